This is an optimization exercise on Yosys and OpenROAD, whose aim is small area, a short achievable clock period and few clock cycles per item, not a production implementation.
In this exercise RTL edits were held to simulation tests only and were not proved equivalent to the original.
Order is by start time. A run may have started before the one above it ended, and the first run may already hold edits.
Not every run is shown, and edits may drop behaviour that the tests do not exercise.
Power is estimated from default activity; no workload was simulated.

`design.v`:
```
module process_scheduler #(
  parameter int NUM_PROC = 32,
  parameter int IDX_W    = 5,
  parameter int ADDR_W   = 16
) (
  input  logic              clock,
  input  logic              reset,
  input  logic              create_en,
  input  logic [IDX_W-1:0]  create_idx,
  input  logic [ADDR_W-1:0] create_pc,
  input  logic              save_en,
  input  logic [IDX_W-1:0]  save_idx,
  input  logic [ADDR_W-1:0] save_pc,
  input  logic              save_halt,
  input  logic              sched_req,
  output logic              sched_busy,
  output logic              sched_done,
  output logic              next_valid,
  output logic [IDX_W-1:0]  indice_prox_proc,
  output logic [ADDR_W-1:0] pc_prox_proc,
  output logic [IDX_W:0]    ready_count
);
  typedef enum logic [1:0] {E_FREE = 2'd0, E_READY = 2'd1, E_RUNNING = 2'd2} entry_t;
  typedef enum logic {S_IDLE = 1'b0, S_SCAN = 1'b1} sched_t;
  localparam logic [IDX_W-1:0] MAX_IDX = IDX_W'(NUM_PROC - 1);
  localparam logic [IDX_W-1:0] ONE_IDX = IDX_W'(1);
  localparam logic [IDX_W:0]   ONE_CNT = (IDX_W + 1)'(1);
  entry_t            r_state [NUM_PROC];
  entry_t            w_state_nxt [NUM_PROC];
  logic [ADDR_W-1:0] r_pc [NUM_PROC];
  sched_t           r_fsm, w_fsm_nxt;
  logic [IDX_W-1:0] r_ptr, w_ptr_nxt;
  logic [IDX_W-1:0] r_examined, w_examined_nxt;
  logic [IDX_W-1:0] r_last;
  logic             w_hit, w_done;
  logic [IDX_W:0]   w_ready_cnt;
  function automatic logic [IDX_W-1:0] wrap_inc(input logic [IDX_W-1:0] idx);
    if (idx == MAX_IDX) wrap_inc = ONE_IDX;
    else wrap_inc = idx + ONE_IDX;
  endfunction
  assign sched_busy = (r_fsm == S_SCAN);
  always_ff @(posedge clock) begin
    if (reset) begin
      r_fsm      <= S_IDLE;
      r_ptr      <= '0;
      r_examined <= '0;
    end else begin
      r_fsm      <= w_fsm_nxt;
      r_ptr      <= w_ptr_nxt;
      r_examined <= w_examined_nxt;
    end
  end
  always_comb begin
    w_fsm_nxt      = r_fsm;
    w_ptr_nxt      = r_ptr;
    w_examined_nxt = r_examined;
    w_hit          = 1'b0;
    w_done         = 1'b0;
    case (r_fsm)
      S_IDLE: begin
        if (sched_req) begin
          w_fsm_nxt      = S_SCAN;
          w_ptr_nxt      = wrap_inc(r_last);
          w_examined_nxt = '0;
        end
      end
      S_SCAN: begin
        if (r_state[r_ptr] == E_READY) begin
          w_hit     = 1'b1;
          w_done    = 1'b1;
          w_fsm_nxt = S_IDLE;
        end else if (r_examined == MAX_IDX - ONE_IDX) begin
          w_done    = 1'b1;
          w_fsm_nxt = S_IDLE;
        end else begin
          w_ptr_nxt      = wrap_inc(r_ptr);
          w_examined_nxt = r_examined + ONE_IDX;
        end
      end
      default: w_fsm_nxt = S_IDLE;
    endcase
  end
  always_comb begin
    w_ready_cnt = '0;
    for (int i = 0; i < NUM_PROC; i++) begin
      w_state_nxt[i] = r_state[i];
      if (i != 0) begin
        if (w_hit && r_ptr == IDX_W'(i))
          w_state_nxt[i] = E_RUNNING;
        if (save_en && save_idx == IDX_W'(i))
          w_state_nxt[i] = save_halt ? E_FREE : E_READY;
        if (create_en && create_idx == IDX_W'(i))
          w_state_nxt[i] = E_READY;
      end
      if (w_state_nxt[i] == E_READY)
        w_ready_cnt = w_ready_cnt + ONE_CNT;
    end
  end
  always_ff @(posedge clock) begin
    if (reset) begin
      for (int i = 0; i < NUM_PROC; i++) begin
        r_state[i] <= E_FREE;
        r_pc[i]    <= '0;
      end
      ready_count <= '0;
    end else begin
      for (int i = 1; i < NUM_PROC; i++) begin
        r_state[i] <= w_state_nxt[i];
        if (create_en && create_idx == IDX_W'(i))
          r_pc[i] <= create_pc;
        else if (save_en && save_idx == IDX_W'(i) && !save_halt)
          r_pc[i] <= save_pc;
      end
      ready_count <= w_ready_cnt;
    end
  end
  always_ff @(posedge clock) begin
    if (reset) begin
      sched_done       <= 1'b0;
      next_valid       <= 1'b0;
      indice_prox_proc <= '0;
      pc_prox_proc     <= '0;
      r_last           <= '0;
    end else begin
      sched_done <= w_done;
      if (w_hit) begin
        next_valid       <= 1'b1;
        indice_prox_proc <= r_ptr;
        pc_prox_proc     <= r_pc[r_ptr];
        r_last           <= r_ptr;
      end else if (w_done) begin
        next_valid       <= 1'b0;
        indice_prox_proc <= '0;
        pc_prox_proc     <= '0;
      end
    end
  end
endmodule
```
`run.sh`:
```
#!/bin/bash
# synth_recipe.tcl (not shown) runs the flow's synth.tcl, then flattens the netlist and writes it again
# the make line also repeats each setting of config.mk as NAME=value (left out here)
make -C /OpenROAD-flow-scripts/flow DESIGN_CONFIG=/design/flow/config.mk WORK_HOME=/design/flow/orfs CLKGATE_MAP_FILE= SYNTH_SCRIPT=/design/flow/synth_recipe.tcl finish
```
`config.mk`:
```
export PLATFORM = sky130hd
export DESIGN_NAME = process_scheduler
export DESIGN_NICKNAME = process_scheduler
export VERILOG_FILES = /design/flow/design.v
export SDC_FILE = /design/flow/constraint.sdc
export NUM_CORES = 4
export LEC_CHECK = 0
export CAP_MARGIN = 20
export CORE_MARGIN = 2
export CORE_UTILIZATION = 40
export SLEW_MARGIN = 20
```
`constraint.sdc`:
```
create_clock -name core_clock -period 20.0 [get_ports {clock}]
set_input_delay 4.0000 -clock core_clock [delete_from_list [all_inputs] [get_ports {clock}]]
set_output_delay 4.0000 -clock core_clock [all_outputs]
set_load 0.01 [all_outputs]
```
==> results of run 1 <==
[registers in the layout, indices dropped and copies added (netlist names)]
signal / count
pc_prox_proc: 16
r_ptr: 5
r_last: 5
r_pc: 496
r_fsm: 1
r_examined: 5
ready_count: 6
sched_done: 1
indice_prox_proc: 5
r_state: 62
next_valid: 1
[cells in the final DEF, fill, tap and decap left out, types with 13 or more instances in the layout]
master,n
nor2_1,630
nor3_1,55
xor2_1,33
clkdlybuf4s50_1,71
nand2_1,287
nand3_1,138
xnor2_2,14
a222oi_1,35
and2_1,22
inv_1,58
a311oi_1,103
and3_1,22
clkbuf_8,18
mux2_2,15
clkbuf_16,71
a211oi_1,419
nor2b_1,19
a22o_1,42
a221oi_1,57
o21ai_0,36
a31oi_1,56
a31o_2,13
nand4_1,40
a21oi_1,106
buf_4,267
xnor2_1,67
dfxtp_1,600
a22oi_1,88
nor2_2,20
ha_1,35
nand2b_1,25
mux2i_1,427
[metal layers]
layer | wire length, µm | global-route usage | up-vias | share of wire
li1 | - | - | 15530 | -
met1 | 59540 | 0.4164 | 16540 | 0.40
met2 | 63930 | 0.4786 | 1994 | 0.43
met3 | 15550 | 0.06789 | 546 | 0.10
met4 | 11120 | 0.2114 | 12 | 0.074
met5 | 73 | 0 | - | 0.00049
[final timing paths]
path                                       endpoint  depth (start not counted)  slack (ps)
worst max register to register       ready_count[5]                         95        1730
worst max-delay path                 ready_count[5]                         91         830
worst min-delay path            indice_prox_proc[3]                          2         460
worst min register to register  indice_prox_proc[3]                          2         460
[stage by stage]
stage	utilization	TNS, ps	hold slack, ps	worst slack [ps]
floorplan	-	0	445.6	1.668
global placement	0.4376	-227.2	455.2	-132.1
detailed placement	0.4376	-1152	453.6	-474.7
CTS	0.4637	0	461.5	105.8
global route	0.4682	-117.1	488.6	-117.1
finish	0.4682	0	456.9	834.8
[power breakdown]
group	switching [µW]	internal (µW)	leakage, µW
sequential	14.6	1230	0.00487
combinational	344	263	0.00840
clock	542	766	0.00113
total	901	2250	0.0144
[timing repair]
item                       in CTS  in global routing
resized for setup               0                 62
setup endpoints to repair       0                  5
setup buffers                   0                 12
[cells by family after synthesis]
logic type,after synthesis
multiplexers,446
AND/OR/NAND/NOR,1349
adder cells (fa/ha/maj),41
flip-flops,603
XOR/XNOR,139
AO/OA/AOI/OAI,1119
buffers and inverters,497
[worst register-to-register path, delay by kind of cell (launching register included)]
| family | cells | cell delay, ps |
|---|---|---|
| adders and majority gates | 20 | 5600 |
| xor gates and xnor gates | 9 | 1670 |
| DFF | 1 | 550 |
| buffers and inverters | 8 | 1090 |
| and+or+nand+nor | 17 | 2130 |
| muxes | 7 | 1390 |
| AOI/OAI and AO/OA | 34 | 5700 |
[area by class of cell]
cell class,instances,area share
clock buffer,101,0.05087
clock inverter,18,0.004829
inverter,65,0.005997
multi-input combinational,3094,0.5363
sequential,603,0.2968
tap,1155,0.03552
timing repair buffer,348,0.06963
==> impl_metrics.json, run 1 <==
{
  "crit_start": "create_idx[4]",
  "routedWlPerCell_um": 27.90,
  "drtIter0Drc": 3984,
  "cts_buffers": 69,
  "crit_fanout": 5,
  "synth_top_area_frac": 0.3434,
  "antenna_found_initial": 6,
  "start_util": 0.4046,
  "grt_use_total": 0.3203,
  "fin_cells": 5384,
  "max_cap_viol_count": 0,
  "first_pass_iters": 8,
  "synthTopCellsByCount": "654 x nor2_1, 603 x dfxtp_1, 428 x mux2i_1",
  "cts_hold_repair.buffers": 0,
  "routed_via_density": 6.429,
  "synthAdderAreaFrac": 0.01452,
  "yosys.area_share.simple": 0.1703,
  "clkTransAtPathRegs_ps": 60,
  "report.final.slew_viol_count": 0,
  "ys.flop_type": "dfxtp_1",
  "synth_comb_area_leader": "compound AO/OA/AOI/OAI gates",
  "critical_path.startpoint_type": "primary input",
  "core_area_mm2": 0.08689,
  "dp_hpwl_um": 92910,
  "drive_gt1_frac": 0.1367,
  "synth.most_common_cell": "nor2_1",
  "seqCellArea_mm2": 0.01208,
  "fin_area_mm2": 0.04068,
  "cp_top_family": "adder cells",
  "endpoint_kind": "register",
  "placed_cells": 5253,
  "htreeDepth": 3,
  "clkLatencyLatePin_ps": 630,
  "synth-async-reset-ratio": 0,
  "cts_tree": "done",
  "synth_largest_area_cell": "dfxtp_1",
  "drt-total-wl_um": 150200,
  "clock.fmax_mhz": 52.18,
  "grt_max_degree": 203,
  "p_leak_uw": 0.01440,
  "dieWidth_um": 300.5,
  "finalSetupViolations": 0,
  "syn_inst": 4194,
  "crit_buf_inv": 8,
  "rr_startpoint": "r_ptr[4]",
  "multi_input_area_mm2": 0.02182,
  "antennaDiodeCount": 0,
  "clk_path_buf_depth": 3,
  "critPathMostFrequentCell": "ha_1",
  "first_global_vias": 31660,
  "path_class": "in -> reg",
  "synth-xor-area-share": 0.04755,
  "maxSlewHeadroom": 0.1603,
  "numPortBuffers": 77,
  "slowest_stage": "clkdlybuf4s50_1",
  "ant_nets": 0,
  "synth-seq-area-share": 0.3434,
  "power.density_mw_per_mm2": 77.55,
  "synthMuxAreaShare": 0.1280,
  "worstPathRequired_ps": 20510,
  "place.gp.congestion": 0.9886,
  "fin_skew_ps": 30.16,
  "fill_cells": 8495,
  "synthTopCellsByArea": "dfxtp_1 34%, mux2i_1 12%, a211oi_1 9.0%, nor2_1 7.0%, clkbuf_1 4.0%",
  "finalHoldViolations": 0,
  "fin_crit_sh": 0.9583,
  "std_cell_rows": 108,
  "area_growth_pct": 15.72,
  "slowest_delay_ps": 420,
  "ios": 78,
  "synth_edf_count": 0,
  "cp.arrival_ps": 19680,
  "fin_crit_ps": 19170,
  "drc_errors": 0,
  "yosys_register_bits": 603,
  "max-vdd-ir-drop_uv": 53.30,
  "dieArea_mm2": 0.09027,
  "mappedNetlistArea_mm2": 0.03515,
  "die_h_um": 300.5,
  "status": "no timing/DRC/antenna violations",
  "synth_warnings": 4,
  "worst_slew_pin_slew_ps": 1260,
  "cts_root_buf": "clkbuf_16",
  "power_uw": 3155,
  "gr-total-overflow": 0,
  "hold_class": "reg -> reg",
  "yosysUniqueCellTypes": 106,
  "syn_avg_cell_area_um2": 8.382,
  "cts_sinks": 603,
  "place_area_mm2": 0.03803,
  "via_count": 34610,
  "synth-compound-area-share": 0.2402,
  "min-delay-start": "indice_prox_proc[3]",
  "grt_pass1_wl_um": 216800,
  "nNetsFinal": 4269
}
Testbench counts, summed over its fixed seeds: cycles 41,022, requests 2,400.
==> inputs of run 2 (changes only) <==
==> design.v (replaced) <==
module process_scheduler #(
  parameter int NUM_PROC = 32,
  parameter int IDX_W    = 5,
  parameter int ADDR_W   = 16
) (
  input  logic              clock,
  input  logic              reset,
  input  logic              create_en,
  input  logic [IDX_W-1:0]  create_idx,
  input  logic [ADDR_W-1:0] create_pc,
  input  logic              save_en,
  input  logic [IDX_W-1:0]  save_idx,
  input  logic [ADDR_W-1:0] save_pc,
  input  logic              save_halt,
  input  logic              sched_req,
  output logic              sched_busy,
  output logic              sched_done,
  output logic              next_valid,
  output logic [IDX_W-1:0]  indice_prox_proc,
  output logic [ADDR_W-1:0] pc_prox_proc,
  output logic [IDX_W:0]    ready_count
);
  logic [NUM_PROC-1:0] r_rdy;
  logic [ADDR_W-1:0]   r_pc [NUM_PROC];
  logic [IDX_W-1:0]    r_last;
  logic                r_valid;
  logic                r_pend;
  logic [IDX_W:0]      r_cnt;
  logic [NUM_PROC-1:0] w_hi, w_rdy_hi, w_oh_hi, w_oh_all, w_c0_oh;
  logic                w_any_hi, w_c0_v;
  logic [IDX_W-1:0]    w_c0_idx;
  logic [ADDR_W-1:0]   w_c0_pc;
  always_comb begin
    logic seen_hi, seen_all;
    seen_hi  = 1'b0;
    seen_all = 1'b0;
    for (int i = 0; i < NUM_PROC; i++) begin
      w_hi[i]     = (i != 0) && (IDX_W'(i) > r_last);
      w_rdy_hi[i] = r_rdy[i] & w_hi[i];
      w_oh_hi[i]  = w_rdy_hi[i] & ~seen_hi;
      w_oh_all[i] = r_rdy[i] & ~seen_all;
      seen_hi     = seen_hi | w_rdy_hi[i];
      seen_all    = seen_all | r_rdy[i];
    end
    w_any_hi = seen_hi;
    w_c0_v   = seen_all;
    w_c0_oh  = w_any_hi ? w_oh_hi : w_oh_all;
    w_c0_idx = '0;
    w_c0_pc  = '0;
    for (int i = 1; i < NUM_PROC; i++) begin
      w_c0_idx = w_c0_idx | ({IDX_W{w_c0_oh[i]}} & IDX_W'(i));
      w_c0_pc  = w_c0_pc | ({ADDR_W{w_c0_oh[i]}} & r_pc[i]);
    end
  end
  logic w_cv, w_sv, w_svr, w_svh;
  assign w_cv  = create_en && create_idx != '0;
  assign w_sv  = save_en && save_idx != '0 && !(w_cv && create_idx == save_idx);
  assign w_svr = w_sv && !save_halt;
  assign w_svh = w_sv && save_halt;
  logic c_wrap, s_wrap, a_wrap;
  logic c_le_a, s_le_a, c_lt_s;
  assign c_wrap = create_idx <= r_last;
  assign s_wrap = save_idx <= r_last;
  assign a_wrap = !w_any_hi;
  assign c_le_a = (c_wrap != a_wrap) ? a_wrap : (create_idx <= w_c0_idx);
  assign s_le_a = (s_wrap != a_wrap) ? a_wrap : (save_idx <= w_c0_idx);
  assign c_lt_s = (c_wrap != s_wrap) ? s_wrap : (create_idx < save_idx);
  logic w_req, w_slow, w_fast;
  logic w_sel_c, w_sel_s, w_sel_a, w_hit;
  logic [IDX_W-1:0]  w_sel_idx;
  logic [ADDR_W-1:0] w_sel_pc;
  assign w_req   = sched_req | r_pend;
  assign w_slow  = sched_req && w_svh && w_c0_v && save_idx == w_c0_idx;
  assign w_fast  = w_req && !w_slow;
  assign w_sel_c = w_cv && (!w_c0_v || c_le_a) && (!w_svr || c_lt_s);
  assign w_sel_s = w_svr && !w_sel_c && (!w_c0_v || s_le_a);
  assign w_sel_a = w_c0_v && !w_sel_c && !w_sel_s;
  assign w_hit   = w_cv || w_svr || w_c0_v;
  assign w_sel_idx = w_sel_c ? create_idx : (w_sel_s ? save_idx : w_c0_idx);
  assign w_sel_pc  = w_sel_c ? create_pc : (w_sel_s ? save_pc : w_c0_pc);
  logic [NUM_PROC-1:0] w_wc, w_ws, w_rdy_nxt;
  always_comb begin
    for (int i = 0; i < NUM_PROC; i++) begin
      w_wc[i] = w_cv && create_idx == IDX_W'(i);
      w_ws[i] = w_sv && save_idx == IDX_W'(i);
      w_rdy_nxt[i] = (w_wc[i] | (w_ws[i] ? !save_halt : r_rdy[i])) &
                     ~(w_fast & ((w_sel_c & w_wc[i]) | (w_sel_s & w_ws[i]) |
                                 (w_sel_a & w_c0_oh[i])));
    end
    w_rdy_nxt[0] = 1'b0;
  end
  always_ff @(posedge clock) begin
    for (int i = 1; i < NUM_PROC; i++) begin
      logic wr_c, wr_s, hold;
      wr_c = w_wc[i];
      wr_s = w_ws[i] & !save_halt;
      hold = !(wr_c | wr_s);
      r_pc[i] <= ({ADDR_W{wr_c}} & create_pc) | ({ADDR_W{wr_s}} & save_pc) |
                 ({ADDR_W{hold}} & r_pc[i]);
    end
  end
  logic c_old, s_old;
  logic [IDX_W:0] w_cnt_nxt;
  assign c_old = r_rdy[create_idx];
  assign s_old = r_rdy[save_idx];
  always_comb begin
    w_cnt_nxt = r_cnt;
    if (w_cv && !c_old) w_cnt_nxt = w_cnt_nxt + 1'b1;
    if (w_svr && !s_old) w_cnt_nxt = w_cnt_nxt + 1'b1;
    if (w_svh && s_old) w_cnt_nxt = w_cnt_nxt - 1'b1;
    if (w_fast && w_hit) w_cnt_nxt = w_cnt_nxt - 1'b1;
  end
  always_ff @(posedge clock) begin
    if (reset) begin
      r_rdy        <= '0;
      r_cnt        <= '0;
      r_pend       <= 1'b0;
      sched_done   <= 1'b0;
      r_valid      <= 1'b0;
      r_last       <= '0;
      pc_prox_proc <= '0;
    end else begin
      r_rdy      <= w_rdy_nxt;
      r_cnt      <= w_cnt_nxt;
      r_pend     <= sched_req && w_slow;
      sched_done <= w_fast;
      if (w_fast) begin
        r_valid      <= w_hit;
        pc_prox_proc <= w_sel_pc;
        if (w_hit) r_last <= w_sel_idx;
      end
    end
  end
  assign sched_busy       = r_pend;
  assign next_valid       = r_valid;
  assign indice_prox_proc = r_valid ? r_last : '0;
  assign ready_count      = r_cnt;
endmodule
==> run 2 against run 1 <==
Effect of this change: cell count is 12% lower; combinational power up 19%; count of clock-buffer cells in the layout decreased by 3; non-clock buffer count down 125; sequential power increased by about 30%; synthesized cell count down 9.7%; sequential share of layout area increased by 3.9 points; critical endpoint is now pc_prox_proc[1]; highest routed layer unchanged.
==> impl_metrics.json, run 2 <==
{
  "critPathMostFrequentCell": "nand4_1",
  "grt_use_total": 0.3881,
  "largest_register_ff_count": 496,
  "clkTransAtPathRegs_ps": 60,
  "cp_top_family": "simple AND/OR/NAND/NOR gates",
  "grt_pass1_wl_um": 214100,
  "antennaDiodeCount": 0,
  "reg2reg_depth": 20,
  "crit_fanout": 48,
  "synth_top_area_frac": 0.3820,
  "drc_errors": 0,
  "reg2reg_setup_slack_ps": 11610,
  "regMostFlops": "r_pc",
  "worst_slew_pin_slew_ps": 1212,
  "via_count": 32560,
  "grt_max_degree": 85,
  "nNetsFinal": 3819,
  "ys.flop_type": "dfxtp_1",
  "std_cell_rows": 99,
  "numPortBuffers": 77,
  "synth-seq-area-share": 0.3820,
  "report.final.slew_viol_count": 0,
  "synth-async-reset-ratio": 0,
  "synthTopCellsByCount": "1157 x nand2_1, 585 x a22oi_1, 557 x dfxtp_1",
  "yosys_register_bits": 557,
  "dieArea_mm2": 0.07516,
  "cts_root_buf": "clkbuf_16",
  "fin_crit_sh": 0.4197,
  "synthTopCellsByArea": "dfxtp_1 38%, a22oi_1 15%, nand2_1 15%, clkbuf_1 3.7%, nor2_1 2.5%",
  "die_h_um": 274.2,
  "drtIter0Drc": 5753,
  "htreeDepth": 3,
  "rsz0062_at_grt": "no",
  "fill_cells": 7275,
  "hold_class": "reg -> reg",
  "clock.fmax_mhz": 119.1,
  "area_growth_pct": 13.65,
  "path_cells": "nand3_1 -> nand3_1 -> nand4_1 -> or4_4 -> nor4_4 -> or2_1 -> or3_1 -> nor2_1 -> and3_1 -> ha_1 -> nand4_1 -> inv_1 -> nand2_1 -> nor4b_1 -> a21o_2 -> buf_4 -> a22oi_1 -> nand4_1 -> nor4_1 -> a211oi_1",
  "gr-total-overflow": 0,
  "slowest_stage": "nor4_4",
  "setup-tns-final_ps": 0,
  "rr_endpoint": "pc_prox_proc[1]",
  "maxSlewHeadroom": 0.1912,
  "finalHoldViolations": 0,
  "crit_buf_inv": 2,
  "ant_nets": 0,
  "synth_largest_area_cell": "dfxtp_1",
  "min-delay-start": "r_pc[20][13]",
  "clk_path_buf_depth": 3,
  "status": "no timing/DRC/antenna violations",
  "rr_startpoint": "r_last[2]",
  "worst_slack_ps": 11610,
  "first_pass_iters": 11,
  "slowest_delay_ps": 1000,
  "fin_crit_ps": 8393,
  "finalSetupViolations": 0,
  "pre_cts_ws_ps": 11480,
  "synth_warnings": 2,
  "syn_inst": 3788,
  "antenna_found_initial": 6,
  "path_class": "reg -> reg",
  "core_area_mm2": 0.07259,
  "layout_common_cells": "1156 x nand2_1, 585 x a22oi_1, 557 x dfxtp_1, 175 x nor2_1, 143 x buf_4",
  "post_cts_buffers": 0,
  "dp_hpwl_um": 96760,
  "critical_path.startpoint_type": "register",
  "drt-total-wl_um": 150100,
  "max-vdd-ir-drop_uv": 54.91,
  "drive_gt1_frac": 0.1008,
  "first_global_vias": 29700,
  "power.density_mw_per_mm2": 107.1,
  "cp.arrival_ps": 8930,
  "syn_avg_cell_area_um2": 7.707,
  "dieWidth_um": 274.2,
  "fin_skew_ps": 35.79,
  "crit_start": "r_last[2]",
  "synth.most_common_cell": "nand2_1",
  "routedWlPerCell_um": 31.60,
  "start_util": 0.4022,
  "routed_via_density": 6.858,
  "endpoint_kind": "register",
  "cts_buffers": 66,
  "max_cap_viol_count": 0,
  "whs_path_depth": 2,
  "layout_commonest_cell": "nand2_1",
  "yosysUniqueCellTypes": 87,
  "mappedNetlistArea_mm2": 0.02919,
  "clkLatencyLatePin_ps": 650,
  "synth_edf_count": 0,
  "cts_tree": "done",
  "worstPathRequired_ps": 20540,
  "holdPathEnd": "r_pc[20][13]",
  "p_leak_uw": 0.01398,
  "cts_sinks": 557,
  "place.gp.congestion": 1.006,
  "top_regs": "r_pc: 496 flops, r_rdy: 31 flops, pc_prox_proc: 16 flops",
  "cts_resized": 0,
  "cts_hold_repair.buffers": 0,
  "ios": 78
}
## run 2: metrics by stage
step | instance area (µm²) | hold WS (ps) | util | total power [µW] | cells
6_report | 33180 | 438.2 | 0.4571 | 3554 | 4748
5_1_grt | 33180 | 451.1 | 0.4571 | 3687 | 4748
4_1_cts | 33130 | 441.0 | 0.4564 | 3511 | 4745
3_5_place_dp | 31010 | 432.4 | 0.4272 | 2313 | 4630
3_3_place_gp | 31000 | 425.6 | 0.4271 | 2303 | 4630
2_1_floorplan | 29190 | 417.9 | - | 2003 | 3788
## run 2: per-layer routing
layer	up-vias	routed length, µm	part of all wire	global-route usage
met1	15440	57590	0.38	0.5060
li1	13890	-	-	-
met4	4	10820	0.072	0.2428
met3	549	19880	0.13	0.1086
met2	2680	61740	0.41	0.5639
met5	-	26	0.00017	0
## run 2: worst max-delay path by stage
stage	slack (ps)	to	cells past startpoint
after CTS	12040	r_last[4]	21
after floorplan	12490	r_cnt[5]	16
after global placement	11560	r_last[4]	13
after detailed placement	11480	r_last[4]	13
after global routing	11470	r_last[4]	21
final	11610	pc_prox_proc[1]	20
## run 2: kinds of logic (layout without fill, tap and decap cells)
kind of cell | Yosys count | in the layout | synth area share
AND/OR/NAND/NOR | 1691 | 1691 | 0.2475
multiplexers | 27 | 27 | 0.01359
buffers and inverters | 365 | 366 | 0.04916
adder cells (fa/ha/maj) | 29 | 29 | 0.01243
AO/OA/AOI/OAI | 1103 | 1103 | 0.2906
flip-flops | 557 | 557 | 0.3820
XOR/XNOR | 16 | 16 | 0.004800
## run 2: report_power, final
part	switching [µW]	total (µW)	internal (µW)
registers	234	1610	1380
clock network	531	1220	687
logic	469	722	253
total	1230	3550	2320
## run 2: layout make-up
| class | instances | area (µm²) | area share |
|---|---|---|---|
| clock buffer | 98 | 1922 | 0.05792 |
| clock inverter | 17 | 202.7 | 0.006109 |
| inverter | 28 | 105.1 | 0.003168 |
| multi-input combinational | 2866 | 16850 | 0.5080 |
| sequential | 557 | 11150 | 0.3361 |
| tap | 959 | 1200 | 0.03616 |
| timing repair buffer | 223 | 1744 | 0.05257 |
## run 2: tightest hold or removal path, delay by kind of cell, from the launching register on
| family | cells | cell delay, ps |
|---|---|---|
| AND/OR/NAND/NOR | 2 | 90 |
| flip-flops | 1 | 310 |
Testbench counts for the RTL of run 2, summed over its fixed seeds: cycles 2,408, requests 2,400.
==> inputs of run 3 (changes only) <==
--- a/design.v
+++ b/design.v
@@ -30,13 +30,17 @@
   logic                w_any_hi, w_c0_v;
   logic [IDX_W-1:0]    w_c0_idx;
   logic [ADDR_W-1:0]   w_c0_pc;
+  logic [NUM_PROC-1:0] w_before;
   always_comb begin
     logic seen_hi, seen_all;
+    logic [NUM_PROC-1:0] p_hi, p_all;
     seen_hi  = 1'b0;
     seen_all = 1'b0;
     for (int i = 0; i < NUM_PROC; i++) begin
       w_hi[i]     = (i != 0) && (IDX_W'(i) > r_last);
       w_rdy_hi[i] = r_rdy[i] & w_hi[i];
+      p_hi[i]     = seen_hi;
+      p_all[i]    = seen_all;
       w_oh_hi[i]  = w_rdy_hi[i] & ~seen_hi;
       w_oh_all[i] = r_rdy[i] & ~seen_all;
       seen_hi     = seen_hi | w_rdy_hi[i];
@@ -45,6 +49,7 @@
     w_any_hi = seen_hi;
     w_c0_v   = seen_all;
     w_c0_oh  = w_any_hi ? w_oh_hi : w_oh_all;
+    w_before = (w_hi & p_hi) | (~w_hi & ({NUM_PROC{w_any_hi}} | p_all));
     w_c0_idx = '0;
     w_c0_pc  = '0;
     for (int i = 1; i < NUM_PROC; i++) begin
@@ -57,23 +62,31 @@
   assign w_sv  = save_en && save_idx != '0 && !(w_cv && create_idx == save_idx);
   assign w_svr = w_sv && !save_halt;
   assign w_svh = w_sv && save_halt;
-  logic c_wrap, s_wrap, a_wrap;
-  logic c_le_a, s_le_a, c_lt_s;
-  assign c_wrap = create_idx <= r_last;
-  assign s_wrap = save_idx <= r_last;
-  assign a_wrap = !w_any_hi;
-  assign c_le_a = (c_wrap != a_wrap) ? a_wrap : (create_idx <= w_c0_idx);
-  assign s_le_a = (s_wrap != a_wrap) ? a_wrap : (save_idx <= w_c0_idx);
-  assign c_lt_s = (c_wrap != s_wrap) ? s_wrap : (create_idx < save_idx);
+  function automatic logic lt_idx(input logic [IDX_W-1:0] a, input logic [IDX_W-1:0] b);
+    logic lt, eq;
+    lt = 1'b0;
+    eq = 1'b1;
+    for (int k = IDX_W - 1; k >= 0; k--) begin
+      lt = lt | (eq & ~a[k] & b[k]);
+      eq = eq & ~(a[k] ^ b[k]);
+    end
+    lt_idx = lt;
+  endfunction
+  logic c_first, s_first, c_lt_s, c_hi, s_hi;
+  assign c_first = !w_before[create_idx];
+  assign s_first = !w_before[save_idx];
+  assign c_hi    = w_hi[create_idx];
+  assign s_hi    = w_hi[save_idx];
+  assign c_lt_s  = (c_hi != s_hi) ? c_hi : lt_idx(create_idx, save_idx);
   logic w_req, w_slow, w_fast;
   logic w_sel_c, w_sel_s, w_sel_a, w_hit;
   logic [IDX_W-1:0]  w_sel_idx;
   logic [ADDR_W-1:0] w_sel_pc;
   assign w_req   = sched_req | r_pend;
-  assign w_slow  = sched_req && w_svh && w_c0_v && save_idx == w_c0_idx;
+  assign w_slow  = sched_req && w_svh && r_rdy[save_idx] && s_first;
   assign w_fast  = w_req && !w_slow;
-  assign w_sel_c = w_cv && (!w_c0_v || c_le_a) && (!w_svr || c_lt_s);
-  assign w_sel_s = w_svr && !w_sel_c && (!w_c0_v || s_le_a);
+  assign w_sel_c = w_cv && c_first && (!w_svr || c_lt_s);
+  assign w_sel_s = w_svr && !w_sel_c && s_first;
   assign w_sel_a = w_c0_v && !w_sel_c && !w_sel_s;
   assign w_hit   = w_cv || w_svr || w_c0_v;
   assign w_sel_idx = w_sel_c ? create_idx : (w_sel_s ? save_idx : w_c0_idx);
@@ -99,16 +112,34 @@
                  ({ADDR_W{hold}} & r_pc[i]);
     end
   end
-  logic c_old, s_old;
-  logic [IDX_W:0] w_cnt_nxt;
-  assign c_old = r_rdy[create_idx];
-  assign s_old = r_rdy[save_idx];
+  logic c_old, s_old, d_c, d_s_up, d_s_dn, d_sel;
+  logic [IDX_W:0] w_cnt_nxt, cnt_p1, cnt_p2, cnt_m1, cnt_m2;
+  assign c_old  = r_rdy[create_idx];
+  assign s_old  = r_rdy[save_idx];
+  assign d_c    = w_cv && !c_old;
+  assign d_s_up = w_svr && !s_old;
+  assign d_s_dn = w_svh && s_old;
+  assign d_sel  = w_fast && w_hit;
+  function automatic logic [IDX_W:0] step_cnt(input logic [IDX_W:0] x, input logic down);
+    logic c;
+    c = 1'b1;
+    for (int k = 0; k <= IDX_W; k++) begin
+      step_cnt[k] = x[k] ^ c;
+      c = c & (x[k] ^ down);
+    end
+  endfunction
+  assign cnt_p1 = step_cnt(r_cnt, 1'b0);
+  assign cnt_p2 = step_cnt(cnt_p1, 1'b0);
+  assign cnt_m1 = step_cnt(r_cnt, 1'b1);
+  assign cnt_m2 = step_cnt(cnt_m1, 1'b1);
   always_comb begin
-    w_cnt_nxt = r_cnt;
-    if (w_cv && !c_old) w_cnt_nxt = w_cnt_nxt + 1'b1;
-    if (w_svr && !s_old) w_cnt_nxt = w_cnt_nxt + 1'b1;
-    if (w_svh && s_old) w_cnt_nxt = w_cnt_nxt - 1'b1;
-    if (w_fast && w_hit) w_cnt_nxt = w_cnt_nxt - 1'b1;
+    case ({d_c, d_s_up, d_s_dn, d_sel})
+      4'b1100:                            w_cnt_nxt = cnt_p2;
+      4'b1000, 4'b0100, 4'b1101:          w_cnt_nxt = cnt_p1;
+      4'b0011:                            w_cnt_nxt = cnt_m2;
+      4'b0010, 4'b0001, 4'b1011:                w_cnt_nxt = cnt_m1;
+      default:                            w_cnt_nxt = r_cnt;
+    endcase
   end
   always_ff @(posedge clock) begin
     if (reset) begin
==> flow/run.sh (new file) <==
#!/bin/bash
set -euo pipefail
bash standard.sh SETUP_SLACK_MARGIN=14 synth floorplan place > flow_part1_synth_floorplan_place.log 2>&1
bash standard.sh SETUP_SLACK_MARGIN=13.5 cts > flow_part2_cts.log 2>&1
bash standard.sh SETUP_SLACK_MARGIN=0 finish > flow_part3_route_finish.log 2>&1
==> standard.sh (new file) <==
#!/bin/bash
# synth_recipe.tcl (not shown) runs the flow's synth.tcl, then flattens the netlist and writes it again
# the make line also repeats each setting of config.mk as NAME=value (left out here)
make -C /OpenROAD-flow-scripts/flow DESIGN_CONFIG=/design/flow/config.mk WORK_HOME=/design/flow/orfs CLKGATE_MAP_FILE= SYNTH_SCRIPT=/design/flow/synth_recipe.tcl "${@:-finish}"
--- a/config.mk
+++ b/config.mk
@@ -8,4 +8,7 @@
 export CAP_MARGIN = 20
 export CORE_MARGIN = 2
 export CORE_UTILIZATION = 40
+export CTS_BUF_LIST = sky130_fd_sc_hd__clkbuf_8
+export CTS_CLUSTER_DIAMETER = 80
+export CTS_CLUSTER_SIZE = 12
 export SLEW_MARGIN = 20
removed: run.sh
==> run 3 against run 2 <==
Effect of this change: largest cell class unchanged; combinational power is 5.5% higher; non-clock buffer count grew 62; still clean; count of clock-buffer cells in the layout decreased by 45; register-to-register slack gained 1900 ps; hold slack improved by 3.8 ps; cell count rose by 0.51%; maximum frequency rose by 24%.
==> impl_metrics.json, run 3 <==
{
  "synth_largest_area_cell": "dfxtp_1",
  "start_util": 0.4028,
  "area_growth_pct": 14.91,
  "numPortBuffers": 77,
  "ios": 78,
  "via_count": 32780,
  "core_area_mm2": 0.07271,
  "worst_slack_ps": 13240,
  "ys.flop_type": "dfxtp_1",
  "syn_inst": 3815,
  "layout_common_cells": "1156 x nand2_1, 592 x a22oi_1, 557 x dfxtp_1, 172 x buf_4, 139 x nor2_1",
  "clk_path_buf_depth": 3,
  "fin_cells": 4772,
  "cts_tree": "done",
  "cts_sinks": 557,
  "report.final.slew_viol_count": 0,
  "clock.fmax_mhz": 148.0,
  "grt_use_total": 0.3848,
  "max-vdd-ir-drop_uv": 51.11,
  "syn_avg_cell_area_um2": 7.677,
  "first_global_vias": 29890,
  "fin_crit_sh": 0.3378,
  "p_leak_uw": 0.01417,
  "cts_root_buf": "clkbuf_8",
  "place.gp.congestion": 1.062,
  "std_cell_rows": 99,
  "pre_cts_ws_ps": 11350,
  "max_cap_viol_count": 0,
  "synth-async-reset-ratio": 0,
  "ant_nets": 0,
  "clkLatencyLatePin_ps": 710,
  "fin_crit_ps": 6755,
  "endpoint_kind": "register",
  "setup-tns-final_ps": 0,
  "yosysUniqueCellTypes": 99,
  "slowest_delay_ps": 530,
  "slowest_stage": "o41ai_4",
  "finalHoldViolations": 0,
  "cts_hold_repair.buffers": 0,
  "fill_cells": 7232,
  "top_regs": "r_pc: 496 flops, r_rdy: 31 flops, pc_prox_proc: 16 flops",
  "hold_class": "reg -> reg",
  "drtIter0Drc": 5535,
  "cts_buffers": 53,
  "drc_errors": 0,
  "clkTransAtPathRegs_ps": 100,
  "maxSlewHeadroom": 0.2052,
  "worstPathRequired_ps": 20570,
  "gr-total-overflow": 0,
  "nNetsFinal": 3871,
  "drt-total-wl_um": 149500,
  "final_util": 0.4628,
  "fin_skew_ps": 24.48,
  "placed_cells": 4650,
  "first_pass_iters": 8,
  "path_cells": "clkdlybuf4s15_2 -> inv_2 -> ha_4 -> o2111ai_2 -> o41ai_4 -> or3_4 -> o21ai_1 -> o31a_1 -> a21oi_4 -> buf_12 -> buf_16 -> a211oi_1 -> a2111oi_0",
  "mappedNetlistArea_mm2": 0.02929,
  "synthTopCellsByArea": "dfxtp_1 38%, a22oi_1 15%, nand2_1 15%, clkbuf_1 3.9%, nor2_1 2.4%",
  "crit_fanout": 35,
  "dp_hpwl_um": 92150,
  "worst_slew_pin_slew_ps": 1187,
  "synth_warnings": 2,
  "drive_gt1_frac": 0.1281,
  "cp.arrival_ps": 7320,
  "status": "no timing/DRC/antenna violations",
  "synth-seq-area-share": 0.3807,
  "largest_register_ff_count": 496,
  "regMostFlops": "r_pc",
  "rsz0062_at_grt": "no",
  "dieArea_mm2": 0.07540,
  "finalSetupViolations": 0,
  "grt_max_degree": 61,
  "grt_pass1_wl_um": 214100,
  "critical_path.startpoint_type": "primary input",
  "htreeDepth": 2,
  "layout_commonest_cell": "nand2_1",
  "die_h_um": 274.6,
  "path_class": "in -> reg",
  "yosys_register_bits": 557,
  "antenna_found_initial": 5,
  "routedWlPerCell_um": 31.32,
  "synth.most_common_cell": "nand2_1",
  "routed_via_density": 6.869,
  "power.density_mw_per_mm2": 87.28,
  "dieWidth_um": 274.6,
  "synthTopCellsByCount": "1172 x nand2_1, 592 x a22oi_1, 557 x dfxtp_1",
  "synth_top_area_frac": 0.3807,
  "synth_edf_count": 0
}
-- run 3: layer usage --
layer	GRT usage	wire length, µm	share of wire	vias to the layer above
met1	0.4945	55670	0.37	15590
met2	0.5707	63240	0.42	2659
met3	0.09444	19100	0.13	588
met5	0	13	0.000087	-
li1	-	-	-	13940
met4	0.2587	11450	0.077	2
-- run 3: stage by stage --
stage / hold WS, ps / total power (µW) / cell area (µm²)
2_1_floorplan: 418.2 / 1978 / 30330
3_3_place_gp: 427.8 / 2216 / 31720
3_5_place_dp: 432.1 / 2223 / 31720
4_1_cts: 444.9 / 2900 / 33620
5_1_grt: 453.0 / 3056 / 33650
6_report: 442.1 / 2937 / 33650
-- run 3: logic make-up (layout without fill, tap and decap cells) --
| family | Yosys count | count (layout) | synth area share |
|---|---|---|---|
| xor+xnor | 10 | 10 | 0.002990 |
| mux | 29 | 29 | 0.01888 |
| other cells | 0 | 3 | 0 |
| compound gates | 1069 | 1071 | 0.2805 |
| simple gates | 1748 | 1748 | 0.2571 |
| flops | 557 | 557 | 0.3807 |
| buf+inv | 381 | 374 | 0.05114 |
| fa+ha+maj | 21 | 21 | 0.008630 |
-- run 3: final cells by class --
class / count / area (µm²) / area share
timing repair buffer: 285 / 2775 / 0.08246
antenna: 3 / 7.507 / 0.0002231
multi-input combinational: 2879 / 17620 / 0.5236
clock buffer: 53 / 729.5 / 0.02168
sequential: 557 / 11150 / 0.3313
clock inverter: 6 / 42.54 / 0.001264
inverter: 30 / 126.4 / 0.003755
tap: 959 / 1200 / 0.03565
-- run 3: path summary, 6_finish.rpt --
path                       end  slack (ps)  depth (start not counted)          start
hold reg to reg   r_pc[15][14]         440                          2   r_pc[15][14]
setup reg to reg     r_last[1]       13480                         14      r_last[4]
setup / recovery      r_rdy[9]       13240                         13  create_idx[4]
hold / removal    r_pc[15][14]         440                          2   r_pc[15][14]
-- run 3: power by group --
| group | internal [µW] | switching, µW | total, µW | leakage, µW |
|---|---|---|---|---|
| registers | 1370 | 155 | 1520 | 0.00464 |
| logic | 273 | 489 | 762 | 0.00913 |
| clock network | 239 | 412 | 651 | 0.000392 |
-- run 3: worst max-delay path: cells and delay by family --
family	cells	cell delay, ps
fa+ha+maj	1	300
compound gates	7	1760
simple gates	1	390
buf+inv	4	850
-- run 3: timing repair --
item                       4_1_cts  5_1_grt
setup endpoints to repair      558        0
resized for setup              122        0
setup buffers                   49        0
Testbench counts for the RTL of run 3, summed over its fixed seeds: cycles 2,408, requests 2,400.
==> inputs of run 4 (changes only) <==
--- a/design.v
+++ b/design.v
@@ -57,8 +57,9 @@
       w_c0_pc  = w_c0_pc | ({ADDR_W{w_c0_oh[i]}} & r_pc[i]);
     end
   end
-  logic w_cv, w_sv, w_svr, w_svh;
+  logic w_cv, w_sr, w_sv, w_svr, w_svh;
   assign w_cv  = create_en && create_idx != '0;
+  assign w_sr  = save_en && save_idx != '0 && !save_halt;
   assign w_sv  = save_en && save_idx != '0 && !(w_cv && create_idx == save_idx);
   assign w_svr = w_sv && !save_halt;
   assign w_svh = w_sv && save_halt;
@@ -72,30 +73,30 @@
     end
     lt_idx = lt;
   endfunction
-  logic c_first, s_first, c_lt_s, c_hi, s_hi;
+  logic c_first, s_first, c_le_s, c_hi, s_hi;
   assign c_first = !w_before[create_idx];
   assign s_first = !w_before[save_idx];
   assign c_hi    = w_hi[create_idx];
   assign s_hi    = w_hi[save_idx];
-  assign c_lt_s  = (c_hi != s_hi) ? c_hi : lt_idx(create_idx, save_idx);
+  assign c_le_s  = (c_hi != s_hi) ? c_hi : !lt_idx(save_idx, create_idx);
   logic w_req, w_slow, w_fast;
   logic w_sel_c, w_sel_s, w_sel_a, w_hit;
   logic [IDX_W-1:0]  w_sel_idx;
   logic [ADDR_W-1:0] w_sel_pc;
   assign w_req   = sched_req | r_pend;
-  assign w_slow  = sched_req && w_svh && r_rdy[save_idx] && s_first;
+  assign w_slow  = sched_req && save_en && save_halt && r_rdy[save_idx] && s_first;
   assign w_fast  = w_req && !w_slow;
-  assign w_sel_c = w_cv && c_first && (!w_svr || c_lt_s);
-  assign w_sel_s = w_svr && !w_sel_c && s_first;
+  assign w_sel_c = w_cv && c_first && (!w_sr || c_le_s);
+  assign w_sel_s = w_sr && !w_sel_c && s_first;
   assign w_sel_a = w_c0_v && !w_sel_c && !w_sel_s;
-  assign w_hit   = w_cv || w_svr || w_c0_v;
+  assign w_hit   = w_cv || w_sr || w_c0_v;
   assign w_sel_idx = w_sel_c ? create_idx : (w_sel_s ? save_idx : w_c0_idx);
   assign w_sel_pc  = w_sel_c ? create_pc : (w_sel_s ? save_pc : w_c0_pc);
   logic [NUM_PROC-1:0] w_wc, w_ws, w_rdy_nxt;
   always_comb begin
     for (int i = 0; i < NUM_PROC; i++) begin
-      w_wc[i] = w_cv && create_idx == IDX_W'(i);
-      w_ws[i] = w_sv && save_idx == IDX_W'(i);
+      w_wc[i] = (i != 0) && create_en && create_idx == IDX_W'(i);
+      w_ws[i] = (i != 0) && save_en && save_idx == IDX_W'(i);
       w_rdy_nxt[i] = (w_wc[i] | (w_ws[i] ? !save_halt : r_rdy[i])) &
                      ~(w_fast & ((w_sel_c & w_wc[i]) | (w_sel_s & w_ws[i]) |
                                  (w_sel_a & w_c0_oh[i])));
@@ -106,7 +107,7 @@
     for (int i = 1; i < NUM_PROC; i++) begin
       logic wr_c, wr_s, hold;
       wr_c = w_wc[i];
-      wr_s = w_ws[i] & !save_halt;
+      wr_s = w_ws[i] & w_svr;
       hold = !(wr_c | wr_s);
       r_pc[i] <= ({ADDR_W{wr_c}} & create_pc) | ({ADDR_W{wr_s}} & save_pc) |
                  ({ADDR_W{hold}} & r_pc[i]);
==> flow/run.sh (replaced) <==
#!/bin/bash
set -euo pipefail
K=("BUFFER_PORTS_ARGS=-buffer_cell sky130_fd_sc_hd__buf_4" REMOVE_ABC_BUFFERS=1)
bash standard.sh "${K[@]}" SETUP_SLACK_MARGIN=14 synth floorplan place > flow_part1_synth_floorplan_place.log 2>&1
bash standard.sh "${K[@]}" SETUP_SLACK_MARGIN=13.5 cts > flow_part2_cts.log 2>&1
bash standard.sh "${K[@]}" SETUP_SLACK_MARGIN=13.5 finish > flow_part3_route_finish.log 2>&1
==> run 4 against run 3 <==
Effect of this change: clock power hardly changed; cell count unchanged; die area shrank 0.16%; sequential share of layout area up 1.0 points; total power fell by 2.7%; register-to-register slack improved by 230 ps; sequential cell count did not move; global-route usage is 0.71 points lower; wire length decreased by 2.2%; worst setup slack better by 240 ps; cell area down 3.0%; largest power group unchanged; highest routed layer unchanged.
==> impl_metrics.json, run 4 <==
{
  "status": "no timing/DRC/antenna violations",
  "setup-tns-final_ps": 0,
  "report.final.slew_viol_count": 0,
  "routed_via_density": 6.744,
  "dieArea_mm2": 0.07527,
  "cp.arrival_ps": 7090,
  "rr_startpoint": "r_last[2]",
  "critical_path.startpoint_type": "primary input",
  "dp_hpwl_um": 91510,
  "holdPathEnd": "r_pc[4][5]",
  "htreeDepth": 2,
  "yosysUniqueCellTypes": 88,
  "worst_slew_pin_slew_ps": 1166,
  "syn_inst": 3848,
  "area_growth_pct": 11.65,
  "numPortBuffers": 77,
  "fin_skew_ps": 49.30,
  "ant_nets": 0,
  "ys.flop_type": "dfxtp_1",
  "antenna_found_initial": 3,
  "synth_top_area_frac": 0.3814,
  "start_util": 0.4021,
  "synth-async-reset-ratio": 0,
  "largest_register_ff_count": 496,
  "max_cap_viol_count": 0,
  "power.density_mw_per_mm2": 87.54,
  "reg2reg_setup_slack_ps": 13710,
  "fin_crit_sh": 0.3258,
  "top_regs": "r_pc: 496 flops, r_rdy: 31 flops, pc_prox_proc: 16 flops",
  "gr-total-overflow": 0,
  "cts_sinks": 557,
  "dieWidth_um": 274.4,
  "synthTopCellsByCount": "1196 x nand2_1, 557 x dfxtp_1, 553 x a22oi_1",
  "synth_warnings": 2,
  "regMostFlops": "r_pc",
  "routedWlPerCell_um": 30.63,
  "rr_endpoint": "r_rdy[23]",
  "endpoint_kind": "register",
  "power_uw": 2858,
  "yosys_register_bits": 557,
  "first_global_vias": 30020,
  "drive_gt1_frac": 0.1191,
  "grt_pass1_wl_um": 211700,
  "min-delay-start": "r_pc[4][5]",
  "max-vdd-ir-drop_uv": 49.02,
  "fin_crit_ps": 6516,
  "clkTransAtPathRegs_ps": 100,
  "drtIter0Drc": 4654,
  "grt_max_degree": 60,
  "cts_buffers": 52,
  "drc_errors": 0,
  "synth-seq-area-share": 0.3814,
  "clock.fmax_mhz": 153.5,
  "core_area_mm2": 0.07271,
  "clk_path_buf_depth": 3,
  "synth_largest_area_cell": "dfxtp_1",
  "finalHoldViolations": 0,
  "cts_tree": "done",
  "nNetsFinal": 3872,
  "std_cell_rows": 99,
  "mappedNetlistArea_mm2": 0.02924,
  "path_class": "in -> reg",
  "first_pass_iters": 7,
  "layout_common_cells": "1190 x nand2_1, 555 x dfxtp_1, 553 x a22oi_1, 227 x buf_4, 194 x nor2_1",
  "pre_cts_ws_ps": 11200,
  "p_leak_uw": 0.01374,
  "whs_path_depth": 2,
  "reg2reg_depth": 17,
  "clkLatencyLatePin_ps": 720,
  "drt-total-wl_um": 146200,
  "worst_slack_ps": 13480,
  "syn_avg_cell_area_um2": 7.598,
  "worstPathRequired_ps": 20570,
  "hold_class": "reg -> reg",
  "place.gp.congestion": 0.9929,
  "ios": 78,
  "layout_commonest_cell": "nand2_1",
  "synth.most_common_cell": "nand2_1",
  "via_count": 32180,
  "maxSlewHeadroom": 0.2229,
  "crit_fanout": 22,
  "finalSetupViolations": 0,
  "cts_root_buf": "clkbuf_8",
  "die_h_um": 274.4,
  "synthTopCellsByArea": "dfxtp_1 38%, nand2_1 15%, a22oi_1 14%, clkbuf_1 4.0%, a222oi_1 3.4%",
  "rsz0062_at_grt": "yes",
  "synth_edf_count": 0,
  "grt_use_total": 0.3777
}
## run 4: kinds of logic (layout without fill, tap and decap cells)
group / Yosys count / in the layout / share of synthesized area
xor gates and xnor gates: 7 / 7 / 0.002097
AOI/OAI and AO/OA: 1078 / 1078 / 0.2800
DFF: 557 / 557 / 0.3814
adders and majority gates: 19 / 19 / 0.007959
buffers and inverters: 379 / 343 / 0.05037
muxes: 33 / 33 / 0.02157
and+or+nand+nor: 1775 / 1775 / 0.2567
other: 0 / 1 / 0
## run 4: what timing repair did
item                       CTS  global route
gates cloned                 5             3
setup endpoints to repair  317           248
resized for setup           61            63
pin swaps                    7            12
hold endpoints to repair     0             0
setup buffers               18            13
hold buffers                 0             0
## run 4: worst max-delay path by stage
stage,startpoint,slack (ps),end
finish,save_idx[0],13480,r_cnt[4]
global route,save_idx[0],13400,r_cnt[4]
detailed placement,save_idx[0],11200,r_rdy[16]
CTS,save_idx[1],13450,r_rdy[16]
floorplan,save_idx[1],12310,r_rdy[19]
global placement,save_idx[0],11410,r_rdy[24]
## run 4: worst max-delay path, stage by stage
cell      delay (ps)
buf_12           160
mux4_2           520
mux4_2           540
mux2i_4          230
nand3_1          320
xor2_2           350
nand2b_1         160
or3_1            390
o21ai_2          160
a221o_1          200
a21oi_1           60
## run 4: final cells by class
class	count	area (µm²)
multi-input cells	2912	17090
inverters	29	140.1
clock inverters	3	18.77
clock buffers	56	770.7
fillers	7325	40070
well taps	959	1200
flip-flops and latches	557	11150
repair buffers	255	2268
diodes	1	2.502
## run 4: power by group
group	leakage [µW]	internal [µW]	switching, µW
sequential	0.00464	1350	137
combinational	0.00869	246	469
clock	0.000408	249	403
total	0.0137	1850	1010
## run 4: metal layers
metal,vias up,GRT usage,share of wire
li1,13980,-,-
met1,15490,0.4866,0.38
met2,2242,0.5734,0.44
met3,466,0.08004,0.11
met4,2,0.2401,0.069
met5,-,0,0.000089
## run 4: metrics by stage
step	instances	util	instance area [µm²]	hold slack, ps
2_1_floorplan	3498	-	27870	418.7
3_3_place_gp	4672	0.4241	30830	429.0
3_5_place_dp	4673	0.4243	30850	432.2
4_1_cts	4755	0.4430	32210	445.0
5_1_grt	4772	0.4490	32640	459.2
6_report	4772	0.4490	32640	444.5
Testbench counts for the RTL of run 4, summed over its fixed seeds: cycles 2,408, requests 2,400.
==> inputs of run 5 (changes only) <==
--- a/design.v
+++ b/design.v
@@ -26,7 +26,7 @@
   logic                r_valid;
   logic                r_pend;
   logic [IDX_W:0]      r_cnt;
-  logic [NUM_PROC-1:0] w_hi, w_rdy_hi, w_oh_hi, w_oh_all, w_c0_oh;
+  logic [NUM_PROC-1:0] w_hi, w_rdy_hi, w_c0_oh;
   logic                w_any_hi, w_c0_v;
   logic [IDX_W-1:0]    w_c0_idx;
   logic [ADDR_W-1:0]   w_c0_pc;
@@ -39,17 +39,17 @@
     for (int i = 0; i < NUM_PROC; i++) begin
       w_hi[i]     = (i != 0) && (IDX_W'(i) > r_last);
       w_rdy_hi[i] = r_rdy[i] & w_hi[i];
-      p_hi[i]     = seen_hi;
-      p_all[i]    = seen_all;
-      w_oh_hi[i]  = w_rdy_hi[i] & ~seen_hi;
-      w_oh_all[i] = r_rdy[i] & ~seen_all;
-      seen_hi     = seen_hi | w_rdy_hi[i];
-      seen_all    = seen_all | r_rdy[i];
     end
-    w_any_hi = seen_hi;
-    w_c0_v   = seen_all;
-    w_c0_oh  = w_any_hi ? w_oh_hi : w_oh_all;
+    p_hi  = w_rdy_hi << 1;
+    p_all = r_rdy << 1;
+    for (int d = 1; d < NUM_PROC; d = d * 2) begin
+      p_hi  = p_hi | (p_hi << d);
+      p_all = p_all | (p_all << d);
+    end
+    w_any_hi = |w_rdy_hi;
+    w_c0_v   = |r_rdy;
     w_before = (w_hi & p_hi) | (~w_hi & ({NUM_PROC{w_any_hi}} | p_all));
+    w_c0_oh  = r_rdy & ~w_before;
     w_c0_idx = '0;
     w_c0_pc  = '0;
     for (int i = 1; i < NUM_PROC; i++) begin
==> flow/run.sh (replaced) <==
#!/bin/bash
set -euo pipefail
K=("BUFFER_PORTS_ARGS=-buffer_cell sky130_fd_sc_hd__buf_4" REMOVE_ABC_BUFFERS=1 SKIP_GATE_CLONING=1)
bash standard.sh "${K[@]}" SETUP_SLACK_MARGIN=14 synth floorplan place > flow_part1_synth_floorplan_place.log 2>&1
bash standard.sh "${K[@]}" SETUP_SLACK_MARGIN=13.5 cts > flow_part2_cts.log 2>&1
bash standard.sh "${K[@]}" SETUP_SLACK_MARGIN=13.5 finish > flow_part3_route_finish.log 2>&1
==> run 5 against run 4 <==
Effect of this change: still clean on timing, DRC and antenna; non-clock buffer count shrank 7; maximum frequency grew 0.50%; count of clock-buffer cells in the layout shrank 3; clock skew fell by 4.4 ps; hold slack worse by 1.3 ps; first-iteration DRC count increased by 20%; wire length shrank 2.6%; sequential share of layout area rose by 0.55 points.
==> impl_metrics.json, run 5 <==
{
  "cts_hold_repair.buffers": 0,
  "clkTransAtPathRegs_ps": 80,
  "cts_buffers": 53,
  "finalHoldViolations": 0,
  "dieArea_mm2": 0.07446,
  "report.final.slew_viol_count": 0,
  "syn_inst": 3780,
  "clkLatencyLatePin_ps": 730,
  "layout_commonest_cell": "nand2_1",
  "start_util": 0.4045,
  "yosysUniqueCellTypes": 90,
  "mappedNetlistArea_mm2": 0.02892,
  "grt_max_degree": 50,
  "crit_buf_inv": 4,
  "comb_power_share": 0.239,
  "synth_warnings": 2,
  "synth.most_common_cell": "nand2_1",
  "worstPathRequired_ps": 20670,
  "cp.arrival_ps": 7160,
  "seq_power_share": 0.527,
  "synth-seq-area-share": 0.3856,
  "grt_use_total": 0.3704,
  "std_cell_rows": 98,
  "dieWidth_um": 272.9,
  "synth_edf_count": 0,
  "setup-tns-final_ps": 0,
  "max_cap_viol_count": 0,
  "die_h_um": 272.9,
  "cts_tree": "done",
  "yosys_register_bits": 557,
  "final_util": 0.4493,
  "regMostFlops": "r_pc",
  "slowest_delay_ps": 520,
  "swShare": 0.3543,
  "ios": 78,
  "place.gp.congestion": 1.018,
  "dp_hpwl_um": 88810,
  "place_area_mm2": 0.03049,
  "internal-power_uw": 1830,
  "path_class": "in -> reg",
  "fin_crit_ps": 6484,
  "nNetsFinal": 3797,
  "first_pass_iters": 9,
  "clock.fmax_mhz": 154.2,
  "path_cells": "buf_16 -> mux4_2 -> mux4_2 -> a21oi_2 -> nand3b_1 -> or2_4 -> nor4_1 -> a31oi_1 -> buf_4 -> nand2_4 -> buf_12 -> or3b_4 -> buf_12 -> a211oi_2 -> a221o_1",
  "maxSlewHeadroom": 0.1956,
  "slowest_stage": "mux4_2",
  "numPortBuffers": 77,
  "crit_fanout": 11,
  "worst_slew_pin_slew_ps": 1205,
  "fin_crit_sh": 0.3242,
  "antenna_found_initial": 3,
  "fill_cells": 7263,
  "fin_area_mm2": 0.03212,
  "hold_class": "reg -> reg",
  "synthTopCellsByCount": "1125 x nand2_1, 625 x a22oi_1, 557 x dfxtp_1",
  "fin_skew_ps": 44.92,
  "max-vdd-ir-drop_uv": 62.19,
  "syn_avg_cell_area_um2": 7.650,
  "routed_via_density": 6.769,
  "critical_path.startpoint_type": "primary input",
  "drt-total-wl_um": 142400,
  "largest_register_ff_count": 496,
  "cts_root_buf": "clkbuf_8",
  "endpoint_kind": "register",
  "p_leak_uw": 0.01360,
  "clk_path_buf_depth": 3,
  "htreeDepth": 2,
  "rsz0062_at_grt": "yes",
  "synth-async-reset-ratio": 0,
  "cp_top_family": "multiplexers",
  "layout_common_cells": "1117 x nand2_1, 625 x a22oi_1, 557 x dfxtp_1, 228 x buf_4, 188 x nor2_1",
  "area_growth_pct": 11.09,
  "status": "no timing/DRC/antenna violations",
  "drtIter0Drc": 5595,
  "synthTopCellsByArea": "dfxtp_1 39%, a22oi_1 16%, nand2_1 15%, clkbuf_1 4.3%, nor2_1 2.8%",
  "gr-total-overflow": 0,
  "synth_top_area_frac": 0.3856,
  "synth_largest_area_cell": "dfxtp_1",
  "cts_sinks": 557,
  "core_area_mm2": 0.07149,
  "finalSetupViolations": 0,
  "ant_nets": 0,
  "drive_gt1_frac": 0.1250,
  "routedWlPerCell_um": 30.38,
  "via_count": 31730,
  "drc_errors": 0,
  "ys.flop_type": "dfxtp_1",
  "clockPowerShare": 0.234,
  "top_regs": "r_pc: 496 flops, r_rdy: 31 flops, pc_prox_proc: 16 flops",
  "grt_pass1_wl_um": 206300,
  "power.density_mw_per_mm2": 88.22,
  "first_global_vias": 29280,
  "p_switching_uw": 1004
}
[run 5: cell types whose count changed after synthesis, moves of 13 or more]
cell / delta
a22oi_1: +72
nand2_1: -71
a222oi_1: -34
nor3_1: +31
o21ai_0: -27
a221o_1: +19
a211oi_1: -18
a31oi_1: -16
nand4_1: -16
clkbuf_1: +14
nor4_1: +13
[run 5: repair_timing]
item	in CTS	in global routing
setup endpoints to repair	555	216
pin swaps	4	13
setup buffers	23	21
gates resized for setup	44	54
[run 5: kinds of logic after synthesis]
family,share of synthesized area
compound gates,0.2787
xor+xnor,0.002726
fa+ha+maj,0.009087
buf+inv,0.05037
flops,0.3856
mux,0.01783
simple gates,0.2557
[run 5: layout make-up]
cell class                 count  area [µm²]  share of cell area
multi-input combinational   2844       16840              0.5244
sequential                   557       11150              0.3471
timing repair buffer         248        2029             0.06318
tap                          950        1189             0.03701
clock buffer                  53       729.5             0.02271
inverter                      28       113.9            0.003545
clock inverter                 7       61.31            0.001909
antenna                        1       2.502          0.00007791
[run 5: final timing paths]
kind	from	to	slack (ps)	cells after the start
setup / recovery	save_idx[0]	pc_prox_proc[7]	13520	15
hold / removal	r_pc[26][10]	r_pc[26][10]	440	2
setup reg to reg	r_last[4]	r_rdy[4]	13900	16
hold reg to reg	r_pc[26][10]	r_pc[26][10]	440	2
[run 5: metrics by stage]
| step | cells | power [µW] | hold slack [ps] | setup WS [ps] |
|---|---|---|---|---|
| after global routing | 4688 | 2950 | 458.2 | 13390 |
| after detailed placement | 4583 | 2129 | 432.6 | 11580 |
| final | 4688 | 2834 | 443.1 | 13520 |
| after CTS | 4666 | 2785 | 445.4 | 13460 |
| after floorplan | 3429 | 1848 | 421.8 | 9820 |
| after global placement | 4583 | 2122 | 428.8 | 11640 |
[run 5: worst reg2reg max path, delay by kind of cell (launching register included)]
family	cells	cell delay (ps)
buffers and inverters	4	1240
AND/OR/NAND/NOR	6	2090
AO/OA/AOI/OAI	5	1800
multiplexers	1	550
flip-flops	1	320
[run 5: power by group through the flow]
| stage | sequential, µW | combinational (µW) | clock [µW] |
|---|---|---|---|
| final | 1490 | 677 | 663 |
| after global placement | 1510 | 612 | 0 |
| after global routing | 1520 | 731 | 703 |
| after detailed placement | 1510 | 619 | 0 |
| after CTS | 1490 | 637 | 662 |
| after floorplan | 1480 | 366 | 0 |
[run 5: metal layers]
metal,share of wire,wire length (µm),vias up,GRT usage
li1,-,-,13680,-
met1,0.39,55140,15020,0.4959
met2,0.41,58980,2514,0.5452
met3,0.14,19470,516,0.09595
met4,0.062,8822,2,0.1956
met5,0.000077,11,-,0
Testbench counts for the RTL of run 5, summed over its fixed seeds: cycles 2,408, requests 2,400.
==> inputs of run 6 (changes only) <==
==> flow/run.sh (replaced) <==
#!/bin/bash
set -euo pipefail
K=("BUFFER_PORTS_ARGS=-buffer_cell sky130_fd_sc_hd__buf_4" REMOVE_ABC_BUFFERS=1 SKIP_GATE_CLONING=1)
RESULTS=orfs/results/$FLOW_PLATFORM/process_scheduler/base
LIB=$FLOW_HOME/platforms/$FLOW_PLATFORM/lib/sky130_fd_sc_hd__tt_025C_1v80.lib

bash standard.sh "${K[@]}" SETUP_SLACK_MARGIN=14 synth floorplan > flow_part1_synth_floorplan.log 2>&1

# The platform's don't-use cells, as its config.mk lists them.
DONT_USE=$(sed -n '/^export DONT_USE_CELLS += /,/^$/p' "$FLOW_HOME/platforms/$FLOW_PLATFORM/config.mk" \
  | tr -s ' \\\t' '\n' | grep '^sky130' || true)
python3 flow/filter_lib.py "$LIB" lib_no_dont_use.lib $DONT_USE > flow_part2_filter_lib.log 2>&1
mkdir -p restructure_work
RS_RESULTS=$RESULTS RS_LIB=$LIB RS_LIB_FILTERED=$PWD/lib_no_dont_use.lib RS_WORK=$PWD/restructure_work \
  openroad -no_init -exit flow/restructure.tcl > flow_part3_restructure.log 2>&1
touch "$RESULTS/2_floorplan.odb"

bash standard.sh "${K[@]}" SETUP_SLACK_MARGIN=14 place > flow_part4_place.log 2>&1
bash standard.sh "${K[@]}" SETUP_SLACK_MARGIN=13.5 cts > flow_part5_cts.log 2>&1
bash standard.sh "${K[@]}" SETUP_SLACK_MARGIN=13.5 finish > flow_part6_route_finish.log 2>&1
==> flow/filter_lib.py (new file) <==
#!/usr/bin/env python3
"""Copy a Liberty file without the cells named on the command line (glob patterns), so
that logic restructuring cannot pick a cell the platform marks don't-use."""
import fnmatch
import re
import sys

src, dst, pats = sys.argv[1], sys.argv[2], sys.argv[3:]
text = open(src).read()
out = []
pos = 0
cell_re = re.compile(r'^\s*cell\s*\(\s*"?([^")\s]+)"?\s*\)\s*\{', re.M)
dropped = 0
for m in cell_re.finditer(text):
    if m.start() < pos:
        continue
    name = m.group(1)
    if not any(fnmatch.fnmatch(name, p) for p in pats):
        continue
    depth, i = 0, m.end() - 1
    while True:
        c = text[i]
        if c == '{':
            depth += 1
        elif c == '}':
            depth -= 1
            if depth == 0:
                break
        i += 1
    out.append(text[pos:m.start()])
    pos = i + 1
    dropped += 1
out.append(text[pos:])
open(dst, 'w').write(''.join(out))
print(f"dropped {dropped} cells")
==> flow/restructure.tcl (new file) <==
# Area-oriented logic restructuring (OpenROAD's restructure, which re-maps the
# combinational logic between registers with ABC) on the floorplanned design, before
# placement. Registers are not touched. The Liberty file given to ABC has the
# platform's don't-use cells removed.
set results $::env(RS_RESULTS)
read_db $results/2_floorplan.odb
read_liberty $::env(RS_LIB)
read_sdc $results/2_floorplan.sdc
source $::env(FLOW_HOME)/platforms/$::env(FLOW_PLATFORM)/setRC.tcl
report_design_area
restructure -target area -liberty_file $::env(RS_LIB_FILTERED) \
  -tielo_port sky130_fd_sc_hd__conb_1/LO -tiehi_port sky130_fd_sc_hd__conb_1/HI \
  -work_dir $::env(RS_WORK) -slack_threshold 0 -depth_threshold 16
report_design_area
write_db $results/2_floorplan.odb
==> run 6 against run 5 <==
Effect of this change: largest power group unchanged; critical path type unchanged; still clean; critical path depth is 6 lower; wire length shrank 0.39%; cell count decreased by 11%; via count shrank 4.4%.
==> impl_metrics.json, run 6 <==
{
  "drt-total-wl_um": 141900,
  "pre_cts_ws_ps": 10210,
  "htreeDepth": 2,
  "synth_warnings": 2,
  "gr-total-overflow": 0,
  "fin_crit_ps": 6501,
  "ys.flop_type": "dfxtp_1",
  "dp_hpwl_um": 88830,
  "first_pass_iters": 13,
  "top_regs": "r_pc: 496 flops, r_rdy: 31 flops, pc_prox_proc: 16 flops",
  "seqCellArea_mm2": 0.01115,
  "crit_fanout": 16,
  "synth.most_common_cell": "nand2_1",
  "largest_register_ff_count": 496,
  "cts_tree": "done",
  "routed_via_density": 7.259,
  "layout_common_cells": "650 x clkinv_1, 557 x dfxtp_1, 550 x a222oi_1, 239 x buf_4, 192 x nor2_1",
  "grt_pass1_wl_um": 200600,
  "setup-tns-final_ps": 0,
  "numPortBuffers": 77,
  "fin_crit_sh": 0.3251,
  "yosys_register_bits": 557,
  "cts_sinks": 557,
  "power_uw": 2905,
  "start_util": 0.4045,
  "routedWlPerCell_um": 33.95,
  "hold_class": "reg -> reg",
  "critical_path.startpoint_type": "primary input",
  "max_cap_viol_count": 0,
  "clkTransAtPathRegs_ps": 90,
  "ios": 78,
  "synthTopCellsByArea": "dfxtp_1 39%, a22oi_1 16%, nand2_1 15%, clkbuf_1 4.3%, nor2_1 2.8%",
  "layout_commonest_cell": "clkinv_1",
  "placed_cells": 4065,
  "via_count": 30330,
  "synthTopCellsByCount": "1125 x nand2_1, 625 x a22oi_1, 557 x dfxtp_1",
  "maxSlewHeadroom": 0.2522,
  "core_area_mm2": 0.07149,
  "cts_hold_repair.buffers": 0,
  "drive_gt1_frac": 0.1493,
  "synth-async-reset-ratio": 0,
  "grt_use_total": 0.3620,
  "clock.fmax_mhz": 153.8,
  "finalHoldViolations": 0,
  "synth_edf_count": 0,
  "fill_cells": 7050,
  "clkLatencyLatePin_ps": 680,
  "worst_slew_pin_slew_ps": 1120,
  "ant_nets": 0,
  "status": "no timing/DRC/antenna violations",
  "dieArea_mm2": 0.07446,
  "area_growth_pct": 7.170,
  "cts_root_buf": "clkbuf_8",
  "clk_path_buf_depth": 3,
  "std_cell_rows": 98,
  "yosysUniqueCellTypes": 90,
  "dieWidth_um": 272.9,
  "cp.arrival_ps": 7060,
  "fin_cells": 4179,
  "multi_input_area_mm2": 0.01289,
  "die_h_um": 272.9,
  "place.gp.congestion": 1.038,
  "mappedNetlistArea_mm2": 0.02892,
  "p_leak_uw": 0.01145,
  "nNetsFinal": 3275,
  "finalSetupViolations": 0,
  "synth-seq-area-share": 0.3856,
  "drc_errors": 0,
  "report.final.slew_viol_count": 0,
  "rsz0062_at_grt": "yes",
  "worst_slack_ps": 13500,
  "max-vdd-ir-drop_uv": 41.97,
  "antenna_found_initial": 3,
  "cts_buffers": 52,
  "synth_largest_area_cell": "dfxtp_1",
  "worstPathRequired_ps": 20560,
  "path_class": "in -> reg",
  "synth_top_area_frac": 0.3856,
  "syn_avg_cell_area_um2": 7.650,
  "regMostFlops": "r_pc",
  "power.density_mw_per_mm2": 93.73,
  "endpoint_kind": "register",
  "drtIter0Drc": 7965,
  "grt_max_degree": 38,
  "syn_inst": 3780,
  "fin_skew_ps": 39.69,
  "holdWs_ps": 464.8,
  "first_global_vias": 28150
}
## run 6: logic make-up (layout without fill, tap and decap cells)
kind of cell	count (synthesis)	after routing	share of synthesized area
xor+xnor	9	0	0.002726
flops	557	557	0.3856
mux	30	0	0.01783
buf+inv	379	1013	0.05037
other cells	0	1	0
fa+ha+maj	22	0	0.009087
compound gates	1050	1122	0.2787
simple gates	1733	536	0.2557
## run 6: critical path, cell delays in order
cell      delay (ps)
buf_4            150
clkinv_1         100
nor2_1           530
nand2_1          420
nor2_2           730
buf_4            390
nor2_4           200
a222oi_1         390
clkinv_1         130
## run 6: path summary, 6_finish.rpt
kind / slack, ps / cells after the start / startpoint / to
hold reg to reg: 460 / 2 / r_pc[16][11] / r_pc[16][11]
setup / recovery: 13500 / 9 / create_en / r_pc[20][13]
hold / removal: 460 / 2 / r_pc[16][11] / r_pc[16][11]
setup reg to reg: 13560 / 22 / r_last[0] / pc_prox_proc[3]
## run 6: what timing repair did
item                                    in CTS  in global routing
pin swaps                                    7                 16
setup buffers                               22                 35
endpoints found under the setup margin     557                202
hold endpoints to repair                     0                  0
gates resized for setup                    162                 67
## run 6: where the power goes
part | internal (µW) | total, µW | switching (µW)
Sequential | 1360 | 1510 | 148
Clock | 249 | 644 | 395
Combinational | 280 | 751 | 471
Total | 1890 | 2900 | 1010
## run 6: through the flow
stage	cell area [µm²]	util
final	30990	0.4335
after global routing	30990	0.4335
after CTS	30420	0.4255
after detailed placement	28880	0.4040
after global placement	28880	0.4040
after floorplan	27560	-
## run 6: layer usage
metal,vias up,track usage,share of wire
met5,-,0,0.00037
met4,4,0.2335,0.076
met3,606,0.08602,0.14
met2,2770,0.5303,0.42
met1,14510,0.4754,0.37
li1,12440,-,-
## run 6: layout make-up
type,count,share of cell area
diodes,1,0.00008075
clock buffers,53,0.02354
clock inverters,2,0.001131
inverters,692,0.08968
multi-input cells,1658,0.4160
flip-flops and latches,557,0.3598
well taps,950,0.03836
repair buffers,266,0.07139

==> separate check: timing with driven ports <==
No port has a modelled driver above. Below, the same layouts with a new extraction and two added sets of constraints.
Step 1 (the two cells are an assumption about what drives the block):
set clk [get_ports {clock}]
set_driving_cell -lib_cell sky130_fd_sc_hd__clkbuf_16 $clk
set_driving_cell -lib_cell sky130_fd_sc_hd__buf_2 [delete_from_list [all_inputs] $clk]
Step 2 times the ports against the registers' clock, not the clock port: input delays grow and output delays shrink by t, the midpoint of the rising clock arrivals with the driver on.
Three values: ideal, step 1, step 2; two values: the first two.
run	t (ns)	setup slack, ns	clock arrival spread, ns	worst data-port slew with drivers (ns)
run 1	0.675	0.835 / 0.866 / 0.190	0.037 / 0.037	0.15
run 2	0.710	11.607 / 11.607 / 11.296	0.037 / 0.037	0.07
run 3	0.758	13.245 / 13.257 / 12.499	0.028 / 0.028	0.10
run 4	0.752	13.484 / 13.464 / 12.713	0.057 / 0.057	0.17
run 5	0.775	13.516 / 13.492 / 12.717	0.046 / 0.046	0.08
run 6	0.726	13.499 / 13.516 / 12.790	0.060 / 0.061	0.09
After both steps every run listed still meets setup and hold. For run 5, which loses most, drivers alone change the setup slack by -0.024 ns; drivers and shift together by -0.799 ns.
